This design comes from an exercise in tuning for small area, a short achievable clock period and few clock cycles on the open sky130 flow, not from production work. The RTL was checked by simulation tests, not by an equivalence proof against the original design. Runs are listed by start time; runs that overlapped did not see each other's results, and the first one shown may already differ from the original design. Not every run is shown, and edits may drop behaviour that the tests do not exercise.

==> design.v <==
`timescale 1ns/1ps
`default_nettype none
package llc_pkg;
    localparam int LLC_SETS     = 16;
    localparam int LLC_WAYS     = 4;
    localparam int LLC_SET_BITS = 4;
    localparam int LLC_WAY_BITS = 2;
    localparam int LLC_TAG_BITS = 8;
    localparam int LINE_BITS    = 32;
    localparam int ADDR_BITS    = 12;
    typedef logic [ADDR_BITS-1:0]    line_addr_t;
    typedef logic [LLC_SET_BITS-1:0] llc_set_t;
    typedef logic [LLC_TAG_BITS-1:0] llc_tag_t;
    typedef logic [LLC_WAY_BITS-1:0] llc_way_t;
    typedef logic [LINE_BITS-1:0]    line_t;
    typedef logic [0:0] req_op_t;
    localparam req_op_t OP_READ  = 1'b0;
    localparam req_op_t OP_WRITE = 1'b1;
    typedef enum logic [1:0] {
        INVALID,
        VALID,
        DIRTY
    } llc_state_t;
    typedef enum logic [2:0] {
        DECODE,
        READ_MEM,
        LOOKUP,
        PROCESS,
        UPDATE
    } llc_core_state_t;
endpackage
`default_nettype wire
`timescale 1ns/1ps
`default_nettype none
module llc_input_decoder (
    input  wire logic       clk,
    input  wire logic       rst,
    input  wire logic       decode_en_i,
    input  wire logic       req_valid_i,
    input  wire llc_pkg::req_op_t    req_op_i,
    input  wire llc_pkg::line_addr_t req_addr_i,
    input  wire llc_pkg::line_t      req_line_i,
    input  wire logic       dma_req_valid_i,
    input  wire llc_pkg::req_op_t    dma_req_op_i,
    input  wire llc_pkg::line_addr_t dma_req_addr_i,
    input  wire llc_pkg::line_t      dma_req_line_i,
    output logic            req_ready_o,
    output logic            dma_req_ready_o,
    output logic            req_taken_o,
    output llc_pkg::req_op_t         cur_op_o,
    output llc_pkg::line_addr_t      cur_addr_o,
    output llc_pkg::line_t           cur_line_o,
    output logic            cur_is_dma_o
);
    assign req_ready_o     = decode_en_i & req_valid_i;
    assign dma_req_ready_o = decode_en_i & ~req_valid_i & dma_req_valid_i;
    assign req_taken_o     = req_ready_o | dma_req_ready_o;
    always_ff @(posedge clk or negedge rst) begin
        if (!rst) begin
            cur_op_o     <= llc_pkg::OP_READ;
            cur_is_dma_o <= 1'b0;
        end else if (req_taken_o) begin
            cur_op_o     <= req_ready_o ? req_op_i : dma_req_op_i;
            cur_is_dma_o <= dma_req_ready_o;
        end
    end
    always_ff @(posedge clk) begin
        if (req_taken_o) begin
            cur_addr_o <= req_ready_o ? req_addr_i : dma_req_addr_i;
            cur_line_o <= req_ready_o ? req_line_i : dma_req_line_i;
        end
    end
endmodule
`default_nettype wire
`timescale 1ns/1ps
`default_nettype none
module llc_localmem (
    input  wire logic       clk,
    input  wire logic       rst,
    input  wire logic       rd_en_i,
    input  wire llc_pkg::llc_set_t   rd_set_i,
    input  wire logic       wr_en_i,
    input  wire llc_pkg::llc_set_t   wr_set_i,
    input  wire llc_pkg::llc_way_t   wr_way_i,
    input  wire llc_pkg::llc_tag_t   wr_tag_i,
    input  wire llc_pkg::llc_state_t wr_state_i,
    input  wire llc_pkg::line_t      wr_line_i,
    input  wire logic       incr_evict_i,
    output llc_pkg::llc_tag_t [llc_pkg::LLC_WAYS-1:0]        rd_tag_o,
    output llc_pkg::llc_state_t [llc_pkg::LLC_WAYS-1:0]      rd_state_o,
    output llc_pkg::line_t [llc_pkg::LLC_WAYS-1:0]           rd_line_o,
    output llc_pkg::llc_way_t        rd_evict_way_o
);
    localparam int ENTRIES = llc_pkg::LLC_WAYS * llc_pkg::LLC_SETS;
    llc_pkg::llc_tag_t                          tag_mem [ENTRIES];
    llc_pkg::line_t                             line_mem [ENTRIES];
    llc_pkg::llc_state_t [ENTRIES-1:0]          state_mem;
    llc_pkg::llc_way_t [llc_pkg::LLC_SETS-1:0]  evict_ptr;
    always_ff @(posedge clk or negedge rst) begin
        if (!rst) begin
            evict_ptr <= '0;
            state_mem <= '0;
        end else begin
            if (wr_en_i) begin
                state_mem[{wr_way_i, wr_set_i}] <= wr_state_i;
            end
            if (incr_evict_i) begin
                evict_ptr[wr_set_i] <= llc_pkg::llc_way_t'(evict_ptr[wr_set_i] + 1'b1);
            end
        end
    end
    always_ff @(posedge clk) begin
        if (wr_en_i) begin
            tag_mem[{wr_way_i, wr_set_i}]  <= wr_tag_i;
            line_mem[{wr_way_i, wr_set_i}] <= wr_line_i;
        end
    end
    always_ff @(posedge clk) begin
        if (rd_en_i) begin
            for (int w = 0; w < llc_pkg::LLC_WAYS; w++) begin
                rd_tag_o[w]   <= tag_mem[{llc_pkg::llc_way_t'(w), rd_set_i}];
                rd_state_o[w] <= state_mem[{llc_pkg::llc_way_t'(w), rd_set_i}];
                rd_line_o[w]  <= line_mem[{llc_pkg::llc_way_t'(w), rd_set_i}];
            end
            rd_evict_way_o <= evict_ptr[rd_set_i];
        end
    end
endmodule
`default_nettype wire
`timescale 1ns/1ps
`default_nettype none
module llc_lookup_way (
    input  wire logic       clk,
    input  wire logic       rst,
    input  wire logic       lookup_en_i,
    input  wire llc_pkg::llc_tag_t   tag_i,
    input  wire llc_pkg::llc_tag_t [llc_pkg::LLC_WAYS-1:0]   rd_tag_i,
    input  wire llc_pkg::llc_state_t [llc_pkg::LLC_WAYS-1:0] rd_state_i,
    input  wire llc_pkg::llc_way_t   rd_evict_way_i,
    output logic            hit_o,
    output llc_pkg::llc_way_t        hit_way_o,
    output llc_pkg::llc_way_t        victim_way_o
);
    logic     hit;
    llc_pkg::llc_way_t hit_way;
    llc_pkg::llc_way_t victim_way;
    always_comb begin
        hit         = 1'b0;
        hit_way     = '0;
        victim_way  = rd_evict_way_i;
        for (int w = llc_pkg::LLC_WAYS - 1; w >= 0; w--) begin
            if (rd_state_i[w] != llc_pkg::INVALID && rd_tag_i[w] == tag_i) begin
                hit     = 1'b1;
                hit_way = llc_pkg::llc_way_t'(w);
            end
            if (rd_state_i[w] == llc_pkg::INVALID) begin
                victim_way  = llc_pkg::llc_way_t'(w);
            end
        end
    end
    always_ff @(posedge clk or negedge rst) begin
        if (!rst) begin
            hit_o        <= 1'b0;
            hit_way_o    <= '0;
            victim_way_o <= '0;
        end else if (lookup_en_i) begin
            hit_o        <= hit;
            hit_way_o    <= hit_way;
            victim_way_o <= victim_way;
        end
    end
endmodule
`default_nettype wire
`timescale 1ns/1ps
`default_nettype none
module llc_process_request (
    input  wire logic       clk,
    input  wire logic       rst,
    input  wire logic       process_en_i,
    input  wire llc_pkg::req_op_t    cur_op_i,
    input  wire llc_pkg::line_addr_t cur_addr_i,
    input  wire llc_pkg::line_t      cur_line_i,
    input  wire logic       cur_is_dma_i,
    input  wire logic       hit_i,
    input  wire llc_pkg::llc_way_t   hit_way_i,
    input  wire llc_pkg::llc_way_t   victim_way_i,
    input  wire llc_pkg::llc_tag_t [llc_pkg::LLC_WAYS-1:0]   rd_tag_i,
    input  wire llc_pkg::llc_state_t [llc_pkg::LLC_WAYS-1:0] rd_state_i,
    input  wire llc_pkg::line_t [llc_pkg::LLC_WAYS-1:0]      rd_line_i,
    input  wire logic       mem_req_ready_i,
    input  wire logic       mem_rsp_valid_i,
    input  wire llc_pkg::line_t      mem_rsp_line_i,
    input  wire logic       rsp_ready_i,
    input  wire logic       dma_rsp_ready_i,
    output logic            mem_req_valid_o,
    output llc_pkg::req_op_t         mem_req_op_o,
    output llc_pkg::line_addr_t      mem_req_addr_o,
    output llc_pkg::line_t           mem_req_line_o,
    output logic            mem_rsp_ready_o,
    output logic            rsp_valid_o,
    output llc_pkg::line_addr_t      rsp_addr_o,
    output llc_pkg::line_t           rsp_line_o,
    output logic            dma_rsp_valid_o,
    output llc_pkg::line_addr_t      dma_rsp_addr_o,
    output llc_pkg::line_t           dma_rsp_line_o,
    output logic            process_done_o,
    output logic            wr_en_o,
    output llc_pkg::llc_way_t        wr_way_o,
    output llc_pkg::llc_tag_t        wr_tag_o,
    output llc_pkg::llc_state_t      wr_state_o,
    output llc_pkg::line_t           wr_line_o,
    output logic            incr_evict_o
);
    typedef enum logic [2:0] {
        P_IDLE,
        P_WB,
        P_FETCH_REQ,
        P_FETCH_RSP,
        P_RESPOND,
        P_DONE
    } proc_state_t;
    proc_state_t p_state;
    llc_pkg::line_t       new_line;
    logic        is_write;
    logic        victim_dirty;
    logic        rsp_ready;
    llc_pkg::llc_set_t    cur_set;
    llc_pkg::llc_tag_t    cur_tag;
    assign is_write     = (cur_op_i == llc_pkg::OP_WRITE);
    assign victim_dirty = (rd_state_i[victim_way_i] == llc_pkg::DIRTY);
    assign rsp_ready    = cur_is_dma_i ? dma_rsp_ready_i : rsp_ready_i;
    assign cur_set      = cur_addr_i[llc_pkg::LLC_SET_BITS-1:0];
    assign cur_tag      = cur_addr_i[llc_pkg::ADDR_BITS-1 -: llc_pkg::LLC_TAG_BITS];
    always_ff @(posedge clk or negedge rst) begin
        if (!rst) begin
            p_state <= P_IDLE;
        end else begin
            case (p_state)
                P_IDLE: begin
                    if (process_en_i) begin
                        if (hit_i) begin
                            p_state <= P_RESPOND;
                        end else if (victim_dirty) begin
                            p_state <= P_WB;
                        end else begin
                            p_state <= is_write ? P_RESPOND : P_FETCH_REQ;
                        end
                    end
                end
                P_WB: begin
                    if (mem_req_ready_i) begin
                        p_state <= is_write ? P_RESPOND : P_FETCH_REQ;
                    end
                end
                P_FETCH_REQ: begin
                    if (mem_req_ready_i) begin
                        p_state <= P_FETCH_RSP;
                    end
                end
                P_FETCH_RSP: begin
                    if (mem_rsp_valid_i) begin
                        p_state <= P_RESPOND;
                    end
                end
                P_RESPOND: begin
                    if (rsp_ready) begin
                        p_state <= P_DONE;
                    end
                end
                default: begin
                    p_state <= P_IDLE;
                end
            endcase
        end
    end
    always_ff @(posedge clk) begin
        if (p_state == P_IDLE && process_en_i) begin
            new_line <= is_write ? cur_line_i : rd_line_i[hit_way_i];
        end else if (p_state == P_FETCH_RSP && mem_rsp_valid_i) begin
            new_line <= mem_rsp_line_i;
        end
    end
    assign mem_req_valid_o = (p_state == P_WB) || (p_state == P_FETCH_REQ);
    assign mem_req_op_o    = (p_state == P_WB) ? llc_pkg::OP_WRITE : llc_pkg::OP_READ;
    assign mem_req_addr_o  = (p_state == P_WB) ? {rd_tag_i[victim_way_i], cur_set} : cur_addr_i;
    assign mem_req_line_o  = rd_line_i[victim_way_i];
    assign mem_rsp_ready_o = (p_state == P_FETCH_RSP);
    assign rsp_valid_o     = (p_state == P_RESPOND) && !cur_is_dma_i;
    assign dma_rsp_valid_o = (p_state == P_RESPOND) && cur_is_dma_i;
    assign rsp_addr_o      = cur_addr_i;
    assign dma_rsp_addr_o  = cur_addr_i;
    assign rsp_line_o      = new_line;
    assign dma_rsp_line_o  = new_line;
    assign process_done_o  = (p_state == P_RESPOND) && rsp_ready;
    assign wr_en_o    = is_write || !hit_i;
    assign wr_way_o   = hit_i ? hit_way_i : victim_way_i;
    assign wr_tag_o   = cur_tag;
    assign wr_line_o  = new_line;
    assign wr_state_o = is_write ? llc_pkg::DIRTY : (hit_i ? rd_state_i[hit_way_i] : llc_pkg::VALID);
    assign incr_evict_o = !hit_i && (rd_state_i[victim_way_i] != llc_pkg::INVALID);
endmodule
`default_nettype wire
`timescale 1ns/1ps
`default_nettype none
module llc_core (
    input  wire logic       clk,
    input  wire logic       rst,
    input  wire logic       req_valid_i,
    output logic            req_ready_o,
    input  wire llc_pkg::req_op_t    req_op_i,
    input  wire llc_pkg::line_addr_t req_addr_i,
    input  wire llc_pkg::line_t      req_line_i,
    input  wire logic       dma_req_valid_i,
    output logic            dma_req_ready_o,
    input  wire llc_pkg::req_op_t    dma_req_op_i,
    input  wire llc_pkg::line_addr_t dma_req_addr_i,
    input  wire llc_pkg::line_t      dma_req_line_i,
    input  wire logic       mem_rsp_valid_i,
    output logic            mem_rsp_ready_o,
    input  wire llc_pkg::line_t      mem_rsp_line_i,
    output logic            rsp_valid_o,
    input  wire logic       rsp_ready_i,
    output llc_pkg::line_addr_t      rsp_addr_o,
    output llc_pkg::line_t           rsp_line_o,
    output logic            dma_rsp_valid_o,
    input  wire logic       dma_rsp_ready_i,
    output llc_pkg::line_addr_t      dma_rsp_addr_o,
    output llc_pkg::line_t           dma_rsp_line_o,
    output logic            mem_req_valid_o,
    input  wire logic       mem_req_ready_i,
    output llc_pkg::req_op_t         mem_req_op_o,
    output llc_pkg::line_addr_t      mem_req_addr_o,
    output llc_pkg::line_t           mem_req_line_o
);
    llc_pkg::llc_core_state_t state;
    llc_pkg::llc_core_state_t next_state;
    logic       decode_en;
    logic       rd_en;
    logic       lookup_en;
    logic       process_en;
    logic       update_en;
    logic       req_taken;
    logic       process_done;
    llc_pkg::req_op_t    cur_op;
    llc_pkg::line_addr_t cur_addr;
    llc_pkg::line_t      cur_line;
    logic       cur_is_dma;
    llc_pkg::llc_set_t   cur_set;
    llc_pkg::llc_tag_t   cur_tag;
    llc_pkg::llc_tag_t [llc_pkg::LLC_WAYS-1:0]   rd_tag;
    llc_pkg::llc_state_t [llc_pkg::LLC_WAYS-1:0] rd_state;
    llc_pkg::line_t [llc_pkg::LLC_WAYS-1:0]      rd_line;
    llc_pkg::llc_way_t   rd_evict_way;
    logic       hit;
    llc_pkg::llc_way_t   hit_way;
    llc_pkg::llc_way_t   victim_way;
    logic       wr_en;
    llc_pkg::llc_way_t   wr_way;
    llc_pkg::llc_tag_t   wr_tag;
    llc_pkg::llc_state_t wr_state;
    llc_pkg::line_t      wr_line;
    logic       incr_evict;
    always_ff @(posedge clk or negedge rst) begin
        if (!rst) begin
            state <= llc_pkg::DECODE;
        end else begin
            state <= next_state;
        end
    end
    always_comb begin
        next_state = state;
        case (state)
            llc_pkg::DECODE:   if (req_taken) next_state = llc_pkg::READ_MEM;
            llc_pkg::READ_MEM: next_state = llc_pkg::LOOKUP;
            llc_pkg::LOOKUP:   next_state = llc_pkg::PROCESS;
            llc_pkg::PROCESS:  if (process_done) next_state = llc_pkg::UPDATE;
            default:  next_state = llc_pkg::DECODE;
        endcase
    end
    assign decode_en  = (state == llc_pkg::DECODE);
    assign rd_en      = (state == llc_pkg::READ_MEM);
    assign lookup_en  = (state == llc_pkg::LOOKUP);
    assign process_en = (state == llc_pkg::PROCESS);
    assign update_en  = (state == llc_pkg::UPDATE);
    assign cur_set = cur_addr[llc_pkg::LLC_SET_BITS-1:0];
    assign cur_tag = cur_addr[llc_pkg::ADDR_BITS-1 -: llc_pkg::LLC_TAG_BITS];
    llc_input_decoder i_input_decoder (
        .clk             (clk),
        .rst             (rst),
        .decode_en_i     (decode_en),
        .req_valid_i     (req_valid_i),
        .req_op_i        (req_op_i),
        .req_addr_i      (req_addr_i),
        .req_line_i      (req_line_i),
        .dma_req_valid_i (dma_req_valid_i),
        .dma_req_op_i    (dma_req_op_i),
        .dma_req_addr_i  (dma_req_addr_i),
        .dma_req_line_i  (dma_req_line_i),
        .req_ready_o     (req_ready_o),
        .dma_req_ready_o (dma_req_ready_o),
        .req_taken_o     (req_taken),
        .cur_op_o        (cur_op),
        .cur_addr_o      (cur_addr),
        .cur_line_o      (cur_line),
        .cur_is_dma_o    (cur_is_dma)
    );
    llc_localmem i_localmem (
        .clk            (clk),
        .rst            (rst),
        .rd_en_i        (rd_en),
        .rd_set_i       (cur_set),
        .wr_en_i        (update_en & wr_en),
        .wr_set_i       (cur_set),
        .wr_way_i       (wr_way),
        .wr_tag_i       (wr_tag),
        .wr_state_i     (wr_state),
        .wr_line_i      (wr_line),
        .incr_evict_i   (update_en & incr_evict),
        .rd_tag_o       (rd_tag),
        .rd_state_o     (rd_state),
        .rd_line_o      (rd_line),
        .rd_evict_way_o (rd_evict_way)
    );
    llc_lookup_way i_lookup_way (
        .clk            (clk),
        .rst            (rst),
        .lookup_en_i    (lookup_en),
        .tag_i          (cur_tag),
        .rd_tag_i       (rd_tag),
        .rd_state_i     (rd_state),
        .rd_evict_way_i (rd_evict_way),
        .hit_o          (hit),
        .hit_way_o      (hit_way),
        .victim_way_o   (victim_way)
    );
    llc_process_request i_process_request (
        .clk             (clk),
        .rst             (rst),
        .process_en_i    (process_en),
        .cur_op_i        (cur_op),
        .cur_addr_i      (cur_addr),
        .cur_line_i      (cur_line),
        .cur_is_dma_i    (cur_is_dma),
        .hit_i           (hit),
        .hit_way_i       (hit_way),
        .victim_way_i    (victim_way),
        .rd_tag_i        (rd_tag),
        .rd_state_i      (rd_state),
        .rd_line_i       (rd_line),
        .mem_req_ready_i (mem_req_ready_i),
        .mem_rsp_valid_i (mem_rsp_valid_i),
        .mem_rsp_line_i  (mem_rsp_line_i),
        .rsp_ready_i     (rsp_ready_i),
        .dma_rsp_ready_i (dma_rsp_ready_i),
        .mem_req_valid_o (mem_req_valid_o),
        .mem_req_op_o    (mem_req_op_o),
        .mem_req_addr_o  (mem_req_addr_o),
        .mem_req_line_o  (mem_req_line_o),
        .mem_rsp_ready_o (mem_rsp_ready_o),
        .rsp_valid_o     (rsp_valid_o),
        .rsp_addr_o      (rsp_addr_o),
        .rsp_line_o      (rsp_line_o),
        .dma_rsp_valid_o (dma_rsp_valid_o),
        .dma_rsp_addr_o  (dma_rsp_addr_o),
        .dma_rsp_line_o  (dma_rsp_line_o),
        .process_done_o  (process_done),
        .wr_en_o         (wr_en),
        .wr_way_o        (wr_way),
        .wr_tag_o        (wr_tag),
        .wr_state_o      (wr_state),
        .wr_line_o       (wr_line),
        .incr_evict_o    (incr_evict)
    );
endmodule
`default_nettype wire
==> run.sh <==
#!/bin/bash
# synth_recipe.tcl (not shown) runs the flow's synth.tcl, then flattens the netlist and writes it again
# the make line also repeats each setting of config.mk as NAME=value (left out here)
make -C /OpenROAD-flow-scripts/flow DESIGN_CONFIG=/design/flow/config.mk WORK_HOME=/design/flow/orfs CLKGATE_MAP_FILE= SYNTH_SCRIPT=/design/flow/synth_recipe.tcl finish
==> config.mk <==
export PLATFORM = sky130hd
export DESIGN_NAME = llc_core
export DESIGN_NICKNAME = llc_core
export VERILOG_FILES = /design/flow/design.v
export SDC_FILE = /design/flow/constraint.sdc
export NUM_CORES = 4
export LEC_CHECK = 0
export CAP_MARGIN = 20
export CORE_MARGIN = 2
export CORE_UTILIZATION = 45
export SLEW_MARGIN = 20
==> constraint.sdc <==
create_clock -name core_clock -period 5.0 [get_ports {clk}]
set_input_delay 1.0000 -clock core_clock [delete_from_list [all_inputs] [get_ports {clk}]]
set_output_delay 1.0000 -clock core_clock [all_outputs]
set_load 0.01 [all_outputs]
==> out/summary.txt, run 1 <==
Syn Inst Count: 7,012
DR WL/cell: 37.24 um
Top_reg_cell synth: edfxtp_1
Final WL: 414,800 um
# rows: 188
Req. time, crit path: 4.00 ns
CTS Buffer Depth: 4
RSZ-0062 raised after global routing: no
Clk slew on worst S/H paths: 0.06 ns
Largest net degree at the start of global routing: 129
Number of synthesized register bits: 2,979
F_max: 217.7 MHz
Vias in the first global route: 68,270
Multi-input gate area: 27,390 um2
Synthesis warning total: 5
Area grow syn2layout: 15.11%
Setup crit start kind: flip-flop
Worst Setup SP: i_lookup_way.victim_way_o[0]
Normalized max-slew margin: 14.00%
Die X: 516.1 um
Post-synth cell types: 74
Starting Density: 45.12%
CP max FO: 36
Synthesized area per cell: 16.83 um2
Port bufs: 268
CTS Root Cell: clkbuf_16
Ports: 269
Crit end category: output pin
Initial antenna violation count: 20
H-tree depth: 5
Slew Limit Fails: 0
Final period util: 91.86%
Global placer's final weighted congestion: 0.9012
Sequential cell area: 88,610 um2
CTS Sinks: 2,979
Path depth of the worst reg2reg path: 7
Setup TNS: 0 ns
First-pass detailed-route iteration total: 7
Worst slew pin tran: 1.277 ns
GRT overflow: 0
Hold Fails Final Rpt: 0
Status: no timing/DRC/antenna violations
Post-synth EDFFs: 2,806
Layout Cells excl Fill: 11,140
R2R Path End: i_localmem.rd_line_o[125]
CTS Hold Bufs: 0
Critical path class: reg2out
M1 GR Usage: 42.04%
Final Util: 51.94%
CP arrival: 3.59 ns
Mapped Nets: 7,145
Worst hold path class: in2async
Commonest cells after routing, fill and taps aside: 2,806 x edfxtp_1, 498 x mux2i_1, 442 x a21oi_1
Global-route wire length before repair: 563,500 um
Placed cell area: 126,200 um2
Worst reg2reg setup slack: 0.96 ns
Worst skew pair latency: 0.94 ns
TritonCTS clock tree: built
Synth async-reset ratio: 5.807%
GRT met2 Usage: 46.74%
Layout fillers: 21,210
Setup repair bufs after CTS: 0
MaxCap Viol Count: 0
Die Height: 516.1 um
Design area: 135,900 um2
Post-route ant nets: 0
Total GRT Usage: 30.66%
Iter 0 DRT Violations: 11,480
Cts bufs inserted: 315
Vias/cell: 6.486
Fraction of layout cells with a size suffix above 1: 18.05%
Most common cell after layout, fill and taps aside: edfxtp_1
NumNets Final: 7,535
Via count: 72,250
Post-route minimum period: 4.593 ns
Core footprint: 261,600 um2
DRC viols: 0
Post_cts resized: 0
Layout Skew: 0.07232 ns
Final HPWL DP: 235,000 um
Full die area: 266,400 um2
Final setup violation count: 0
Met3 Use GR: 7.434%
Worst r2r src: i_input_decoder.cur_addr_o[2]
Post-Place Cells: 10,600
Gr busiest metal: met2
Cell area after synthesis: 118,000 um2
Sequential cell area fraction in the yosys report: 75.06%
Worst setup endpoint: mem_req_line_o[21]
logic make-up after synthesis:
group           after synthesis  share of synthesized area [%]
compound gates             1554                          8.863
xor+xnor                     36                         0.2671
fa+ha+maj                     3                        0.03181
buf+inv                     524                          2.308
flops                      2979                          75.06
mux                         970                          10.22
simple gates                946                          3.248
worst max-delay path, stage by stage, from the launching register on:
cell,delay [ns]
dfrtp_4,1.10
buf_4,0.41
mux4_2,0.56
clkdlybuf4s50_1,0.51
area by class of cell:
cell class	count	share of cell area (%)
Sequential cell	2979	65.22
Multi-Input combinational cell	3509	20.16
Clock buffer	389	6.184
Timing Repair Buffer	589	4.274
Tap cell	3515	3.237
Clock inverter	145	0.8850
Inverter	8	0.03500
Antenna cell	5	0.009209
worst min-delay path by stage:
| stage | endpoint | from | depth (start not counted) |
|---|---|---|---|
| 2_1_floorplan | i_localmem.state_mem[7] | i_localmem.state_mem[7] | 2 |
| 3_3_place_gp | i_localmem.state_mem[66] | i_localmem.state_mem[66] | 2 |
| 3_5_place_dp | i_localmem.state_mem[75] | i_localmem.state_mem[75] | 2 |
| 4_1_cts | i_localmem.state_mem[41] | rst | 1 |
| 5_1_grt | i_localmem.state_mem[82] | rst | 1 |
| 6_report | i_localmem.state_mem[42] | rst | 1 |
stage by stage:
step	hold slack, ns	setup slack (ns)
CTS	0.2328	0.3730
finish	0.2114	0.4072
global placement	0.4605	1.100
detailed placement	0.4693	1.205
floorplan	0.4458	-0.2315
global route	0.2495	0.2813
state kept, by name, indices dropped and copies added (netlist names), 2 cells and up:
name                        cells
i_localmem.rd_line_o          128
i_localmem.line_mem          2048
i_localmem.evict_ptr           32
state                           3
i_process_request.p_state       3
i_input_decoder.cur_addr_o     12
i_process_request.new_line     32
i_localmem.rd_state_o           8
i_lookup_way.victim_way_o       2
i_localmem.rd_tag_o            32
i_input_decoder.cur_line_o     32
i_localmem.state_mem          128
i_localmem.rd_evict_way_o       2
i_lookup_way.hit_way_o          2
i_localmem.tag_mem            512
layer usage:
layer / part of all wire, % / vias up
li1: - / 28690
met1: 38 / 37600
met2: 45 / 4997
met3: 13 / 964
met4: 5.1 / 6
met5: 0.011 / -
synth_stat cells (all sizes together), types with 6 or more instances:
master / number / share of area (%)
o32ai: 11 / 0.082
edfxtp: 2806 / 71
a41oi: 7 / 0.052
a211oi: 24 / 0.15
o21a: 9 / 0.057
nand3: 30 / 0.13
nand2b: 16 / 0.085
and2: 8 / 0.042
o22ai: 26 / 0.14
nor2: 479 / 1.5
nor4: 10 / 0.058
o21ai: 352 / 1.5
a22o: 79 / 0.59
nand2: 349 / 1.1
a31oi: 40 / 0.21
a21o: 8 / 0.051
a222oi: 25 / 0.21
a22oi: 126 / 0.80
xor2: 8 / 0.059
a2111oi: 34 / 0.31
o221a: 41 / 0.39
mux2: 315 / 3.0
inv: 8 / 0.025
xnor2: 28 / 0.21
buf: 297 / 1.6
dfrtp: 173 / 3.7
mux4: 157 / 3.0
a221o: 42 / 0.36
nor3: 24 / 0.11
a221oi: 175 / 1.3
o221ai: 30 / 0.22
o211ai: 39 / 0.25
nor3b: 6 / 0.042
a21boi: 9 / 0.057
mux2i: 498 / 4.2
clkbuf: 219 / 0.70
a21oi: 443 / 1.9
o22a: 17 / 0.13
Testbench counts, summed over its fixed seeds: cycles 94,582.
Power of run 1 is not shown: the default activity estimate is doubtful for this run.
==> run 2, diff against run 1 <==
==> design.v (replaced) <==
`timescale 1ns/1ps
`default_nettype none
package llc_pkg;
    localparam int LLC_SETS     = 16;
    localparam int LLC_WAYS     = 4;
    localparam int LLC_SET_BITS = 4;
    localparam int LLC_WAY_BITS = 2;
    localparam int LLC_TAG_BITS = 8;
    localparam int LINE_BITS    = 32;
    localparam int ADDR_BITS    = 12;
    typedef logic [ADDR_BITS-1:0]    line_addr_t;
    typedef logic [LLC_SET_BITS-1:0] llc_set_t;
    typedef logic [LLC_TAG_BITS-1:0] llc_tag_t;
    typedef logic [LLC_WAY_BITS-1:0] llc_way_t;
    typedef logic [LINE_BITS-1:0]    line_t;
    typedef logic [0:0] req_op_t;
    localparam req_op_t OP_READ  = 1'b0;
    localparam req_op_t OP_WRITE = 1'b1;
    typedef enum logic [1:0] {
        INVALID,
        VALID,
        DIRTY
    } llc_state_t;
    typedef enum logic [2:0] {
        DECODE,
        READ_MEM,
        LOOKUP,
        PROCESS,
        UPDATE
    } llc_core_state_t;
endpackage
`default_nettype wire
`timescale 1ns/1ps
`default_nettype none
module llc_core (
    input  wire logic       clk,
    input  wire logic       rst,
    input  wire logic       req_valid_i,
    output logic            req_ready_o,
    input  wire llc_pkg::req_op_t    req_op_i,
    input  wire llc_pkg::line_addr_t req_addr_i,
    input  wire llc_pkg::line_t      req_line_i,
    input  wire logic       dma_req_valid_i,
    output logic            dma_req_ready_o,
    input  wire llc_pkg::req_op_t    dma_req_op_i,
    input  wire llc_pkg::line_addr_t dma_req_addr_i,
    input  wire llc_pkg::line_t      dma_req_line_i,
    input  wire logic       mem_rsp_valid_i,
    output logic            mem_rsp_ready_o,
    input  wire llc_pkg::line_t      mem_rsp_line_i,
    output logic            rsp_valid_o,
    input  wire logic       rsp_ready_i,
    output llc_pkg::line_addr_t      rsp_addr_o,
    output llc_pkg::line_t           rsp_line_o,
    output logic            dma_rsp_valid_o,
    input  wire logic       dma_rsp_ready_i,
    output llc_pkg::line_addr_t      dma_rsp_addr_o,
    output llc_pkg::line_t           dma_rsp_line_o,
    output logic            mem_req_valid_o,
    input  wire logic       mem_req_ready_i,
    output llc_pkg::req_op_t         mem_req_op_o,
    output llc_pkg::line_addr_t      mem_req_addr_o,
    output llc_pkg::line_t           mem_req_line_o
);
    localparam int NW = llc_pkg::LLC_WAYS;
    localparam int NS = llc_pkg::LLC_SETS;
    localparam int NE = NW * NS;
    localparam int TB = llc_pkg::LLC_TAG_BITS;
    localparam int LB = llc_pkg::LINE_BITS;
    localparam int AB = llc_pkg::ADDR_BITS;
    localparam int RQ = 8;    
    localparam int FQ = 4;    
    localparam int MQ = 3;    
    localparam int RQB = (RQ > 4) ? 3 : (RQ > 2) ? 2 : 1;
    localparam int FQB = (FQ > 4) ? 3 : (FQ > 2) ? 2 : 1;
    localparam int MQB = (MQ > 4) ? 3 : (MQ > 2) ? 2 : 1;
    logic [NE-1:0][TB-1:0] tag_mem;
    logic [NE-1:0][LB-1:0] line_mem;
    logic [NE-1:0] st_vld;
    logic [NE-1:0] st_dty;
    logic [NS-1:0][1:0] ptr;
    logic          r_vld;
    logic          r_dma;
    logic          r_op;
    logic [AB-1:0] r_addr;
    logic [LB-1:0] r_line;
    logic [RQ-1:0]  rq_vld;
    logic [RQ-1:0]  rq_rdy;
    logic [RQ-1:0]  rq_dma;
    logic [RQ-1:0][AB-1:0]  rq_addr;
    logic [RQ-1:0][LB-1:0]  rq_line;
    logic [RQ-1:0][FQB-1:0] rq_wait;
    logic [RQB-1:0] rq_head, rq_tail;
    logic [RQB:0]   rq_cnt;
    logic [FQ-1:0]  fq_vld;
    logic [FQ-1:0]  fq_cancel;
    logic [FQ-1:0][5:0]     fq_ent;
    logic [FQB-1:0] fq_head, fq_tail;
    logic [MQ-1:0]          mq_op;
    logic [MQ-1:0][AB-1:0]  mq_addr;
    logic [MQ-1:0][LB-1:0]  mq_line;
    logic [MQB-1:0] mq_head, mq_tail;
    logic [MQB:0]   mq_cnt;
    logic rq_hrdy, rq_deq, mq_deq, fill_go, fq_ne;
    assign rq_hrdy = rq_vld[rq_head] & rq_rdy[rq_head];
    assign rsp_valid_o     = rq_hrdy & ~rq_dma[rq_head];
    assign dma_rsp_valid_o = rq_hrdy &  rq_dma[rq_head];
    assign rsp_addr_o      = rq_addr[rq_head];
    assign dma_rsp_addr_o  = rq_addr[rq_head];
    assign rsp_line_o      = rq_line[rq_head];
    assign dma_rsp_line_o  = rq_line[rq_head];
    assign rq_deq = rq_hrdy & (rq_dma[rq_head] ? dma_rsp_ready_i : rsp_ready_i);
    assign mem_req_valid_o = (mq_cnt != '0);
    assign mem_req_op_o    = mq_op[mq_head];
    assign mem_req_addr_o  = mq_addr[mq_head];
    assign mem_req_line_o  = mq_line[mq_head];
    assign mq_deq = mem_req_valid_o & mem_req_ready_i;
    assign fq_ne = |fq_vld;
    logic rq_ok, mq_ok, fq_ok, go;
    assign rq_ok = (rq_cnt < RQ) | rq_deq;
    assign mq_ok = (mq_cnt <= MQ - 2) | ((mq_cnt == MQ - 1) & mq_deq);
    assign fq_ok = r_op | ~&fq_vld | (mem_rsp_valid_i & fq_ne);
    assign go = r_vld & rq_ok & mq_ok & fq_ok;
    assign fill_go = mem_rsp_valid_i & fq_ne & ~(go & r_op);
    assign mem_rsp_ready_o = fq_ne & ~(go & r_op);
    logic take;
    logic [3:0]    in_set;
    logic [NS-1:0] in_oh;
    assign req_ready_o     = ~r_vld | go;
    assign dma_req_ready_o = (~r_vld | go) & ~req_valid_i;
    assign take   = (~r_vld | go) & (req_valid_i | dma_req_valid_i);
    assign in_set = req_valid_i ? req_addr_i[3:0] : dma_req_addr_i[3:0];
    always_comb for (int k = 0; k < NS; k++) in_oh[k] = (in_set == 4'(k));
    logic [NS-1:0]         set_oh;
    logic [NW-1:0]         w_vld, w_dty;
    logic [NW-1:0][TB-1:0] w_tag;
    logic [1:0]            s_ptr;
    logic [NW-1:0]         in_vld, in_dty;
    logic [NW-1:0][TB-1:0] in_tag;
    logic [1:0]            in_ptr;
    logic                  fwd;
    always_comb begin
        in_vld = '0;
        in_dty = '0;
        in_tag = '0;
        in_ptr = '0;
        for (int k = 0; k < NS; k++) begin
            for (int w = 0; w < NW; w++) begin
                in_vld[w] = in_vld[w] | (st_vld[{2'(w), 4'(k)}] & in_oh[k]);
                in_dty[w] = in_dty[w] | (st_dty[{2'(w), 4'(k)}] & in_oh[k]);
                in_tag[w] = in_tag[w] | (tag_mem[{2'(w), 4'(k)}] & {TB{in_oh[k]}});
            end
            in_ptr = in_ptr | (ptr[k] & {2{in_oh[k]}});
        end
    end
    assign fwd = (set == in_set);
    always_ff @(posedge clk or negedge rst) begin
        if (!rst) begin
            r_vld <= 1'b0;
            r_dma <= 1'b0;
            r_op  <= 1'b0;
        end else begin
            if (take) begin
                r_vld <= 1'b1;
                r_dma <= ~req_valid_i;
                r_op  <= req_valid_i ? req_op_i : dma_req_op_i;
            end else if (go) begin
                r_vld <= 1'b0;
            end
        end
    end
    always_ff @(posedge clk) begin
        if (take) begin
            r_addr <= req_valid_i ? req_addr_i : dma_req_addr_i;
            r_line <= req_valid_i ? req_line_i : dma_req_line_i;
            set_oh <= in_oh;
            for (int w = 0; w < NW; w++) begin
                if (fwd && go && (r_op || !hit) && w_sel[w]) begin
                    w_vld[w] <= 1'b1;
                    w_dty[w] <= r_op;
                    w_tag[w] <= tag;
                end else begin
                    w_vld[w] <= in_vld[w];
                    w_dty[w] <= in_dty[w];
                    w_tag[w] <= in_tag[w];
                end
            end
            s_ptr <= (fwd && go && !hit && !any_inv) ? s_ptr + 2'd1 : in_ptr;
        end
    end
    logic [3:0]    set;
    logic [TB-1:0] tag;
    assign set = r_addr[3:0];
    assign tag = r_addr[AB-1:4];
    logic [NW-1:0] w_hit, w_inv1, w_vic, w_sel;
    logic [NW-1:0][LB-1:0] w_line;
    logic          hit, any_inv, vdirty;
    logic [1:0]    way;
    logic [5:0]    ent;
    logic [TB-1:0] vtag;
    logic [LB-1:0] rd_line;
    always_comb begin
        for (int w = 0; w < NW; w++) begin
            w_line[w] = '0;
            for (int k = 0; k < NS; k++) begin
                w_line[w] = w_line[w] | (line_mem[{2'(w), 4'(k)}] & {LB{set_oh[k]}});
            end
            w_hit[w]  = w_vld[w] & (w_tag[w] == tag);
        end
        hit = |w_hit;
        any_inv = ~&w_vld;
        w_inv1[0] = ~w_vld[0];
        w_inv1[1] =  w_vld[0] & ~w_vld[1];
        w_inv1[2] = &w_vld[1:0] & ~w_vld[2];
        w_inv1[3] = &w_vld[2:0] & ~w_vld[3];
        for (int w = 0; w < NW; w++) begin
            w_vic[w] = any_inv ? w_inv1[w] : (s_ptr == 2'(w));
        end
        if (hit) begin
            w_sel[0] = w_hit[0];
            w_sel[1] = ~w_hit[0] & w_hit[1];
            w_sel[2] = ~|w_hit[1:0] & w_hit[2];
            w_sel[3] = ~|w_hit[2:0] & w_hit[3];
        end else begin
            w_sel = w_vic;
        end
        way = {w_sel[3] | w_sel[2], w_sel[3] | w_sel[1]};
        ent = {way, set};
        vdirty = ~hit & |(w_vic & w_dty);
        vtag = '0;
        rd_line = '0;
        for (int w = 0; w < NW; w++) begin
            if (w_vic[w]) vtag = vtag | w_tag[w];
            if (w_sel[w]) rd_line = rd_line | w_line[w];
        end
    end
    logic [NW-1:0][FQ-1:0] wf_match;
    logic [FQ-1:0]  f_match;
    logic           pend, pend_now;
    logic [FQB-1:0] pend_id;
    always_comb begin
        for (int w = 0; w < NW; w++)
            for (int i = 0; i < FQ; i++)
                wf_match[w][i] = fq_vld[i] & ~fq_cancel[i] & (fq_ent[i] == {2'(w), set});
        f_match = '0;
        for (int w = 0; w < NW; w++)
            if (w_sel[w]) f_match = f_match | wf_match[w];
        pend = 1'b0;
        pend_id = '0;
        for (int i = 0; i < FQ; i++) begin
            if (f_match[i] && !(fill_go && FQB'(i) == fq_head)) begin
                pend = 1'b1;
                pend_id = FQB'(i);
            end
        end
        pend_now = fill_go & f_match[fq_head];
    end
    logic rd_hit, wr_req, rd_miss;
    assign rd_hit  = go & hit & ~r_op;
    assign wr_req  = go & r_op;
    assign rd_miss = go & ~hit & ~r_op;
    logic [5:0]    fent;
    logic [NE-1:0] fill_oh;
    logic [LB-1:0] dline;
    logic          fwe, rwe, twe;
    assign fent  = fq_ent[fq_head];
    assign fwe   = fill_go & ~fq_cancel[fq_head];
    assign rwe   = wr_req;
    assign twe   = go & (r_op | ~hit);
    assign dline = rwe ? r_line : mem_rsp_line_i;
    always_comb for (int e = 0; e < NE; e++) fill_oh[e] = (fent == 6'(e));
    always_ff @(posedge clk) begin
        for (int w = 0; w < NW; w++) begin
            for (int k = 0; k < NS; k++) begin
                if ((rwe && w_sel[w] && set_oh[k]) || (fwe && fill_oh[{2'(w), 4'(k)}]))
                    line_mem[{2'(w), 4'(k)}] <= dline;
                if (go && !hit && w_sel[w] && set_oh[k])
                    tag_mem[{2'(w), 4'(k)}] <= tag;
            end
        end
    end
    always_ff @(posedge clk or negedge rst) begin
        if (!rst) begin
            st_vld <= '0;
            st_dty <= '0;
            ptr <= '0;
        end else begin
            for (int w = 0; w < NW; w++) begin
                for (int k = 0; k < NS; k++) begin
                    if (twe && w_sel[w] && set_oh[k]) begin
                        st_vld[{2'(w), 4'(k)}] <= 1'b1;
                        st_dty[{2'(w), 4'(k)}] <= r_op;
                    end
                end
            end
            for (int k = 0; k < NS; k++) begin
                if (go && !hit && !any_inv && set_oh[k]) ptr[k] <= s_ptr + 2'd1;
            end
        end
    end
    always_ff @(posedge clk or negedge rst) begin
        if (!rst) begin
            fq_head <= '0;
            fq_tail <= '0;
            fq_cancel <= '0;
            fq_vld <= '0;
        end else begin
            if (go && (r_op || !hit)) begin
                for (int i = 0; i < FQ; i++) begin
                    if (fq_ent[i] == ent) fq_cancel[i] <= 1'b1;
                end
            end
            if (fill_go) begin
                fq_vld[fq_head] <= 1'b0;
                fq_head <= (fq_head == FQB'(FQ - 1)) ? '0 : fq_head + 1'b1;
            end
            if (rd_miss) begin
                fq_cancel[fq_tail] <= 1'b0;
                fq_vld[fq_tail] <= 1'b1;
                fq_tail <= (fq_tail == FQB'(FQ - 1)) ? '0 : fq_tail + 1'b1;
            end
        end
    end
    always_ff @(posedge clk) begin
        if (rd_miss) fq_ent[fq_tail] <= ent;
    end
    logic           mq_wb, mq_rd;
    logic [MQB-1:0] mq_t1;
    assign mq_wb = go & vdirty;
    assign mq_rd = rd_miss;
    assign mq_t1 = (mq_tail == MQB'(MQ - 1)) ? '0 : mq_tail + 1'b1;
    always_ff @(posedge clk or negedge rst) begin
        if (!rst) begin
            mq_head <= '0;
            mq_tail <= '0;
            mq_cnt  <= '0;
        end else begin
            if (mq_deq) mq_head <= (mq_head == MQB'(MQ - 1)) ? '0 : mq_head + 1'b1;
            if (mq_wb && mq_rd) mq_tail <= (mq_t1 == MQB'(MQ - 1)) ? '0 : mq_t1 + 1'b1;
            else if (mq_wb || mq_rd) mq_tail <= mq_t1;
            mq_cnt <= mq_cnt + {1'b0, mq_wb} + {1'b0, mq_rd} - {1'b0, mq_deq};
        end
    end
    always_ff @(posedge clk) begin
        if (mq_wb) begin
            mq_op[mq_tail]   <= 1'b1;
            mq_addr[mq_tail] <= {vtag, set};
            mq_line[mq_tail] <= rd_line;
        end
        if (mq_rd) begin
            mq_op[mq_wb ? mq_t1 : mq_tail]   <= 1'b0;
            mq_addr[mq_wb ? mq_t1 : mq_tail] <= r_addr;
        end
    end
    always_ff @(posedge clk or negedge rst) begin
        if (!rst) begin
            rq_vld  <= '0;
            rq_head <= '0;
            rq_tail <= '0;
            rq_cnt  <= '0;
        end else begin
            if (rq_deq) begin
                rq_vld[rq_head] <= 1'b0;
                rq_head <= (rq_head == RQB'(RQ - 1)) ? '0 : rq_head + 1'b1;
            end
            if (go) begin
                rq_vld[rq_tail] <= 1'b1;
                rq_tail <= (rq_tail == RQB'(RQ - 1)) ? '0 : rq_tail + 1'b1;
            end
            rq_cnt <= rq_cnt + (go ? 1'b1 : 1'b0) - (rq_deq ? 1'b1 : 1'b0);
        end
    end
    logic [LB-1:0]  enq_line;
    logic           enq_rdy;
    logic [FQB-1:0] enq_wait;
    assign enq_line = r_op ? r_line : (pend_now ? mem_rsp_line_i : rd_line);
    assign enq_rdy  = r_op | (hit & ~pend);
    assign enq_wait = hit ? pend_id : fq_tail;
    logic [RQ-1:0] rq_enq, rq_fill;
    always_comb begin
        for (int i = 0; i < RQ; i++) begin
            rq_enq[i]  = go & (rq_tail == RQB'(i));
            rq_fill[i] = fill_go & rq_vld[i] & ~rq_rdy[i] & (rq_wait[i] == fq_head);
        end
    end
    always_ff @(posedge clk) begin
        for (int i = 0; i < RQ; i++) begin
            if (rq_enq[i] || rq_fill[i]) begin
                rq_line[i] <= rq_enq[i] ? enq_line : mem_rsp_line_i;
                rq_rdy[i]  <= rq_enq[i] ? enq_rdy : 1'b1;
            end
            if (rq_enq[i]) begin
                rq_dma[i]  <= r_dma;
                rq_addr[i] <= r_addr;
                rq_wait[i] <= enq_wait;
            end
        end
    end
endmodule
`default_nettype wire
==> run 2 against run 1 <==
Net effect: still clean; worst hold slack got worse by 0.11 ns; wire length rose by 10%; die area rose by 16%; design area rose by 18%; register-to-register slack got worse by 0.62 ns; synthesized cell count rose by 27%; via count rose by 23%; first-iteration DRC count rose by 21%; critical path depth rose by 5; largest cell class unchanged.
==> out/summary.txt, run 2 <==
Area grow syn2layout: 16.56%
Final WL: 457,900 um
Largest Register: line_mem
CTS Hold Bufs: 0
Core footprint: 303,300 um2
Multi-input gate area: 33,980 um2
Final WS setup: 0.2168 ns
Setup crit start kind: flip-flop
Worst hold path class: in2async
Slew Limit Fails: 0
Sequential cell area fraction in the yosys report: 73.37%
Pre-CTS setup slack: 0.08130 ns
Initial antenna violation count: 26
GRT overflow: 0
Top-area cell type share of the netlist area: 69.16%
Top-count cell post-synth: edfxtp_1
Commonest cells after routing, fill and taps aside: 3,166 x edfxtp_1, 557 x a22oi_1, 499 x nand2_1
Full die area: 309,900 um2
Worst path slowest cell: mux4_1
Post-route ant nets: 0
Number of synthesized register bits: 3,405
Final setup violation count: 0
Vias in the first global route: 84,700
F_max: 209.1 MHz
Hold Fails Final Rpt: 0
Via count: 89,160
H-tree depth: 5
Total GRT Usage: 28.84%
Post-synth EDFFs: 3,166
Normalized max-slew margin: 24.11%
CP cell instances: mux4_1, mux2i_4, mux2_4, a21boi_2, nor2_1, inv_2, nand2_1, clkdlybuf4s50_1
Mux share of post-synthesis cell area: 3.633%
Yosys top cell by area: edfxtp_1
Final Util: 52.83%
Final HPWL DP: 262,200 um
Compound-Gate Fraction of Synth Area: 14.01%
Crit end category: output pin
CP Buf/Inv Count: 2
Vias/cell: 6.601
XOR/XNOR Fraction of Synth Area: 0.5161%
Mapped Nets: 9,078
Layout fillers: 24,280
CTS Root Cell: clkbuf_16
Req. time, crit path: 4.00 ns
# rows: 202
Iter 0 DRT Violations: 13,840
Top post-synthesis cells by area: edfxtp_1 69%, dfrtp_1 3.6%, a22oi_1 3.0%, a22o_1 2.9%, a221oi_1 2.7%
CTS Buffer Depth: 4
Synthesized area per cell: 15.45 um2
Status: no timing/DRC/antenna violations
Largest stage delay on the critical path: 0.63 ns
Synth async-reset ratio: 5.874%
Die Height: 556.7 um
Fraction of layout cells with a size suffix above 1: 15.09%
Final period util: 95.66%
Critical path class: reg2out
Global-route wire length before repair: 640,300 um
MaxCap Viol Count: 0
NumNets Final: 9,409
CP max FO: 12
Synth top cells by count: 3,166 x edfxtp_1, 574 x clkbuf_1, 557 x a22oi_1, 516 x nor2_1, 504 x nand2_1
TritonCTS clock tree: built
Largest registers: line_mem (2048), tag_mem (512), rq_line (256)
Simple-gate share of the synthesized area: 5.220%
Syn Inst Count: 8,896
Largest register FFs: 2,048
Setup TNS: 0 ns
Ports: 269
Global placer's final weighted congestion: 0.9090
Worst slew pin tran: 1.136 ns
RSZ-0062 raised after global routing: no
Die X: 556.7 um
CTS Sinks: 3,405
Sequential cell area: 100,900 um2
Largest family of logic cells by synthesized area: compound AO/OA/AOI/OAI gates
DRC viols: 0
Layout Skew: 0.06045 ns
Adder-cell share of the synthesized area: 0.4897%
Worst skew pair latency: 0.96 ns
Post-synth cell types: 91
Starting Density: 45.32%
Cell area after synthesis: 137,500 um2
DR WL/cell: 33.91 um
Largest net degree at the start of global routing: 131
Top_reg_cell synth: edfxtp_1
First-pass detailed-route iteration total: 8
Cts bufs inserted: 355
Most common cell after layout, fill and taps aside: edfxtp_1
Post-route minimum period: 4.783 ns
Port bufs: 268
Clk slew on worst S/H paths: 0.06 ns
Worst path top cell family by delay: multiplexers
CP arrival: 3.78 ns
Synthesis warning total: 1
[run 2: path summary, 6_finish.rpt]
check	startpoint	endpoint	slack, ns	cells after the start
min in group core_clock	st_vld[4]	st_vld[4]	0.46	1
min reg2reg	st_vld[4]	st_vld[4]	0.46	1
max reg2reg	rq_head[0]	line_mem[684]	0.34	13
min	rst	mq_head[0]	0.10	1
max	rq_head[0]	req_ready_o	0.22	8
max in group asynchronous	rst	st_dty[3]	3.65	2
[run 2: kinds of logic after synthesis]
group | after synthesis
multiplexers | 350
buffers and inverters | 942
flip-flops | 3405
XOR/XNOR | 81
AO/OA/AOI/OAI | 2490
adder cells (fa/ha/maj) | 52
AND/OR/NAND/NOR | 1576
[run 2: worst reg2reg max path, cell delays in order (launching register included)]
cell and delay, ns:
dfrtp_4 0.54, mux4_1 0.63, mux2i_4 0.20, mux2_4 0.37, a32oi_4 0.31, o41a_1 0.28
nand2_1 0.10, buf_4 0.23, nor2_1 0.35, buf_4 0.21, nand3b_1 0.19, buf_4 0.35
o21ai_4 0.20, buf_12 0.32
[run 2: stage by stage]
| stage | std cells | hold WS, ns | area (um2) |
|---|---|---|---|
| after CTS | 13500 | 0.1016 | 160200 |
| after floorplan | 8896 | 0.4278 | 137500 |
| after detailed placement | 12850 | 0.4440 | 148600 |
| after global placement | 12850 | 0.4381 | 148600 |
| final | 13510 | 0.1019 | 160200 |
| after global routing | 13500 | 0.1281 | 160200 |
[run 2: what timing repair did]
item | in CTS | in global routing
cloned | 0 | 0
setup buffers | 1 | 1
endpoints found under the setup margin | 49 | 1
gates resized for setup | 6 | 0
pin swaps | 0 | 0
[run 2: routing by layer]
layer	vias up	share of wire [%]	global-route usage [%]
li1	36500	-	-
met1	45840	39	40.93
met2	5938	45	43.72
met3	871	12	6.629
met4	10	3.9	9.956
met5	-	0.012	0
[run 2: layout make-up]
class / instances / share of cell area [%]
clock buffer: 442 / 5.867
tap: 3978 / 3.106
inverter: 161 / 0.3803
antenna: 10 / 0.01562
timing repair buffer: 755 / 5.106
clock inverter: 206 / 1.365
sequential: 3405 / 62.95
multi-input combinational: 4549 / 21.21
Testbench counts for the RTL of run 2, summed over its fixed seeds: cycles 12,877.
Power of run 2 is not shown: the default activity estimate is doubtful for this run.
==> run 3, diff against run 2 <==
--- a/design.v
+++ b/design.v
@@ -70,13 +70,11 @@
     localparam int AB = llc_pkg::ADDR_BITS;
-    localparam int RQ = 8;    
-    localparam int FQ = 4;    
-    localparam int MQ = 3;    
-    localparam int RQB = (RQ > 4) ? 3 : (RQ > 2) ? 2 : 1;
-    localparam int FQB = (FQ > 4) ? 3 : (FQ > 2) ? 2 : 1;
-    localparam int MQB = (MQ > 4) ? 3 : (MQ > 2) ? 2 : 1;
+    localparam int RQ  = 8;    
+    localparam int FQ  = 4;    
+    localparam int MQ  = 3;    
+    localparam int FQB = 2;
     logic [NE-1:0][TB-1:0] tag_mem;
     logic [NE-1:0][LB-1:0] line_mem;
-    logic [NE-1:0] st_vld;
-    logic [NE-1:0] st_dty;
-    logic [NS-1:0][1:0] ptr;
+    logic [NE-1:0]         st_vld;
+    logic [NE-1:0]         st_dty;
+    logic [NS-1:0][1:0]    ptr;
     logic          r_vld;
@@ -86,5 +84,9 @@
     logic [LB-1:0] r_line;
-    logic [RQ-1:0]  rq_vld;
-    logic [RQ-1:0]  rq_rdy;
-    logic [RQ-1:0]  rq_dma;
+    logic [NS-1:0]         set_oh;
+    logic [NW-1:0]         w_vld, w_dty;
+    logic [NW-1:0][TB-1:0] w_tag;
+    logic [1:0]            s_ptr;
+    logic [RQ-1:0]          rq_v;
+    logic [RQ-1:0]          rq_rdy;
+    logic [RQ-1:0]          rq_dma;
     logic [RQ-1:0][AB-1:0]  rq_addr;
@@ -92,8 +94,8 @@
     logic [RQ-1:0][FQB-1:0] rq_wait;
-    logic [RQB-1:0] rq_head, rq_tail;
-    logic [RQB:0]   rq_cnt;
-    logic [FQ-1:0]  fq_vld;
-    logic [FQ-1:0]  fq_cancel;
+    logic                   o_coh, o_dma;    
+    logic [FQ-1:0]          fq_vld;
+    logic [FQ-1:0]          fq_cancel;
     logic [FQ-1:0][5:0]     fq_ent;
-    logic [FQB-1:0] fq_head, fq_tail;
+    logic [FQB-1:0]         fq_head, fq_tail;
+    logic [MQ-1:0]          mq_v;
     logic [MQ-1:0]          mq_op;
@@ -101,22 +103,19 @@
     logic [MQ-1:0][LB-1:0]  mq_line;
-    logic [MQB-1:0] mq_head, mq_tail;
-    logic [MQB:0]   mq_cnt;
-    logic rq_hrdy, rq_deq, mq_deq, fill_go, fq_ne;
-    assign rq_hrdy = rq_vld[rq_head] & rq_rdy[rq_head];
-    assign rsp_valid_o     = rq_hrdy & ~rq_dma[rq_head];
-    assign dma_rsp_valid_o = rq_hrdy &  rq_dma[rq_head];
-    assign rsp_addr_o      = rq_addr[rq_head];
-    assign dma_rsp_addr_o  = rq_addr[rq_head];
-    assign rsp_line_o      = rq_line[rq_head];
-    assign dma_rsp_line_o  = rq_line[rq_head];
-    assign rq_deq = rq_hrdy & (rq_dma[rq_head] ? dma_rsp_ready_i : rsp_ready_i);
-    assign mem_req_valid_o = (mq_cnt != '0);
-    assign mem_req_op_o    = mq_op[mq_head];
-    assign mem_req_addr_o  = mq_addr[mq_head];
-    assign mem_req_line_o  = mq_line[mq_head];
-    assign mq_deq = mem_req_valid_o & mem_req_ready_i;
+    logic rq_deq, mq_deq, fill_go, fq_ne;
+    assign rsp_valid_o     = o_coh;
+    assign dma_rsp_valid_o = o_dma;
+    assign rsp_addr_o      = rq_addr[0];
+    assign dma_rsp_addr_o  = rq_addr[0];
+    assign rsp_line_o      = rq_line[0];
+    assign dma_rsp_line_o  = rq_line[0];
+    assign rq_deq = (o_coh & rsp_ready_i) | (o_dma & dma_rsp_ready_i);
+    assign mem_req_valid_o = mq_v[0];
+    assign mem_req_op_o    = mq_op[0];
+    assign mem_req_addr_o  = mq_addr[0];
+    assign mem_req_line_o  = mq_line[0];
+    assign mq_deq = mq_v[0] & mem_req_ready_i;
     assign fq_ne = |fq_vld;
     logic rq_ok, mq_ok, fq_ok, go;
-    assign rq_ok = (rq_cnt < RQ) | rq_deq;
-    assign mq_ok = (mq_cnt <= MQ - 2) | ((mq_cnt == MQ - 1) & mq_deq);
+    assign rq_ok = ~rq_v[RQ-1] | rq_deq;
+    assign mq_ok = ~mq_v[MQ-2] | (~mq_v[MQ-1] & mem_req_ready_i);
     assign fq_ok = r_op | ~&fq_vld | (mem_rsp_valid_i & fq_ne);
@@ -125,3 +124,3 @@
     assign mem_rsp_ready_o = fq_ne & ~(go & r_op);
-    logic take;
+    logic          take;
     logic [3:0]    in_set;
@@ -133,6 +132,2 @@
     always_comb for (int k = 0; k < NS; k++) in_oh[k] = (in_set == 4'(k));
-    logic [NS-1:0]         set_oh;
-    logic [NW-1:0]         w_vld, w_dty;
-    logic [NW-1:0][TB-1:0] w_tag;
-    logic [1:0]            s_ptr;
     logic [NW-1:0]         in_vld, in_dty;
@@ -140,3 +135,2 @@
     logic [1:0]            in_ptr;
-    logic                  fwd;
     always_comb begin
@@ -155,2 +149,8 @@
     end
+    logic [3:0]    set;
+    logic [TB-1:0] tag;
+    logic [NW-1:0] w_hit, w_inv1, w_vic, w_sel;
+    logic          hit, any_inv, vdirty;
+    logic          twe, bump;
+    logic fwd;
     assign fwd = (set == in_set);
@@ -177,3 +177,3 @@
             for (int w = 0; w < NW; w++) begin
-                if (fwd && go && (r_op || !hit) && w_sel[w]) begin
+                if (fwd && twe && w_sel[w]) begin
                     w_vld[w] <= 1'b1;
@@ -187,14 +187,8 @@
             end
-            s_ptr <= (fwd && go && !hit && !any_inv) ? s_ptr + 2'd1 : in_ptr;
+            s_ptr <= (fwd && bump) ? s_ptr + 2'd1 : in_ptr;
         end
     end
-    logic [3:0]    set;
-    logic [TB-1:0] tag;
     assign set = r_addr[3:0];
     assign tag = r_addr[AB-1:4];
-    logic [NW-1:0] w_hit, w_inv1, w_vic, w_sel;
     logic [NW-1:0][LB-1:0] w_line;
-    logic          hit, any_inv, vdirty;
-    logic [1:0]    way;
-    logic [5:0]    ent;
     logic [TB-1:0] vtag;
@@ -226,4 +220,2 @@
         end
-        way = {w_sel[3] | w_sel[2], w_sel[3] | w_sel[1]};
-        ent = {way, set};
         vdirty = ~hit & |(w_vic & w_dty);
@@ -236,4 +228,4 @@
     end
-    logic [NW-1:0][FQ-1:0] wf_match;
-    logic [FQ-1:0]  f_match;
+    logic [NW-1:0][FQ-1:0] wf_ent, wf_match;
+    logic [FQ-1:0]  f_ent, f_match;
     logic           pend, pend_now;
@@ -241,8 +233,16 @@
     always_comb begin
-        for (int w = 0; w < NW; w++)
-            for (int i = 0; i < FQ; i++)
-                wf_match[w][i] = fq_vld[i] & ~fq_cancel[i] & (fq_ent[i] == {2'(w), set});
+        for (int w = 0; w < NW; w++) begin
+            for (int i = 0; i < FQ; i++) begin
+                wf_ent[w][i]   = (fq_ent[i] == {2'(w), set});
+                wf_match[w][i] = wf_ent[w][i] & fq_vld[i] & ~fq_cancel[i];
+            end
+        end
+        f_ent = '0;
         f_match = '0;
-        for (int w = 0; w < NW; w++)
-            if (w_sel[w]) f_match = f_match | wf_match[w];
+        for (int w = 0; w < NW; w++) begin
+            if (w_sel[w]) begin
+                f_ent   = f_ent   | wf_ent[w];
+                f_match = f_match | wf_match[w];
+            end
+        end
         pend = 1'b0;
@@ -257,6 +257,7 @@
     end
-    logic rd_hit, wr_req, rd_miss;
-    assign rd_hit  = go & hit & ~r_op;
+    logic wr_req, rd_miss;
     assign wr_req  = go & r_op;
     assign rd_miss = go & ~hit & ~r_op;
+    assign twe     = go & (r_op | ~hit);
+    assign bump    = go & ~hit & ~any_inv;
     logic [5:0]    fent;
@@ -264,8 +265,6 @@
     logic [LB-1:0] dline;
-    logic          fwe, rwe, twe;
+    logic          fwe;
     assign fent  = fq_ent[fq_head];
     assign fwe   = fill_go & ~fq_cancel[fq_head];
-    assign rwe   = wr_req;
-    assign twe   = go & (r_op | ~hit);
-    assign dline = rwe ? r_line : mem_rsp_line_i;
+    assign dline = wr_req ? r_line : mem_rsp_line_i;
     always_comb for (int e = 0; e < NE; e++) fill_oh[e] = (fent == 6'(e));
@@ -274,3 +273,3 @@
             for (int k = 0; k < NS; k++) begin
-                if ((rwe && w_sel[w] && set_oh[k]) || (fwe && fill_oh[{2'(w), 4'(k)}]))
+                if ((wr_req && w_sel[w] && set_oh[k]) || (fwe && fill_oh[{2'(w), 4'(k)}]))
                     line_mem[{2'(w), 4'(k)}] <= dline;
@@ -296,3 +295,3 @@
             for (int k = 0; k < NS; k++) begin
-                if (go && !hit && !any_inv && set_oh[k]) ptr[k] <= s_ptr + 2'd1;
+                if (bump && set_oh[k]) ptr[k] <= s_ptr + 2'd1;
             end
@@ -307,5 +306,5 @@
         end else begin
-            if (go && (r_op || !hit)) begin
+            if (twe) begin
                 for (int i = 0; i < FQ; i++) begin
-                    if (fq_ent[i] == ent) fq_cancel[i] <= 1'b1;
+                    if (f_ent[i]) fq_cancel[i] <= 1'b1;
                 end
@@ -314,3 +313,3 @@
                 fq_vld[fq_head] <= 1'b0;
-                fq_head <= (fq_head == FQB'(FQ - 1)) ? '0 : fq_head + 1'b1;
+                fq_head <= fq_head + 1'b1;
             end
@@ -319,3 +318,3 @@
                 fq_vld[fq_tail] <= 1'b1;
-                fq_tail <= (fq_tail == FQB'(FQ - 1)) ? '0 : fq_tail + 1'b1;
+                fq_tail <= fq_tail + 1'b1;
             end
@@ -324,19 +323,26 @@
     always_ff @(posedge clk) begin
-        if (rd_miss) fq_ent[fq_tail] <= ent;
+        if (rd_miss) fq_ent[fq_tail] <= {w_sel[3] | w_sel[2], w_sel[3] | w_sel[1], set};
     end
     logic           mq_wb, mq_rd;
-    logic [MQB-1:0] mq_t1;
+    logic [MQ-1:0]  mq_at, mq_wb_at, mq_rd_at;
     assign mq_wb = go & vdirty;
     assign mq_rd = rd_miss;
-    assign mq_t1 = (mq_tail == MQB'(MQ - 1)) ? '0 : mq_tail + 1'b1;
+    always_comb begin
+        for (int i = 0; i < MQ; i++) begin
+            if (mq_deq) mq_at[i] = mq_v[i] & ((i == MQ - 1) ? 1'b1 : ~mq_v[(i + 1) % MQ]);
+            else        mq_at[i] = ~mq_v[i] & ((i == 0) ? 1'b1 : mq_v[(i + MQ - 1) % MQ]);
+        end
+        for (int i = 0; i < MQ; i++) begin
+            mq_wb_at[i] = mq_wb & mq_at[i];
+            mq_rd_at[i] = mq_rd & (mq_wb ? ((i == 0) ? 1'b0 : mq_at[(i + MQ - 1) % MQ]) : mq_at[i]);
+        end
+    end
     always_ff @(posedge clk or negedge rst) begin
         if (!rst) begin
-            mq_head <= '0;
-            mq_tail <= '0;
-            mq_cnt  <= '0;
+            mq_v <= '0;
         end else begin
-            if (mq_deq) mq_head <= (mq_head == MQB'(MQ - 1)) ? '0 : mq_head + 1'b1;
-            if (mq_wb && mq_rd) mq_tail <= (mq_t1 == MQB'(MQ - 1)) ? '0 : mq_t1 + 1'b1;
-            else if (mq_wb || mq_rd) mq_tail <= mq_t1;
-            mq_cnt <= mq_cnt + {1'b0, mq_wb} + {1'b0, mq_rd} - {1'b0, mq_deq};
+            for (int i = 0; i < MQ; i++) begin
+                mq_v[i] <= (mq_deq ? ((i == MQ - 1) ? 1'b0 : mq_v[(i + 1) % MQ]) : mq_v[i])
+                           | mq_wb_at[i] | mq_rd_at[i];
+            end
         end
@@ -344,28 +350,15 @@
     always_ff @(posedge clk) begin
-        if (mq_wb) begin
-            mq_op[mq_tail]   <= 1'b1;
-            mq_addr[mq_tail] <= {vtag, set};
-            mq_line[mq_tail] <= rd_line;
-        end
-        if (mq_rd) begin
-            mq_op[mq_wb ? mq_t1 : mq_tail]   <= 1'b0;
-            mq_addr[mq_wb ? mq_t1 : mq_tail] <= r_addr;
-        end
-    end
-    always_ff @(posedge clk or negedge rst) begin
-        if (!rst) begin
-            rq_vld  <= '0;
-            rq_head <= '0;
-            rq_tail <= '0;
-            rq_cnt  <= '0;
-        end else begin
-            if (rq_deq) begin
-                rq_vld[rq_head] <= 1'b0;
-                rq_head <= (rq_head == RQB'(RQ - 1)) ? '0 : rq_head + 1'b1;
-            end
-            if (go) begin
-                rq_vld[rq_tail] <= 1'b1;
-                rq_tail <= (rq_tail == RQB'(RQ - 1)) ? '0 : rq_tail + 1'b1;
+        for (int i = 0; i < MQ; i++) begin
+            if (mq_wb_at[i]) begin
+                mq_op[i]   <= 1'b1;
+                mq_addr[i] <= {vtag, set};
+                mq_line[i] <= rd_line;
+            end else if (mq_rd_at[i]) begin
+                mq_op[i]   <= 1'b0;
+                mq_addr[i] <= r_addr;
+            end else if (mq_deq && i != MQ - 1) begin
+                mq_op[i]   <= mq_op[(i + 1) % MQ];
+                mq_addr[i] <= mq_addr[(i + 1) % MQ];
+                mq_line[i] <= mq_line[(i + 1) % MQ];
             end
-            rq_cnt <= rq_cnt + (go ? 1'b1 : 1'b0) - (rq_deq ? 1'b1 : 1'b0);
         end
@@ -378,19 +371,63 @@
     assign enq_wait = hit ? pend_id : fq_tail;
-    logic [RQ-1:0] rq_enq, rq_fill;
+    logic [RQ-1:0] rq_at, rq_fill;
     always_comb begin
         for (int i = 0; i < RQ; i++) begin
-            rq_enq[i]  = go & (rq_tail == RQB'(i));
-            rq_fill[i] = fill_go & rq_vld[i] & ~rq_rdy[i] & (rq_wait[i] == fq_head);
+            if (rq_deq) rq_at[i] = go & rq_v[i] & ((i == RQ - 1) ? 1'b1 : ~rq_v[(i + 1) % RQ]);
+            else        rq_at[i] = go & ~rq_v[i] & ((i == 0) ? 1'b1 : rq_v[(i + RQ - 1) % RQ]);
+            rq_fill[i] = fill_go & rq_v[i] & ~rq_rdy[i] & (rq_wait[i] == fq_head);
         end
     end
-    always_ff @(posedge clk) begin
+    logic [RQ-1:0]          n_rdy;
+    logic [RQ-1:0][LB-1:0]  n_line;
+    always_comb begin
         for (int i = 0; i < RQ; i++) begin
-            if (rq_enq[i] || rq_fill[i]) begin
-                rq_line[i] <= rq_enq[i] ? enq_line : mem_rsp_line_i;
-                rq_rdy[i]  <= rq_enq[i] ? enq_rdy : 1'b1;
+            n_rdy[i]  = rq_rdy[i] | rq_fill[i];
+            n_line[i] = rq_fill[i] ? mem_rsp_line_i : rq_line[i];
+        end
+    end
+    logic [RQ-1:0] s_v, s_rdy, s_dma;
+    always_comb begin
+        for (int i = 0; i < RQ; i++) begin
+            if (rq_at[i]) begin
+                s_v[i]   = 1'b1;
+                s_rdy[i] = enq_rdy;
+                s_dma[i] = r_dma;
+            end else if (rq_deq) begin
+                s_v[i]   = (i == RQ - 1) ? 1'b0 : rq_v[(i + 1) % RQ];
+                s_rdy[i] = n_rdy[(i + 1) % RQ];
+                s_dma[i] = rq_dma[(i + 1) % RQ];
+            end else begin
+                s_v[i]   = rq_v[i];
+                s_rdy[i] = n_rdy[i];
+                s_dma[i] = rq_dma[i];
             end
-            if (rq_enq[i]) begin
-                rq_dma[i]  <= r_dma;
+        end
+    end
+    always_ff @(posedge clk or negedge rst) begin
+        if (!rst) begin
+            rq_v  <= '0;
+            o_coh <= 1'b0;
+            o_dma <= 1'b0;
+        end else begin
+            rq_v  <= s_v;
+            o_coh <= s_v[0] & s_rdy[0] & ~s_dma[0];
+            o_dma <= s_v[0] & s_rdy[0] &  s_dma[0];
+        end
+    end
+    always_ff @(posedge clk) begin
+        rq_rdy <= s_rdy;
+        rq_dma <= s_dma;
+        for (int i = 0; i < RQ; i++) begin
+            if (rq_at[i]) begin
                 rq_addr[i] <= r_addr;
+                rq_line[i] <= enq_line;
                 rq_wait[i] <= enq_wait;
+            end else if (rq_deq) begin
+                if (i != RQ - 1) begin
+                    rq_addr[i] <= rq_addr[(i + 1) % RQ];
+                    rq_line[i] <= n_line[(i + 1) % RQ];
+                    rq_wait[i] <= rq_wait[(i + 1) % RQ];
+                end
+            end else if (rq_fill[i]) begin
+                rq_line[i] <= mem_rsp_line_i;
             end
==> run 3 against run 2 <==
Net effect: via count decreased by 1.6%; setup slack worse by 0.023 ns; sequential share of layout area grew 0.43 points; wire length is 0.68% higher; synthesized cell count decreased by 1.0%; first-iteration DRC count decreased by 5.5%; worst hold slack gained 0.35 ns; critical path type is now reg2reg.
==> out/summary.txt, run 3 <==
Status: no timing/DRC/antenna violations
Final period util: 96.13%
Syn Inst Count: 8,804
Number of synthesized register bits: 3,393
Initial antenna violation count: 21
Vias/cell: 6.565
CP arrival: 5.41 ns
CTS Buffer Depth: 4
Die X: 550.4 um
Slew Limit Fails: 0
Post-route ant nets: 0
Design area: 156,000 um2
Crit end category: flip-flop
Global placer's final weighted congestion: 0.8769
Simple-gate share of the synthesized area: 4.970%
Setup crit start kind: flip-flop
Yosys top cell by area: edfxtp_1
Placed cell area: 145,100 um2
Top-area cell type share of the netlist area: 67.08%
Largest Register: line_mem
# rows: 200
Most common cell after layout, fill and taps aside: edfxtp_1
Top post-synthesis cells by area: edfxtp_1 67%, a22oi_1 4.3%, dfrtp_1 3.5%, dfxtp_1 3.0%, a22o_1 2.2%
XOR/XNOR Fraction of Synth Area: 0.4499%
Final Util: 52.53%
RSZ-0062 raised after global routing: no
Hold Fails Final Rpt: 0
Final HPWL DP: 273,500 um
CP max FO: 27
Final WL: 461,000 um
DR WL/cell: 34.49 um
CTS Sinks: 3,393
Worst path slowest cell: nor3_1
Final WS setup: 0.1936 ns
Largest family of logic cells by synthesized area: compound AO/OA/AOI/OAI gates
Setup TNS: 0 ns
Top_reg_cell synth: edfxtp_1
CP cell instances: xor2_1, nor4_2, nand4_2, a21oi_1, nand2b_2, buf_12, buf_4, o22ai_1, buf_4, nor3_1, buf_4, inv_1, mux2i_4, a221oi_2
Normalized max-slew margin: 15.19%
DRC viols: 0
Starting Density: 45.23%
Compound-Gate Fraction of Synth Area: 14.85%
Synth async-reset ratio: 5.541%
Top-count cell post-synth: edfxtp_1
Post-route minimum period: 4.806 ns
NumNets Final: 9,290
Crit path top cell by count: buf_4
Port bufs: 268
Worst skew pair latency: 0.91 ns
Commonest cells after routing, fill and taps aside: 3,001 x edfxtp_1, 770 x a22oi_1, 552 x nor2_1
Area grow syn2layout: 16.15%
First-pass detailed-route iteration total: 9
Mux share of post-synthesis cell area: 2.927%
TritonCTS clock tree: built
GRT overflow: 0
Total GRT Usage: 29.77%
Fraction of layout cells with a size suffix above 1: 16.19%
Critical path class: reg2reg
Synthesis warning total: 1
Full die area: 302,900 um2
MaxCap Viol Count: 0
Post-synth EDFFs: 3,001
Ports: 269
Layout Skew: 0.05409 ns
Adder-cell share of the synthesized area: 0.1583%
Cts bufs inserted: 347
Synth top cells by count: 3,001 x edfxtp_1, 771 x a22oi_1, 584 x nor2_1, 579 x clkbuf_1, 474 x o21ai_0
Clk slew on worst S/H paths: 0.06 ns
Post-synth cell types: 69
Largest register FFs: 2,048
Pre-CTS setup slack: 0.1767 ns
Largest stage delay on the critical path: 0.70 ns
Cell area after synthesis: 134,300 um2
Req. time, crit path: 5.60 ns
Core footprint: 297,000 um2
Iter 0 DRT Violations: 13,090
Synthesized area per cell: 15.26 um2
F_max: 208.1 MHz
H-tree depth: 5
Largest net degree at the start of global routing: 110
Worst hold path class: reg2reg
Mapped Nets: 8,951
Vias in the first global route: 83,780
Die Height: 550.4 um
CTS Root Cell: clkbuf_16
Sequential cell area fraction in the yosys report: 73.62%
Global-route wire length before repair: 643,500 um
Via count: 87,760
Worst slew pin tran: 1.272 ns
Largest registers: line_mem (2048), tag_mem (512), rq_line (256)
Final setup violation count: 0
-- run 3: through the flow --
step	hold slack [ns]	instances
2_1_floorplan	0.4258	8804
3_3_place_gp	0.4371	12730
3_5_place_dp	0.4448	12730
4_1_cts	0.2480	13360
5_1_grt	0.4683	13370
6_report	0.4568	13370
-- run 3: kinds of logic after synthesis --
kind of cell / after synthesis
flops: 3393
simple gates: 1458
mux: 321
buf+inv: 921
fa+ha+maj: 17
compound gates: 2625
xor+xnor: 69
-- run 3: timing repair --
action                                 in CTS  in global routing
hold buffers                                0                  1
resized for setup                           0                  0
endpoints found under the hold margin       0                 25
setup buffers                               0                  0
-- run 3: layout make-up --
type                            count  area, um2
Fill cell                       23840     141000
Sequential cell                  3393      98910
Multi-Input combinational cell   4490      32500
Clock buffer                      473       9582
Timing Repair Buffer              799       8364
Tap cell                         3939       4928
Clock inverter                    156       1313
Inverter                          112      422.9
Antenna cell                        6      15.01
-- run 3: per-layer routing --
metal / GRT usage (%) / share of wire, % / wire [um] / vias to the layer above
met5: 0 / 0.015 / 67 / -
li1: - / - / - / 35680
met4: 11.04 / 4.2 / 19150 / 10
met1: 41.78 / 39 / 180200 / 45070
met2: 45.28 / 45 / 207000 / 6068
met3: 6.924 / 12 / 54660 / 928
-- run 3: final timing paths --
kind                               end  slack, ns  cells past startpoint  startpoint
min                         st_vld[13]       0.46                      1  st_vld[13]
max reg2reg                rq_line[31]       0.19                     14  r_addr[11]
max in group asynchronous   st_dty[31]       3.13                      4         rst
min reg2reg                 st_vld[13]       0.46                      1  st_vld[13]
max                        rq_line[31]       0.19                     14  r_addr[11]
min in group asynchronous   st_dty[39]       0.56                      2         rst
-- run 3: worst max-delay path, delay by kind of cell, from the launching register on --
kind / cells / cell delay [ns]
flip-flops: 1 / 0.67
AO/OA/AOI/OAI: 3 / 0.63
AND/OR/NAND/NOR: 4 / 1.49
buffers and inverters: 5 / 1.11
multiplexers: 1 / 0.28
XOR/XNOR: 1 / 0.28
Testbench counts for the RTL of run 3, summed over its fixed seeds: cycles 12,877.
Power of run 3 is not shown: the default activity estimate is doubtful for this run.
==> run 4, diff against run 3 <==
--- a/design.v
+++ b/design.v
@@ -70,5 +70,5 @@
     localparam int AB = llc_pkg::ADDR_BITS;
-    localparam int RQ  = 8;    
+    localparam int RQ  = 9;    
     localparam int FQ  = 4;    
-    localparam int MQ  = 3;    
+    localparam int MQ  = 4;    
     localparam int FQB = 2;
@@ -85,5 +85,8 @@
     logic [NS-1:0]         set_oh;
-    logic [NW-1:0]         w_vld, w_dty;
-    logic [NW-1:0][TB-1:0] w_tag;
-    logic [1:0]            s_ptr;
+    logic [NW-1:0]         w_hit;      
+    logic [NW-1:0]         w_vic;      
+    logic                  any_inv;    
+    logic                  v_dty;      
+    logic [TB-1:0]         vtag;       
+    logic [1:0]            s_ptr;      
     logic [RQ-1:0]          rq_v;
@@ -121,5 +124,9 @@
     assign fq_ok = r_op | ~&fq_vld | (mem_rsp_valid_i & fq_ne);
-    assign go = r_vld & rq_ok & mq_ok & fq_ok;
-    assign fill_go = mem_rsp_valid_i & fq_ne & ~(go & r_op);
-    assign mem_rsp_ready_o = fq_ne & ~(go & r_op);
+    logic cons;
+    assign cons = ~rq_v[RQ-1] & ~mq_v[MQ-2] & (r_op | ~&fq_vld);
+    assign go = r_vld & (cons | (~r_op & rq_ok & mq_ok & fq_ok));
+    logic fill_rdy;
+    assign fill_rdy = fq_ne & ~(r_vld & r_op & cons);
+    assign fill_go  = mem_rsp_valid_i & fill_rdy;
+    assign mem_rsp_ready_o = fill_rdy;
     logic          take;
@@ -127,5 +134,7 @@
     logic [NS-1:0] in_oh;
-    assign req_ready_o     = ~r_vld | go;
-    assign dma_req_ready_o = (~r_vld | go) & ~req_valid_i;
-    assign take   = (~r_vld | go) & (req_valid_i | dma_req_valid_i);
+    logic rdy;
+    assign rdy = ~r_vld | cons;
+    assign req_ready_o     = rdy;
+    assign dma_req_ready_o = rdy & ~req_valid_i;
+    assign take   = rdy & (req_valid_i | dma_req_valid_i);
     assign in_set = req_valid_i ? req_addr_i[3:0] : dma_req_addr_i[3:0];
@@ -151,7 +160,39 @@
     logic [TB-1:0] tag;
-    logic [NW-1:0] w_hit, w_inv1, w_vic, w_sel;
-    logic          hit, any_inv, vdirty;
+    logic [NW-1:0] w_sel;
+    logic          hit;
     logic          twe, bump;
-    logic fwd;
-    assign fwd = (set == in_set);
+    assign set = r_addr[3:0];
+    assign tag = r_addr[AB-1:4];
+    logic                  fwd;
+    logic [TB-1:0]         in_tg;
+    logic [NW-1:0]         p_vld, p_dty, p_hit, p_inv1, p_vic;
+    logic [NW-1:0][TB-1:0] p_tag;
+    logic [1:0]            p_ptr;
+    logic                  p_any_inv;
+    assign fwd   = (set == in_set);
+    assign in_tg = req_valid_i ? req_addr_i[AB-1:4] : dma_req_addr_i[AB-1:4];
+    always_comb begin
+        for (int w = 0; w < NW; w++) begin
+            if (fwd && twe && w_sel[w]) begin
+                p_vld[w] = 1'b1;
+                p_dty[w] = r_op;
+                p_tag[w] = tag;
+                p_hit[w] = (tag == in_tg);
+            end else begin
+                p_vld[w] = in_vld[w];
+                p_dty[w] = in_dty[w];
+                p_tag[w] = in_tag[w];
+                p_hit[w] = in_vld[w] & (in_tag[w] == in_tg);
+            end
+        end
+        p_ptr = (fwd && bump) ? s_ptr + 2'd1 : in_ptr;
+        p_any_inv = ~&p_vld;
+        p_inv1[0] = ~p_vld[0];
+        p_inv1[1] =  p_vld[0] & ~p_vld[1];
+        p_inv1[2] = &p_vld[1:0] & ~p_vld[2];
+        p_inv1[3] = &p_vld[2:0] & ~p_vld[3];
+        for (int w = 0; w < NW; w++) begin
+            p_vic[w] = p_any_inv ? p_inv1[w] : (p_ptr == 2'(w));
+        end
+    end
     always_ff @(posedge clk or negedge rst) begin
@@ -173,24 +214,18 @@
         if (take) begin
-            r_addr <= req_valid_i ? req_addr_i : dma_req_addr_i;
-            r_line <= req_valid_i ? req_line_i : dma_req_line_i;
-            set_oh <= in_oh;
+            r_addr  <= req_valid_i ? req_addr_i : dma_req_addr_i;
+            r_line  <= req_valid_i ? req_line_i : dma_req_line_i;
+            set_oh  <= in_oh;
+            w_hit   <= p_hit;
+            w_vic   <= p_vic;
+            any_inv <= p_any_inv;
+            v_dty   <= |(p_vic & p_dty);
+            s_ptr   <= p_ptr;
             for (int w = 0; w < NW; w++) begin
-                if (fwd && twe && w_sel[w]) begin
-                    w_vld[w] <= 1'b1;
-                    w_dty[w] <= r_op;
-                    w_tag[w] <= tag;
-                end else begin
-                    w_vld[w] <= in_vld[w];
-                    w_dty[w] <= in_dty[w];
-                    w_tag[w] <= in_tag[w];
-                end
+                if (p_vic[w]) vtag <= p_tag[w];
             end
-            s_ptr <= (fwd && bump) ? s_ptr + 2'd1 : in_ptr;
         end
     end
-    assign set = r_addr[3:0];
-    assign tag = r_addr[AB-1:4];
     logic [NW-1:0][LB-1:0] w_line;
-    logic [TB-1:0] vtag;
-    logic [LB-1:0] rd_line;
+    logic          vdirty;
+    logic [LB-1:0] vline;
     always_comb begin
@@ -201,35 +236,23 @@
             end
-            w_hit[w]  = w_vld[w] & (w_tag[w] == tag);
         end
         hit = |w_hit;
-        any_inv = ~&w_vld;
-        w_inv1[0] = ~w_vld[0];
-        w_inv1[1] =  w_vld[0] & ~w_vld[1];
-        w_inv1[2] = &w_vld[1:0] & ~w_vld[2];
-        w_inv1[3] = &w_vld[2:0] & ~w_vld[3];
+        for (int w = 0; w < NW; w++) w_sel[w] = w_hit[w] | (~hit & w_vic[w]);
+        vdirty = ~hit & v_dty;
+        vline = '0;
         for (int w = 0; w < NW; w++) begin
-            w_vic[w] = any_inv ? w_inv1[w] : (s_ptr == 2'(w));
-        end
-        if (hit) begin
-            w_sel[0] = w_hit[0];
-            w_sel[1] = ~w_hit[0] & w_hit[1];
-            w_sel[2] = ~|w_hit[1:0] & w_hit[2];
-            w_sel[3] = ~|w_hit[2:0] & w_hit[3];
-        end else begin
-            w_sel = w_vic;
-        end
-        vdirty = ~hit & |(w_vic & w_dty);
-        vtag = '0;
-        rd_line = '0;
-        for (int w = 0; w < NW; w++) begin
-            if (w_vic[w]) vtag = vtag | w_tag[w];
-            if (w_sel[w]) rd_line = rd_line | w_line[w];
+            if (w_vic[w]) vline = vline | w_line[w];
         end
     end
-    logic [NW-1:0][FQ-1:0] wf_ent, wf_match;
-    logic [FQ-1:0]  f_ent, f_match;
-    logic           pend, pend_now;
+    logic [NW-1:0][FQ-1:0]  wf_ent, wf_match;
+    logic [NW-1:0]          wp, wp_now;
+    logic [NW-1:0][FQB-1:0] wp_id;
+    logic [NW-1:0][LB-1:0]  wh_line;
+    logic [FQ-1:0]  f_ent;
+    logic           pend;
     logic [FQB-1:0] pend_id;
+    logic [LB-1:0]  hit_line;
     always_comb begin
         for (int w = 0; w < NW; w++) begin
+            wp[w] = 1'b0;
+            wp_id[w] = '0;
             for (int i = 0; i < FQ; i++) begin
@@ -237,21 +260,22 @@
                 wf_match[w][i] = wf_ent[w][i] & fq_vld[i] & ~fq_cancel[i];
+                if (wf_match[w][i] && !(fill_go && FQB'(i) == fq_head)) begin
+                    wp[w] = 1'b1;
+                    wp_id[w] = FQB'(i);
+                end
             end
+            wp_now[w]  = fill_go & wf_match[w][fq_head];
+            wh_line[w] = wp_now[w] ? mem_rsp_line_i : w_line[w];
         end
         f_ent = '0;
-        f_match = '0;
-        for (int w = 0; w < NW; w++) begin
-            if (w_sel[w]) begin
-                f_ent   = f_ent   | wf_ent[w];
-                f_match = f_match | wf_match[w];
-            end
-        end
         pend = 1'b0;
         pend_id = '0;
-        for (int i = 0; i < FQ; i++) begin
-            if (f_match[i] && !(fill_go && FQB'(i) == fq_head)) begin
-                pend = 1'b1;
-                pend_id = FQB'(i);
+        hit_line = '0;
+        for (int w = 0; w < NW; w++) begin
+            if (w_sel[w]) f_ent = f_ent | wf_ent[w];
+            if (w_hit[w]) begin
+                pend     = pend | wp[w];
+                pend_id  = pend_id | wp_id[w];
+                hit_line = hit_line | wh_line[w];
             end
         end
-        pend_now = fill_go & f_match[fq_head];
     end
@@ -354,3 +378,3 @@
                 mq_addr[i] <= {vtag, set};
-                mq_line[i] <= rd_line;
+                mq_line[i] <= vline;
             end else if (mq_rd_at[i]) begin
@@ -368,3 +392,3 @@
     logic [FQB-1:0] enq_wait;
-    assign enq_line = r_op ? r_line : (pend_now ? mem_rsp_line_i : rd_line);
+    assign enq_line = r_op ? r_line : hit_line;
     assign enq_rdy  = r_op | (hit & ~pend);
--- a/config.mk
+++ b/config.mk
@@ -10,2 +10,3 @@
 export CORE_UTILIZATION = 45
+export SETUP_SLACK_MARGIN = 2.0
 export SLEW_MARGIN = 20
==> run 4 against run 3 <==
Net effect: clock skew increased by 0.035 ns; sequential share of layout area decreased by 7.1 points; die area is 3.7% higher; synthesized cell count rose by 6.3%; cell count rose by 12%; clock-buffer cell count fell by 22; worst hold slack got worse by 0.36 ns; largest cell class unchanged; sequential cell count increased by 73; non-clock buffer count up 854; critical endpoint is now rq_line[8]; register-to-register slack improved by 1.0 ns.
==> out/summary.txt, run 4 <==
Final period util: 75.92%
Largest net degree at the start of global routing: 69
F_max: 263.4 MHz
Top-area cell type share of the netlist area: 65.47%
Top post-synthesis cells by area: edfxtp_1 65%, a221oi_1 3.5%, dfxtp_1 3.4%, a22o_1 3.4%, dfrtp_1 3.4%
# rows: 204
CP max FO: 7
Post-synth EDFFs: 3,038
Post-Place Cells: 13,600
Via count: 101,200
TritonCTS clock tree: built
CTS Sinks: 3,466
CTS Buffer Depth: 4
Mapped Nets: 9,502
Crit end category: flip-flop
Most common cell after layout, fill and taps aside: edfxtp_1
Starting Density: 45.15%
Layout Cells excl Fill: 15,000
R2R Path End: rq_line[8]
Commonest cells after routing, fill and taps aside: 3,038 x edfxtp_1, 638 x buf_4, 541 x a22o_1
Largest Register: line_mem
Worst skew pair latency: 1.00 ns
DR WL/cell: 39.04 um
Vias in the first global route: 92,420
Synth top cells by count: 3,038 x edfxtp_1, 613 x nand2_1, 555 x a221oi_1, 543 x a22o_1, 533 x nor2_1
CTS Root Cell: clkbuf_16
MaxCap Viol Count: 0
DRC viols: 0
Layout Skew: 0.08876 ns
Die Height: 560.4 um
Number of synthesized register bits: 3,466
Hold Fails Final Rpt: 0
Initial antenna violation count: 41
Area grow syn2layout: 28.37%
Req. time, crit path: 5.71 ns
Worst r2r src: r_addr[0]
Port bufs: 268
Total GRT Usage: 34.25%
Top_reg_cell synth: edfxtp_1
Iter 0 DRT Violations: 17,110
H-tree depth: 5
Critical path class: reg2reg
Worst hold path class: in2async
NumNets Final: 10,690
Worst reg2reg setup slack: 1.20 ns
Syn Inst Count: 9,360
Die X: 560.4 um
Synthesized area per cell: 14.89 um2
GRT overflow: 0
Setup crit start kind: flip-flop
Path depth of the worst reg2reg path: 12
Global placer's final weighted congestion: 0.9698
CP arrival: 4.50 ns
Status: no timing/DRC/antenna violations
Final setup violation count: 0
First-pass detailed-route iteration total: 7
Synthesis warning total: 1
Yosys top cell by area: edfxtp_1
Clk slew on worst S/H paths: 0.06 ns
Fraction of layout cells with a size suffix above 1: 26.99%
Post-route ant nets: 0
Top-count cell post-synth: edfxtp_1
Worst slew pin tran: 1.191 ns
CTS Hold Bufs: 0
RSZ-0062 raised after global routing: yes
Sequential cell area fraction in the yosys report: 72.31%
Final WL: 585,500 um
Largest register FFs: 2,048
Post-synth cell types: 99
Post-route minimum period: 3.796 ns
Layout fillers: 23,220
Core footprint: 308,600 um2
Normalized max-slew margin: 20.37%
Cts bufs inserted: 361
Slew Limit Fails: 0
Global-route wire length before repair: 756,000 um
Final HPWL DP: 332,200 um
Cell area after synthesis: 139,300 um2
Synth async-reset ratio: 5.482%
Largest registers: line_mem (2048), tag_mem (512), rq_line (288)
Hold slack: 0.09908 ns
Full die area: 314,100 um2
Vias/cell: 6.747
Ports: 269
-- run 4: cell types whose count changed after synthesis, sizes merged, moves of 98 or more --
cell	change
a22oi	-475
nand2	+317
o31ai	+220
o21ai	-219
a22o	+213
mux2	+124
o22ai	+106
a221oi	+98
-- run 4: layout make-up --
type                    instances  area (um2)  share of cell area, %
clock buffers                 451        9555                  5.342
flip-flops and latches       3466      100800                  56.33
multi-input cells            4915       38800                  21.69
well taps                    4120        5155                  2.882
repair buffers               1653       22070                  12.34
inverters                     148       566.8                 0.3169
clock inverters               210        1863                  1.042
diodes                         37       92.59                0.05177
-- run 4: stage by stage --
stage	cell area [um2]	setup slack, ns	TNS (ns)	utilization, %
6_report	178900	1.204	0	57.96
5_1_grt	178800	1.208	0	57.94
4_1_cts	171700	1.399	0	55.63
3_5_place_dp	152800	0.07929	0	49.51
3_3_place_gp	152700	-0.03003	-0.03003	49.49
2_1_floorplan	140300	1.281	0	-
-- run 4: worst max path at each step --
stage	start	endpoint	depth (start not counted)
6_report	r_addr[0]	rq_line[8]	12
5_1_grt	r_addr[0]	rq_line[8]	12
4_1_cts	r_addr[0]	rq_line[28]	15
3_5_place_dp	req_addr_i[1]	vtag[3]	14
3_3_place_gp	req_addr_i[1]	w_hit[0]	13
2_1_floorplan	req_addr_i[2]	vtag[1]	13
-- run 4: cell families (layout without fill, tap and decap cells) --
| kind of cell | after synthesis | count (layout) | share of synthesized area (%) |
|---|---|---|---|
| compound gates | 2702 | 2707 | 14.81 |
| xor+xnor | 80 | 80 | 0.5029 |
| fa+ha+maj | 12 | 12 | 0.1078 |
| buf+inv | 987 | 2462 | 3.151 |
| flops | 3466 | 3466 | 72.31 |
| mux | 454 | 454 | 3.683 |
| other cells | 0 | 37 | 0 |
| simple gates | 1659 | 1662 | 5.441 |
-- run 4: critical path: stages, from the launching register on --
cell and delay (ns):
edfxtp_1 0.47, buf_6 0.18, xor2_4 0.18, nor4_4 0.38
and3b_2 0.40, a32oi_4 0.22, a211o_4 0.47, mux2_2 0.31
a21oi_1 0.33, a31oi_4 0.21, nor2_1 0.14, a21oi_1 0.06
buf_4 0.20
-- run 4: repair_timing --
| action | 4_1_cts | 5_1_grt |
|---|---|---|
| setup buffers | 355 | 147 |
| setup endpoints to repair | 5329 | 2980 |
| cloned | 57 | 146 |
| gates resized for setup | 670 | 494 |
| pin swaps | 269 | 213 |
-- run 4: layer usage --
layer	part of all wire [%]	GRT usage [%]
met1	37	46.81
met5	0.017	0
met4	6.3	14.63
met3	14	9.658
met2	43	51.31
Testbench counts for the RTL of run 4, summed over its fixed seeds: cycles 13,089.
Power of run 4 is not shown: the default activity estimate is doubtful for this run.
==> run 5, diff against run 4 <==
--- a/design.v
+++ b/design.v
@@ -89,3 +89,2 @@
     logic                  v_dty;      
-    logic [TB-1:0]         vtag;       
     logic [1:0]            s_ptr;      
@@ -107,2 +106,6 @@
     logic rq_deq, mq_deq, fill_go, fq_ne;
+    logic wr_req, rd_miss;
+    logic twe_f, bump_f, rdm_f;
+    logic [FQ-1:0]  f_set, f_set_n;    
+    logic [FQB-1:0] fq_head_n;
     assign rsp_valid_o     = o_coh;
@@ -124,14 +127,14 @@
     assign fq_ok = r_op | ~&fq_vld | (mem_rsp_valid_i & fq_ne);
-    logic cons;
-    assign cons = ~rq_v[RQ-1] & ~mq_v[MQ-2] & (r_op | ~&fq_vld);
-    assign go = r_vld & (cons | (~r_op & rq_ok & mq_ok & fq_ok));
-    logic fill_rdy;
-    assign fill_rdy = fq_ne & ~(r_vld & r_op & cons);
+    logic cons, rdy, fill_rdy;
+    logic fill_same;
+    assign fill_same = mem_rsp_valid_i & fill_rdy & f_set[fq_head];
+    assign go = r_vld & (cons | (~r_op & rq_ok & mq_ok & fq_ok & ~fill_same));
     assign fill_go  = mem_rsp_valid_i & fill_rdy;
     assign mem_rsp_ready_o = fill_rdy;
-    logic          take;
+    logic          take, mv;
+    logic          q_vld, q_dma, q_op;
+    logic [AB-1:0] q_addr;
+    logic [LB-1:0] q_line;
     logic [3:0]    in_set;
     logic [NS-1:0] in_oh;
-    logic rdy;
-    assign rdy = ~r_vld | cons;
     assign req_ready_o     = rdy;
@@ -139,4 +142,25 @@
     assign take   = rdy & (req_valid_i | dma_req_valid_i);
-    assign in_set = req_valid_i ? req_addr_i[3:0] : dma_req_addr_i[3:0];
-    always_comb for (int k = 0; k < NS; k++) in_oh[k] = (in_set == 4'(k));
+    assign mv     = q_vld & (~r_vld | go);
+    assign in_set = q_addr[3:0];
+    always_ff @(posedge clk or negedge rst) begin
+        if (!rst) begin
+            q_vld <= 1'b0;
+            q_dma <= 1'b0;
+            q_op  <= 1'b0;
+        end else begin
+            q_vld <= take | (q_vld & ~mv);
+            if (take) begin
+                q_dma <= ~req_valid_i;
+                q_op  <= req_valid_i ? req_op_i : dma_req_op_i;
+            end
+        end
+    end
+    always_ff @(posedge clk) begin
+        if (take) begin
+            for (int k = 0; k < NS; k++)
+                in_oh[k] <= ((req_valid_i ? req_addr_i[3:0] : dma_req_addr_i[3:0]) == 4'(k));
+            q_addr <= req_valid_i ? req_addr_i : dma_req_addr_i;
+            q_line <= req_valid_i ? req_line_i : dma_req_line_i;
+        end
+    end
     logic [NW-1:0]         in_vld, in_dty;
@@ -167,30 +191,62 @@
     logic [TB-1:0]         in_tg;
-    logic [NW-1:0]         p_vld, p_dty, p_hit, p_inv1, p_vic;
-    logic [NW-1:0][TB-1:0] p_tag;
+    logic [NW-1:0]         p_hit, p_vic;
     logic [1:0]            p_ptr;
-    logic                  p_any_inv;
+    logic                  p_any_inv, p_dty1;
     assign fwd   = (set == in_set);
-    assign in_tg = req_valid_i ? req_addr_i[AB-1:4] : dma_req_addr_i[AB-1:4];
+    assign in_tg = q_addr[AB-1:4];
+    logic [NW-1:0]         fsel;       
+    logic                  fbump;      
+    logic [NW:0][NW-1:0]   c_vld, c_inv1, c_vic;
+    logic [NW:0]           c_any_inv, c_dty;
+    logic [NW-1:0]         b_vic;
+    logic [1:0]            b_ptr;
+    logic                  b_dty;
     always_comb begin
+        for (int w = 0; w < NW; w++) fsel[w] = fwd & twe_f & w_sel[w];
+        fbump = fwd & bump_f;
         for (int w = 0; w < NW; w++) begin
-            if (fwd && twe && w_sel[w]) begin
-                p_vld[w] = 1'b1;
-                p_dty[w] = r_op;
-                p_tag[w] = tag;
-                p_hit[w] = (tag == in_tg);
-            end else begin
-                p_vld[w] = in_vld[w];
-                p_dty[w] = in_dty[w];
-                p_tag[w] = in_tag[w];
-                p_hit[w] = in_vld[w] & (in_tag[w] == in_tg);
+            p_hit[w] = fsel[w] ? (tag == in_tg) : (in_vld[w] & (in_tag[w] == in_tg));
+        end
+        for (int j = 0; j <= NW; j++) begin
+            for (int w = 0; w < NW; w++) c_vld[j][w] = in_vld[w] | (j == w);
+            c_any_inv[j] = ~&c_vld[j];
+            c_inv1[j][0] = ~c_vld[j][0];
+            c_inv1[j][1] =  c_vld[j][0] & ~c_vld[j][1];
+            c_inv1[j][2] = &c_vld[j][1:0] & ~c_vld[j][2];
+            c_inv1[j][3] = &c_vld[j][2:0] & ~c_vld[j][3];
+            for (int w = 0; w < NW; w++) begin
+                c_vic[j][w] = c_any_inv[j] ? c_inv1[j][w] : (in_ptr == 2'(w));
+            end
+            c_dty[j] = 1'b0;
+            for (int w = 0; w < NW; w++) begin
+                if (c_vic[j][w]) begin
+                    c_dty[j] = c_dty[j] | ((j == w) ? r_op : in_dty[w]);
+                end
             end
         end
-        p_ptr = (fwd && bump) ? s_ptr + 2'd1 : in_ptr;
-        p_any_inv = ~&p_vld;
-        p_inv1[0] = ~p_vld[0];
-        p_inv1[1] =  p_vld[0] & ~p_vld[1];
-        p_inv1[2] = &p_vld[1:0] & ~p_vld[2];
-        p_inv1[3] = &p_vld[2:0] & ~p_vld[3];
+        b_ptr = s_ptr + 2'd1;
+        for (int w = 0; w < NW; w++) b_vic[w] = (b_ptr == 2'(w));
+        b_dty = 1'b0;
         for (int w = 0; w < NW; w++) begin
-            p_vic[w] = p_any_inv ? p_inv1[w] : (p_ptr == 2'(w));
+            if (b_vic[w]) begin
+                b_dty = b_dty | in_dty[w];
+            end
+        end
+        if (fbump) begin
+            p_vic     = b_vic;
+            p_any_inv = 1'b0;
+            p_dty1    = b_dty;
+            p_ptr     = b_ptr;
+        end else begin
+            p_vic     = (|fsel) ? '0 : c_vic[NW];
+            p_any_inv = ~|fsel & c_any_inv[NW];
+            p_dty1    = ~|fsel & c_dty[NW];
+            for (int j = 0; j < NW; j++) begin
+                if (fsel[j]) begin
+                    p_vic     = p_vic | c_vic[j];
+                    p_any_inv = p_any_inv | c_any_inv[j];
+                    p_dty1    = p_dty1 | c_dty[j];
+                end
+            end
+            p_ptr = in_ptr;
         end
@@ -203,6 +259,6 @@
         end else begin
-            if (take) begin
+            if (mv) begin
                 r_vld <= 1'b1;
-                r_dma <= ~req_valid_i;
-                r_op  <= req_valid_i ? req_op_i : dma_req_op_i;
+                r_dma <= q_dma;
+                r_op  <= q_op;
             end else if (go) begin
@@ -212,6 +268,16 @@
     end
+    always_comb begin
+        f_set_n = f_set;
+        if (mv) begin
+            for (int i = 0; i < FQ; i++) begin
+                if (rdm_f && fq_tail == FQB'(i)) f_set_n[i] = fwd;
+                else                               f_set_n[i] = (fq_ent[i][3:0] == in_set);
+            end
+        end
+    end
+    always_ff @(posedge clk) f_set <= f_set_n;
     always_ff @(posedge clk) begin
-        if (take) begin
-            r_addr  <= req_valid_i ? req_addr_i : dma_req_addr_i;
-            r_line  <= req_valid_i ? req_line_i : dma_req_line_i;
+        if (mv) begin
+            r_addr  <= q_addr;
+            r_line  <= q_line;
             set_oh  <= in_oh;
@@ -220,19 +286,40 @@
             any_inv <= p_any_inv;
-            v_dty   <= |(p_vic & p_dty);
+            v_dty   <= p_dty1;
             s_ptr   <= p_ptr;
-            for (int w = 0; w < NW; w++) begin
-                if (p_vic[w]) vtag <= p_tag[w];
-            end
         end
     end
-    logic [NW-1:0][LB-1:0] w_line;
-    logic          vdirty;
-    logic [LB-1:0] vline;
+    logic [NW-1:0][LB-1:0] w_line, in_line;
+    logic [NW-1:0]         ld_exec, ld_fill, hd_fill;
     always_comb begin
         for (int w = 0; w < NW; w++) begin
-            w_line[w] = '0;
+            in_line[w] = '0;
             for (int k = 0; k < NS; k++) begin
-                w_line[w] = w_line[w] | (line_mem[{2'(w), 4'(k)}] & {LB{set_oh[k]}});
+                in_line[w] = in_line[w] | (line_mem[{2'(w), 4'(k)}] & {LB{in_oh[k]}});
             end
+            ld_exec[w] = fwd & r_vld & r_op & w_sel[w];
+            ld_fill[w] = fwe & (fent[3:0] == in_set) & (fent[5:4] == 2'(w));
+            hd_fill[w] = fwe & f_set[fq_head] & (fent[5:4] == 2'(w));
         end
+    end
+    always_ff @(posedge clk) begin
+        for (int w = 0; w < NW; w++) begin
+            if (mv) begin
+                if (ld_exec[w])      w_line[w] <= r_line;
+                else if (ld_fill[w]) w_line[w] <= mem_rsp_line_i;
+                else                 w_line[w] <= in_line[w];
+            end else if (hd_fill[w]) begin
+                w_line[w] <= mem_rsp_line_i;
+            end
+        end
+    end
+    logic [TB-1:0] vtag;
+    always_comb begin
+        vtag = '0;
+        for (int w = 0; w < NW; w++)
+            for (int k = 0; k < NS; k++)
+                vtag = vtag | (tag_mem[{2'(w), 4'(k)}] & {TB{w_vic[w] & set_oh[k]}});
+    end
+    logic          vdirty;
+    logic [LB-1:0] vline;
+    always_comb begin
         hit = |w_hit;
@@ -246,5 +333,4 @@
     logic [NW-1:0][FQ-1:0]  wf_ent, wf_match;
-    logic [NW-1:0]          wp, wp_now;
+    logic [NW-1:0]          wp;
     logic [NW-1:0][FQB-1:0] wp_id;
-    logic [NW-1:0][LB-1:0]  wh_line;
     logic [FQ-1:0]  f_ent;
@@ -258,5 +344,5 @@
             for (int i = 0; i < FQ; i++) begin
-                wf_ent[w][i]   = (fq_ent[i] == {2'(w), set});
+                wf_ent[w][i]   = f_set[i] & (fq_ent[i][5:4] == 2'(w));
                 wf_match[w][i] = wf_ent[w][i] & fq_vld[i] & ~fq_cancel[i];
-                if (wf_match[w][i] && !(fill_go && FQB'(i) == fq_head)) begin
+                if (wf_match[w][i]) begin
                     wp[w] = 1'b1;
@@ -265,4 +351,2 @@
             end
-            wp_now[w]  = fill_go & wf_match[w][fq_head];
-            wh_line[w] = wp_now[w] ? mem_rsp_line_i : w_line[w];
         end
@@ -277,3 +361,3 @@
                 pend_id  = pend_id | wp_id[w];
-                hit_line = hit_line | wh_line[w];
+                hit_line = hit_line | w_line[w];
             end
@@ -281,3 +365,2 @@
     end
-    logic wr_req, rd_miss;
     assign wr_req  = go & r_op;
@@ -285,4 +368,7 @@
     assign twe     = go & (r_op | ~hit);
+    assign twe_f   = r_vld & (r_op | ~hit);
+    assign bump_f  = r_vld & ~hit & ~any_inv;
+    assign rdm_f   = r_vld & ~hit & ~r_op;
     assign bump    = go & ~hit & ~any_inv;
-    logic [5:0]    fent;
+    logic [5:0]    fent, h_ent;
     logic [NE-1:0] fill_oh;
@@ -290,3 +376,3 @@
     logic          fwe;
-    assign fent  = fq_ent[fq_head];
+    assign fent  = h_ent;
     assign fwe   = fill_go & ~fq_cancel[fq_head];
@@ -323,2 +409,9 @@
     end
+    logic [FQ-1:0] fq_vld_n;
+    assign fq_head_n = fill_go ? fq_head + 1'b1 : fq_head;
+    always_comb begin
+        fq_vld_n = fq_vld;
+        if (fill_go) fq_vld_n[fq_head] = 1'b0;
+        if (rd_miss) fq_vld_n[fq_tail] = 1'b1;
+    end
     always_ff @(posedge clk or negedge rst) begin
@@ -330,2 +423,3 @@
         end else begin
+            fq_vld <= fq_vld_n;
             if (twe) begin
@@ -335,9 +429,5 @@
             end
-            if (fill_go) begin
-                fq_vld[fq_head] <= 1'b0;
-                fq_head <= fq_head + 1'b1;
-            end
+            if (fill_go) fq_head <= fq_head + 1'b1;
             if (rd_miss) begin
                 fq_cancel[fq_tail] <= 1'b0;
-                fq_vld[fq_tail] <= 1'b1;
                 fq_tail <= fq_tail + 1'b1;
@@ -348,2 +438,4 @@
         if (rd_miss) fq_ent[fq_tail] <= {w_sel[3] | w_sel[2], w_sel[3] | w_sel[1], set};
+        if (rd_miss && fq_tail == fq_head_n) h_ent <= {w_sel[3] | w_sel[2], w_sel[3] | w_sel[1], set};
+        else                                 h_ent <= fq_ent[fq_head_n];
     end
@@ -363,2 +455,9 @@
     end
+    logic [MQ-1:0] mq_v_n;
+    always_comb begin
+        for (int i = 0; i < MQ; i++) begin
+            mq_v_n[i] = (mq_deq ? ((i == MQ - 1) ? 1'b0 : mq_v[(i + 1) % MQ]) : mq_v[i])
+                        | mq_wb_at[i] | mq_rd_at[i];
+        end
+    end
     always_ff @(posedge clk or negedge rst) begin
@@ -367,6 +466,3 @@
         end else begin
-            for (int i = 0; i < MQ; i++) begin
-                mq_v[i] <= (mq_deq ? ((i == MQ - 1) ? 1'b0 : mq_v[(i + 1) % MQ]) : mq_v[i])
-                           | mq_wb_at[i] | mq_rd_at[i];
-            end
+            mq_v <= mq_v_n;
         end
@@ -429,2 +525,8 @@
     end
+    logic r_vld_n, r_op_n, cons_n;
+    logic q_vld_n;
+    assign q_vld_n = take | (q_vld & ~mv);
+    assign r_vld_n = mv | (r_vld & ~go);
+    assign r_op_n  = mv ? q_op : r_op;
+    assign cons_n  = ~s_v[RQ-1] & ~mq_v_n[MQ-2] & (r_op_n | ~&fq_vld_n);
     always_ff @(posedge clk or negedge rst) begin
@@ -434,3 +536,9 @@
             o_dma <= 1'b0;
+            cons  <= 1'b1;
+            rdy   <= 1'b1;
+            fill_rdy <= 1'b0;
         end else begin
+            cons  <= cons_n;
+            rdy   <= ~q_vld_n | ~r_vld_n | cons_n;
+            fill_rdy <= |fq_vld_n & ~(r_vld_n & cons_n & (r_op_n | f_set_n[fq_head_n]));
             rq_v  <= s_v;
--- a/config.mk
+++ b/config.mk
@@ -10,3 +10,3 @@
 export CORE_UTILIZATION = 45
-export SETUP_SLACK_MARGIN = 2.0
+export SETUP_SLACK_MARGIN = 1.9
 export SLEW_MARGIN = 20
==> run 5 against run 4 <==
Net effect: sequential share of layout area rose by 5.5 points; largest cell class unchanged; synthesized cell count rose by 3.5%; cell count is 2.3% lower; highest routed layer unchanged; setup slack gained 0.51 ns; still clean on timing, DRC and antenna; critical path depth shrank 1; first-iteration DRC count down 8.7%; sequential cell count rose by 196; clock-buffer cell count grew 16; global-route usage down 4.8 points; clock skew fell by 0.034 ns.
==> out/summary.txt, run 5 <==
Post-synth EDFFs: 3,218
Gr busiest metal: met2
Largest register FFs: 2,048
Synth top cells by count: 3,218 x edfxtp_1, 859 x a22o_1, 706 x a221oi_1, 585 x clkbuf_1, 341 x nor2_1
GRT met2 Usage: 46.60%
CTS Hold Bufs: 0
Global-route wire length before repair: 708,700 um
Commonest cells after routing, fill and taps aside: 3,218 x edfxtp_1, 794 x a22o_1, 663 x a221oi_1
Area grow syn2layout: 17.14%
Synth async-reset ratio: 5.352%
Post-route ant nets: 0
Setup TNS: 0 ns
Layout Skew: 0.05433 ns
Die Height: 575.6 um
Post-route minimum period: 3.285 ns
Cell area after synthesis: 147,000 um2
Global placer's final weighted congestion: 1.007
MaxCap Viol Count: 0
Synthesized area per cell: 15.17 um2
DR WL/cell: 34.52 um
Port bufs: 268
Top-area cell type share of the netlist area: 65.72%
Full die area: 331,400 um2
Layout fillers: 25,910
Worst path slowest cell: nand4_1
M1 GR Usage: 39.03%
# rows: 209
First-pass detailed-route iteration total: 11
Fraction of layout cells with a size suffix above 1: 17.00%
F_max: 304.5 MHz
CTS Root Cell: clkbuf_16
CP cell instances: buf_6, buf_8, buf_4, a22o_1, a221oi_2, nand4_1, xnor2_1, nand4_1, nor3_4, nand3_1, o21ai_0
Largest stage delay on the critical path: 0.57 ns
CP Buf/Inv Count: 3
CTS Sinks: 3,662
Hold Fails Final Rpt: 0
H-tree depth: 5
Critical path class: reg2reg
Starting Density: 45.28%
Largest net degree at the start of global routing: 129
Status: no timing/DRC/antenna violations
Iter 0 DRT Violations: 15,630
Yosys top cell by area: edfxtp_1
Most common cell after layout, fill and taps aside: edfxtp_1
Final HPWL DP: 307,800 um
Cts bufs inserted: 365
Largest Register: line_mem
RSZ-0062 raised after global routing: yes
Sequential cell area: 106,500 um2
Setup crit start kind: flip-flop
Syn Inst Count: 9,691
CP max FO: 6
Sequential cell area fraction in the yosys report: 72.43%
Crit end category: flip-flop
Core footprint: 324,800 um2
Largest registers: line_mem (2048), tag_mem (512), rq_line (288)
DRC viols: 0
CP arrival: 4.02 ns
Crit path top cell by count: nand4_1
Vias/cell: 6.783
Top post-synthesis cells by area: edfxtp_1 66%, a22o_1 5.1%, a221oi_1 4.2%, dfxtp_1 3.4%, dfrtp_1 3.3%
Slew Limit Fails: 0
Top_reg_cell synth: edfxtp_1
Clk slew on worst S/H paths: 0.06 ns
Top-count cell post-synth: edfxtp_1
Number of synthesized register bits: 3,662
Via count: 99,360
Ports: 269
CTS Buffer Depth: 4
Worst path top cell family by delay: simple AND/OR/NAND/NOR gates
Total GRT Usage: 29.45%
GRT overflow: 0
Multi-input gate area: 37,950 um2
TritonCTS clock tree: built
Worst slew pin tran: 1.159 ns
NumNets Final: 10,160
Final setup violation count: 0
Initial antenna violation count: 21
Met3 Use GR: 9.173%
Worst hold path class: in2async
Final WL: 505,700 um
Normalized max-slew margin: 22.72%
Req. time, crit path: 5.73 ns
Post-synth cell types: 87
Mapped Nets: 9,834
Vias in the first global route: 94,760
Die X: 575.6 um
Worst skew pair latency: 0.91 ns
Final period util: 65.69%
Synthesis warning total: 1
## run 5: cell types whose count changed in the layout (fill, tap and decap cells not counted), moves of 140 or more
cell / change
buf_4: -223
o21ai_0: +165
o31ai_1: -179
a22o_1: +253
a221oi_1: +153
edfxtp_1: +180
nor2_1: -164
buf_6: -140
o22a_1: +226
buf_12: -195
o211ai_1: +221
a21oi_1: +177
nand2_1: -228
## run 5: through the flow
stage,instance area [um2],hold slack [ns],utilization [%],worst slack (ns),std cells
3_5_place_dp,156600,0.4045,48.23,0.1594,13820
5_1_grt,172200,0.1460,53.03,1.744,14640
2_1_floorplan,147300,0.4003,-,1.468,9691
6_report,172300,0.1312,53.04,1.715,14650
3_3_place_gp,156600,0.4071,48.20,0.1944,13810
4_1_cts,170900,0.07562,52.62,1.890,14600
## run 5: area by class of cell
class                           instances  area share (%)
Sequential cell                      3662           61.83
Inverter                               92          0.2114
Timing Repair Buffer                  902           5.712
Tap cell                             4325           3.142
Clock buffer                          467           5.826
Multi-Input combinational cell       4995           22.03
Antenna cell                           10         0.01453
Clock inverter                        197           1.226
## run 5: worst register-to-register path, stage by stage (launching register included)
cell and delay, ns:
edfxtp_1 0.51, buf_6 0.22, buf_8 0.15, buf_4 0.17, a22o_1 0.23, a221oi_2 0.18, nand4_1 0.22, xnor2_1 0.20
nand4_1 0.57, nor3_4 0.45, nand3_1 0.14, o21ai_0 0.09
## run 5: final timing paths
kind / from / end / slack, ns / cells after the start
worst max-delay path: in_oh[10] / w_hit[0] / 1.72 / 11
worst min-delay path: rst / mq_v[3] / 0.13 / 1
worst max register to register: in_oh[10] / w_hit[0] / 1.72 / 11
worst min register to register: q_line[21] / r_line[21] / 0.42 / 0
max in group asynchronous: rst / st_vld[23] / 3.70 / 2
min in group core_clock: q_line[21] / r_line[21] / 0.42 / 0
## run 5: routing by layer
layer / vias up / wire (um)
met5: - / 305
met4: 22 / 18710
met3: 1366 / 65580
met2: 7038 / 230900
met1: 50580 / 190200
li1: 40360 / -
## run 5: timing repair
item,4_1_cts,5_1_grt
pin swaps,32,74
gates cloned,6,10
setup buffers,116,25
gates resized for setup,225,144
setup endpoints to repair,5424,2311
## run 5: cells by family after synthesis
| family | synth area share (%) |
|---|---|
| adders and majority gates | 0.1106 |
| AOI/OAI and AO/OA | 17.47 |
| xor gates and xnor gates | 0.5122 |
| muxes | 2.120 |
| and+or+nand+nor | 4.317 |
| buffers and inverters | 3.041 |
| DFF | 72.43 |
Testbench counts for the RTL of run 5, summed over its fixed seeds: cycles 13,148.
Power of run 5 is not shown: the default activity estimate is doubtful for this run.
==> run 6, diff against run 5 <==
--- a/design.v
+++ b/design.v
@@ -290,26 +290,2 @@
     end
-    logic [NW-1:0][LB-1:0] w_line, in_line;
-    logic [NW-1:0]         ld_exec, ld_fill, hd_fill;
-    always_comb begin
-        for (int w = 0; w < NW; w++) begin
-            in_line[w] = '0;
-            for (int k = 0; k < NS; k++) begin
-                in_line[w] = in_line[w] | (line_mem[{2'(w), 4'(k)}] & {LB{in_oh[k]}});
-            end
-            ld_exec[w] = fwd & r_vld & r_op & w_sel[w];
-            ld_fill[w] = fwe & (fent[3:0] == in_set) & (fent[5:4] == 2'(w));
-            hd_fill[w] = fwe & f_set[fq_head] & (fent[5:4] == 2'(w));
-        end
-    end
-    always_ff @(posedge clk) begin
-        for (int w = 0; w < NW; w++) begin
-            if (mv) begin
-                if (ld_exec[w])      w_line[w] <= r_line;
-                else if (ld_fill[w]) w_line[w] <= mem_rsp_line_i;
-                else                 w_line[w] <= in_line[w];
-            end else if (hd_fill[w]) begin
-                w_line[w] <= mem_rsp_line_i;
-            end
-        end
-    end
     logic [TB-1:0] vtag;
@@ -321,2 +297,3 @@
     end
+    logic [NW-1:0][LB-1:0] w_line;
     logic          vdirty;
@@ -324,2 +301,8 @@
     always_comb begin
+        for (int w = 0; w < NW; w++) begin
+            w_line[w] = '0;
+            for (int k = 0; k < NS; k++) begin
+                w_line[w] = w_line[w] | (line_mem[{2'(w), 4'(k)}] & {LB{set_oh[k]}});
+            end
+        end
         hit = |w_hit;
--- a/config.mk
+++ b/config.mk
@@ -10,3 +10,5 @@
 export CORE_UTILIZATION = 45
-export SETUP_SLACK_MARGIN = 1.9
+export CTS_CLUSTER_DIAMETER = 90
+export CTS_CLUSTER_SIZE = 20
+export SETUP_SLACK_MARGIN = 1.7
 export SLEW_MARGIN = 20
==> run 6 against run 5 <==
Net effect: critical path type unchanged; cell count is 6.4% lower; via count decreased by 4.6%; die area down 3.7%; synthesized cell count fell by 5.1%; first-iteration DRC count rose by 3.9%.
==> out/summary.txt, run 6 <==
Status: no timing/DRC/antenna violations
Path depth of the worst reg2reg path: 8
Post-synth EDFFs: 3,090
MaxCap Viol Count: 0
First-pass detailed-route iteration total: 10
Cts bufs inserted: 200
Top-area cell type share of the netlist area: 65.57%
Design area: 159,100 um2
Slew Limit Fails: 0
DRC viols: 0
Pre-CTS setup slack: 0.5273 ns
Yosys top cell by area: edfxtp_1
Worst setup endpoint: mq_addr[4]
CP arrival: 4.14 ns
Full die area: 319,000 um2
Syn Inst Count: 9,194
R2R Path End: mq_addr[4]
CTS Sinks: 3,534
Area grow syn2layout: 12.40%
Starting Density: 45.30%
Clk slew on worst S/H paths: 0.09 ns
CTS Buffer Depth: 4
CTS Root Cell: clkbuf_16
Post-route minimum period: 3.451 ns
Ports: 269
Global placer's final weighted congestion: 1.017
Fraction of layout cells with a size suffix above 1: 15.51%
Setup TNS: 0 ns
Number of synthesized register bits: 3,534
# rows: 205
Synthesis warning total: 1
Largest registers: line_mem (2048), tag_mem (512), rq_line (288)
NumNets Final: 9,598
Worst reg2reg setup slack: 1.55 ns
Commonest cells after routing, fill and taps aside: 3,090 x edfxtp_1, 651 x a22o_1, 543 x a221oi_1
TritonCTS clock tree: built
Synth async-reset ratio: 5.546%
Initial antenna violation count: 31
Die Height: 564.8 um
Sequential cell area: 102,700 um2
Synthesized area per cell: 15.39 um2
Hold Fails Final Rpt: 0
CTS Hold Bufs: 0
Vias in the first global route: 88,790
DR WL/cell: 36.72 um
Final WL: 503,200 um
Worst hold path class: in2async
Vias/cell: 6.917
Most common cell after layout, fill and taps aside: edfxtp_1
Via count: 94,810
Post-synth cell types: 91
Sequential cell area fraction in the yosys report: 72.55%
Top post-synthesis cells by area: edfxtp_1 66%, a22o_1 4.3%, dfxtp_1 3.5%, a221oi_1 3.5%, dfrtp_1 3.4%
Top-count cell post-synth: edfxtp_1
Worst slew pin tran: 1.327 ns
RSZ-0062 raised after global routing: yes
GRT overflow: 0
Worst Setup SP: w_vic[2]
Layout Skew: 0.1043 ns
Synth top cells by count: 3,090 x edfxtp_1, 696 x a22o_1, 563 x a221oi_1, 465 x a22oi_1, 465 x nand2_1
Global-route wire length before repair: 691,100 um
Critical path class: reg2reg
Iter 0 DRT Violations: 16,240
Core footprint: 312,400 um2
Final HPWL DP: 310,300 um
Cell area after synthesis: 141,500 um2
Final setup violation count: 0
Largest register FFs: 2,048
Largest Register: line_mem
Final period util: 69.02%
H-tree depth: 4
Mapped Nets: 9,337
F_max: 289.8 MHz
Crit end category: flip-flop
Largest net degree at the start of global routing: 95
Final WS setup: 1.549 ns
Post-route ant nets: 0
Layout fillers: 25,490
Top_reg_cell synth: edfxtp_1
Port bufs: 268
CP max FO: 8
Worst r2r src: w_vic[2]
Req. time, crit path: 5.69 ns
Die X: 564.8 um
CP cell instances: clkinvlp_4, buf_4, a21oi_1, nor4_1, nand3_1, buf_6, nor2_1, a31oi_1
Hold slack: 0.1143 ns
Worst skew pair latency: 0.95 ns
Setup crit start kind: flip-flop
Largest stage delay on the critical path: 0.91 ns
Normalized max-slew margin: 11.56%
Total GRT Usage: 30.39%
Multi-input gate area: 35,990 um2
Placed cell area: 151,100 um2
Worst path slowest cell: edfxtp_1
## run 6: cells by family (layout without fill, tap and decap cells)
family | after synthesis | count (layout) | share of synthesized area [%]
flops | 3534 | 3534 | 72.55
mux | 369 | 374 | 2.986
compound gates | 2982 | 2982 | 16.41
fa+ha+maj | 13 | 13 | 0.1149
buf+inv | 949 | 1292 | 2.984
other cells | 0 | 24 | 0
xor+xnor | 82 | 82 | 0.5128
simple gates | 1265 | 1265 | 4.442
## run 6: worst max-delay path: cells and delay by family (launching register included)
kind | cells | cell delay (ns)
AO/OA/AOI/OAI | 2 | 0.83
buffers and inverters | 3 | 1.19
flip-flops | 1 | 0.91
AND/OR/NAND/NOR | 3 | 0.32
## run 6: area by class of cell
cell class                 instances  area share (%)
sequential                      3534           64.54
multi-input combinational       4716           22.63
timing repair buffer             930           5.856
clock buffer                     276           3.394
tap                             4140           3.257
inverter                          73          0.1801
clock inverter                    13          0.1015
antenna                           24         0.03776
## run 6: worst min-delay path by stage
stage	slack (ns)	to	from
after global routing	0.15	mq_v[1]	rst
after floorplan	0.40	r_line[0]	q_line[0]
final	0.11	mq_v[3]	rst
after global placement	0.41	r_line[12]	q_line[12]
after CTS	0.13	rq_v[8]	rst
after detailed placement	0.42	r_line[11]	q_line[11]
## run 6: metal layers
| layer | up-vias | wire (um) | global-route usage (%) |
|---|---|---|---|
| met5 | - | 388 | 0.1488 |
| met4 | 20 | 22270 | 10.59 |
| met3 | 1311 | 68600 | 9.526 |
| met2 | 7058 | 220500 | 45.94 |
| met1 | 48510 | 191400 | 41.45 |
| li1 | 37920 | - | - |
## run 6: stage by stage
step,utilization [%],cells
final,50.91,13710
after global routing,50.89,13680
after CTS,50.47,13600
after detailed placement,48.36,13230
after global placement,48.35,13230
after floorplan,-,9194
## run 6: repair_timing
item	CTS	global route
gates cloned	0	11
setup endpoints to repair	1168	975
gates resized for setup	97	117
hold endpoints to repair	0	0
setup buffers	77	73
pin swaps	34	37
Testbench counts for the RTL of run 6, summed over its fixed seeds: cycles 13,148.
Power of run 6 is not shown: the default activity estimate is doubtful for this run.
==> run 7, diff against run 6 <==
--- a/design.v
+++ b/design.v
@@ -290,2 +290,26 @@
     end
+    logic [NW-1:0][LB-1:0] w_line, in_line;
+    logic [NW-1:0]         ld_exec, ld_fill, hd_fill;
+    always_comb begin
+        for (int w = 0; w < NW; w++) begin
+            in_line[w] = '0;
+            for (int k = 0; k < NS; k++) begin
+                in_line[w] = in_line[w] | (line_mem[{2'(w), 4'(k)}] & {LB{in_oh[k]}});
+            end
+            ld_exec[w] = fwd & r_vld & r_op & w_sel[w];
+            ld_fill[w] = fwe & (fent[3:0] == in_set) & (fent[5:4] == 2'(w));
+            hd_fill[w] = fwe & f_set[fq_head] & (fent[5:4] == 2'(w));
+        end
+    end
+    always_ff @(posedge clk) begin
+        for (int w = 0; w < NW; w++) begin
+            if (mv) begin
+                if (ld_exec[w])      w_line[w] <= r_line;
+                else if (ld_fill[w]) w_line[w] <= mem_rsp_line_i;
+                else                 w_line[w] <= in_line[w];
+            end else if (hd_fill[w]) begin
+                w_line[w] <= mem_rsp_line_i;
+            end
+        end
+    end
     logic [TB-1:0] vtag;
@@ -297,3 +321,2 @@
     end
-    logic [NW-1:0][LB-1:0] w_line;
     logic          vdirty;
@@ -301,8 +324,2 @@
     always_comb begin
-        for (int w = 0; w < NW; w++) begin
-            w_line[w] = '0;
-            for (int k = 0; k < NS; k++) begin
-                w_line[w] = w_line[w] | (line_mem[{2'(w), 4'(k)}] & {LB{set_oh[k]}});
-            end
-        end
         hit = |w_hit;
--- a/config.mk
+++ b/config.mk
@@ -12,3 +12,3 @@
 export CTS_CLUSTER_SIZE = 20
-export SETUP_SLACK_MARGIN = 1.7
+export SETUP_SLACK_MARGIN = 1.9
 export SLEW_MARGIN = 20
==> run 7 against run 6 <==
Net effect: via count is 3.5% higher; fmax is 6.6% higher; cell count is 4.3% higher; sequential share of layout area is 0.40 points lower; design area is 4.4% higher; sequential cell count is 128 higher; first-iteration DRC count is 4.8% lower.
==> out/summary.txt, run 7 <==
CP arrival: 4.07 ns
F_max: 308.8 MHz
Die X: 575.6 um
Top-count cell post-synth: edfxtp_1
TritonCTS clock tree: built
Sequential cell area fraction in the yosys report: 72.43%
Worst Setup SP: fq_head[1]
Final HPWL DP: 307,800 um
Starting Density: 45.28%
Worst setup endpoint: o_coh
H-tree depth: 4
Top-area cell type share of the netlist area: 65.72%
Worst reg2reg setup slack: 1.76 ns
Ports: 269
Global placer's final weighted congestion: 1.007
MaxCap Viol Count: 0
Worst path slowest cell: nor4b_2
Slew Limit Fails: 0
Placed cell area: 156,600 um2
Setup TNS: 0 ns
Req. time, crit path: 5.83 ns
Worst skew pair latency: 0.96 ns
R2R Path End: o_coh
NumNets Final: 10,030
Largest register FFs: 2,048
Layout Cells excl Fill: 14,300
Vias in the first global route: 93,010
Critical path class: reg2reg
Worst r2r src: fq_head[1]
# rows: 209
Status: no timing/DRC/antenna violations
Fraction of layout cells with a size suffix above 1: 14.65%
Number of synthesized register bits: 3,662
Global-route wire length before repair: 700,500 um
Post-synth EDFFs: 3,218
Design area: 166,100 um2
DR WL/cell: 35.29 um
CP max FO: 13
Vias/cell: 6.860
Setup crit start kind: flip-flop
Port bufs: 268
Synth top cells by count: 3,218 x edfxtp_1, 859 x a22o_1, 706 x a221oi_1, 585 x clkbuf_1, 341 x nor2_1
CTS Hold Bufs: 0
Via count: 98,110
Top_reg_cell synth: edfxtp_1
Hold slack: 0.09196 ns
CP cell instances: buf_4, buf_4, xor2_1, nor4b_2, a21oi_1, mux2_2, o21ai_1, and4b_1
Syn Inst Count: 9,691
DRC viols: 0
GRT overflow: 0
Largest stage delay on the critical path: 1.02 ns
Worst slew pin tran: 1.256 ns
Normalized max-slew margin: 16.07%
Synthesized area per cell: 15.17 um2
Path depth of the worst reg2reg path: 8
Worst hold path class: in2async
Final WL: 504,700 um
Crit end category: flip-flop
Synth async-reset ratio: 5.352%
Hold Fails Final Rpt: 0
Initial antenna violation count: 25
Die Height: 575.6 um
First-pass detailed-route iteration total: 13
Top post-synthesis cells by area: edfxtp_1 66%, a22o_1 5.1%, a221oi_1 4.2%, dfxtp_1 3.4%, dfrtp_1 3.3%
CTS Sinks: 3,662
Layout Skew: 0.09259 ns
Largest net degree at the start of global routing: 129
Clk slew on worst S/H paths: 0.09 ns
Crit path top cell by count: buf_4
Most common cell after layout, fill and taps aside: edfxtp_1
Core footprint: 324,800 um2
Post-Place Cells: 13,820
Cell area after synthesis: 147,000 um2
RSZ-0062 raised after global routing: yes
CTS Buffer Depth: 4
Largest registers: line_mem (2048), tag_mem (512), rq_line (288)
Full die area: 331,400 um2
Commonest cells after routing, fill and taps aside: 3,218 x edfxtp_1, 794 x a22o_1, 674 x a221oi_1
Total GRT Usage: 29.15%
Area grow syn2layout: 12.93%
Yosys top cell by area: edfxtp_1
Final setup violation count: 0
Cts bufs inserted: 210
Post-synth cell types: 87
Post-route ant nets: 0
Post-route minimum period: 3.238 ns
CTS Root Cell: clkbuf_16
Final period util: 64.77%
Iter 0 DRT Violations: 15,460
Synthesis warning total: 1
Largest Register: line_mem
Mapped Nets: 9,834
[run 7: cell types whose count changed after synthesis, moves of 72 or more]
cell / change
mux2_2: -77
clkbuf_1: +150
nand2_1: -198
o22ai_1: +89
edfxtp_1: +128
a221oi_1: +143
o21ai_0: -72
nor2_1: +202
a22o_1: +163
a21oi_1: +225
a22oi_1: -195
[run 7: worst max-delay path, delay by kind of cell, from the launching register on]
family,cells,cell delay (ns)
DFF,1,0.50
xor gates and xnor gates,1,0.19
and+or+nand+nor,2,1.25
buffers and inverters,2,0.35
AOI/OAI and AO/OA,2,0.54
muxes,1,0.35
[run 7: worst min path at each step]
stage / start / end
global route: rst / o_dma
detailed placement: q_line[17] / r_line[17]
CTS: rst / mq_v[3]
global placement: q_line[27] / r_line[27]
finish: rst / o_coh
floorplan: q_line[0] / r_line[0]
[run 7: cell families after synthesis]
| group | synth area share, % |
|---|---|
| buf+inv | 3.041 |
| xor+xnor | 0.5122 |
| mux | 2.120 |
| flops | 72.43 |
| fa+ha+maj | 0.1106 |
| compound gates | 17.47 |
| simple gates | 4.317 |
[run 7: final cells by class]
class | instances | area, um2
Fill cell | 26540 | 158700
Inverter | 92 | 364.1
Multi-Input combinational cell | 4996 | 37950
Tap cell | 4325 | 5411
Sequential cell | 3662 | 106500
Clock buffer | 285 | 5643
Antenna cell | 8 | 20.02
Clock inverter | 7 | 66.31
Timing Repair Buffer | 926 | 10090
[run 7: timing repair]
item,4_1_cts,5_1_grt
endpoints found under the hold margin,0,0
endpoints found under the setup margin,5443,4104
pin swaps,28,74
gates cloned,4,16
setup buffers,110,52
resized for setup,210,171
[run 7: layer usage]
| layer | vias up | global-route usage (%) | share of wire, % |
|---|---|---|---|
| li1 | 39810 | - | - |
| met1 | 50390 | 38.98 | 38 |
| met2 | 6617 | 46.19 | 46 |
| met3 | 1270 | 8.532 | 12 |
| met4 | 28 | 8.345 | 3.8 |
| met5 | - | 0.8465 | 0.12 |
[run 7: stage by stage]
step	worst slack [ns]	utilization (%)
2_1_floorplan	1.468	-
5_1_grt	1.730	51.13
3_5_place_dp	0.1594	48.23
3_3_place_gp	0.1944	48.20
4_1_cts	1.849	50.61
6_report	1.762	51.13
Testbench counts for the RTL of run 7, summed over its fixed seeds: cycles 13,148.
Power of run 7 is not shown: the default activity estimate is doubtful for this run.

[port drivers added, routing unchanged]
The flow's constraints put no driver on any port. The routed layouts listed below were extracted and timed again, unchanged, in two steps. Step 1 sets driving cells, clkbuf_16 on the clock port and buf_2 on the other inputs (assumed; they add their load-dependent delay and slew). Step 2 moves the port delays by t, midway between the first and last clock arrival at a register: inputs arrive t later, outputs are due t later. That takes back most of the time a late clock gives input paths. Slacks: ideal / step 1 / step 2; pairs: ideal / step 1.
| run | shift t [ns] | slack for setup (ns) | hold slack, ns | worst register clock-pin slew, ns |
|---|---|---|---|---|
| run 1 | 1.020 | 0.407 / 0.299 / 0.956 | 0.211 / 0.140 / 0.479 | 0.07 / 0.07 |
| run 2 | 1.030 | 0.217 / 0.118 / -0.043 | 0.102 / 0.042 / 0.455 | 0.07 / 0.07 |
| run 3 | 0.977 | 0.194 / 0.194 / 0.160 | 0.457 / 0.457 / 0.457 | 0.07 / 0.07 |
| run 4 | 1.059 | 1.204 / 1.204 / 0.594 | 0.099 / 0.020 / 0.454 | 0.07 / 0.07 |
| run 5 | 0.994 | 1.715 / 1.715 / 0.979 | 0.131 / 0.070 / 0.416 | 0.07 / 0.07 |
| run 6 | 1.015 | 1.549 / 1.549 / 0.844 | 0.114 / 0.036 / 0.438 | 0.10 / 0.10 |
| run 7 | 1.018 | 1.762 / 1.762 / 0.972 | 0.092 / 0.034 / 0.424 | 0.10 / 0.10 |
With both steps, setup timing fails in run 2, where it was met with ideal ports. The setup slack of run 7, which loses most, moves by 0.000 ns with the drivers and by -0.790 ns with both steps.
